Source: an optimization exercise on an open RTL-to-GDS flow (aim: small area). Production flows keep margins and buffers that such runs may drop.
At most, simulation tests tie the RTL to the original design; equivalence was not proved.
Runs are listed by start time; runs that overlapped did not see each other's results, and the first one shown may already differ from the original design.
The series may have gaps, and a smaller design here may also do less where the tests do not look.
For runs 4 and 5, only the layout was checked, not whether the RTL still works.
Power figures rest on the tool's default switching activity, not on a simulated workload.

<file path="flow/config.mk">
export PLATFORM = sky130hd
export DESIGN_NAME = video_in_to_axis
export DESIGN_NICKNAME = video_in_to_axis
export VERILOG_FILES = /design/flow/design.v
export SDC_FILE = /design/flow/constraint.sdc
export NUM_CORES = 4
export LEC_CHECK = 0
export CAP_MARGIN = 20
export CORE_MARGIN = 2
export CORE_UTILIZATION = 40
export PLACE_DENSITY = 0.6
export SLEW_MARGIN = 20
</file>
<file path="flow/constraint.sdc">
create_clock -name core_clock -period 6.0 [get_ports {clk}]
set_input_delay 1.2000 -clock core_clock [delete_from_list [all_inputs] [get_ports {clk}]]
set_output_delay 1.2000 -clock core_clock [all_outputs]
set_load 0.01 [all_outputs]
</file>
<file path="flow/design.v">
package bdc_pkg;
    localparam int DATA_WIDTH_DEF = 24;
    localparam int WIDTH_DEF      = 1920;
    localparam int HEIGHT_DEF     = 1080;
    localparam int DROP_CNT_W     = 16;
    localparam int TLAST_BIT = 0;
    localparam int TUSER_BIT = 1;
    typedef enum logic [1:0] {
        ST_WAIT_VSYNC,
        ST_ARMED,
        ST_ACTIVE,
        ST_DROP
    } vin_state_e;
endpackage
module axis_sync_fifo #(
    parameter int WIDTH = 8,
    parameter int DEPTH = 4
)(
    input  logic                     clk,
    input  logic                     rst_n,
    input  logic                     i_wr_en,
    input  logic [WIDTH-1:0]         i_wr_data,
    input  logic                     i_rd_en,
    output logic [WIDTH-1:0]         o_rd_data,
    output logic                     o_full,
    output logic                     o_empty,
    output logic [$clog2(DEPTH):0]   o_level
);
    localparam int AW = $clog2(DEPTH);
    logic [WIDTH-1:0] r_mem [DEPTH];
    logic [AW-1:0]    r_wptr;
    logic [AW-1:0]    r_rptr;
    logic [AW:0]      r_level;
    logic             w_push;
    logic             w_pop;
    assign o_full    = (r_level == (AW+1)'(DEPTH));
    assign o_empty   = (r_level == '0);
    assign o_level   = r_level;
    assign o_rd_data = r_mem[r_rptr];
    assign w_pop  = i_rd_en & ~o_empty;
    assign w_push = i_wr_en & (~o_full | w_pop);
    always_ff @(posedge clk) begin
        if (w_push) r_mem[r_wptr] <= i_wr_data;
    end
    always_ff @(posedge clk or negedge rst_n) begin
        if (!rst_n) begin
            r_wptr  <= '0;
            r_rptr  <= '0;
            r_level <= '0;
        end else begin
            if (w_push) r_wptr <= r_wptr + 1'b1;
            if (w_pop)  r_rptr <= r_rptr + 1'b1;
            case ({w_push, w_pop})
                2'b10:   r_level <= r_level + 1'b1;
                2'b01:   r_level <= r_level - 1'b1;
                default: r_level <= r_level;
            endcase
        end
    end
endmodule
module video_in_to_axis #(
    parameter int WIDTH      = bdc_pkg::WIDTH_DEF,
    parameter int HEIGHT     = bdc_pkg::HEIGHT_DEF,
    parameter int DATA_WIDTH = bdc_pkg::DATA_WIDTH_DEF,
    parameter int FIFO_DEPTH = 64,
    parameter bit VSYNC_POL  = 1'b1
)(
    input  logic                          clk,
    input  logic                          rst_n,
    input  logic [DATA_WIDTH-1:0]         vid_data,
    input  logic                          vid_de,
    input  logic                          vid_vsync,
    output logic [DATA_WIDTH-1:0]         m_axis_tdata,
    output logic                          m_axis_tvalid,
    output logic                          m_axis_tlast,
    output logic                          m_axis_tuser,
    input  logic                          m_axis_tready,
    input  logic                          ovf_clr,
    output logic                          overflow,
    output logic [bdc_pkg::DROP_CNT_W-1:0]         drop_cnt,
    output logic [$clog2(FIFO_DEPTH):0]   fifo_level,
    output logic [15:0]                   meas_width,
    output logic [15:0]                   meas_height,
    output logic                          meas_valid
);
    localparam int          EW     = DATA_WIDTH + 2;
    localparam logic [15:0] X_LAST = 16'(WIDTH - 1);
    localparam logic [15:0] Y_LAST = 16'(HEIGHT - 1);
    logic [DATA_WIDTH-1:0] r_data;
    logic                  r_de;
    logic                  r_vs;
    logic                  r_vs_d;
    logic                  w_vs_edge;
    always_ff @(posedge clk or negedge rst_n) begin
        if (!rst_n) begin
            r_data <= '0;
            r_de   <= 1'b0;
            r_vs   <= 1'b0;
            r_vs_d <= 1'b0;
        end else begin
            r_data <= vid_data;
            r_de   <= vid_de;
            r_vs   <= VSYNC_POL ? vid_vsync : ~vid_vsync;
            r_vs_d <= r_vs;
        end
    end
    assign w_vs_edge = r_vs & ~r_vs_d;
    bdc_pkg::vin_state_e   r_state;
    logic [15:0]           r_x;
    logic [15:0]           r_y;
    logic                  r_wr;
    logic [EW-1:0]         r_wr_entry;
    logic                  r_ovf;
    logic [bdc_pkg::DROP_CNT_W-1:0] r_drop;
    logic                  w_full;
    logic                  w_empty;
    logic [EW-1:0]         w_rd_entry;
    logic                  w_rd;
    logic                  w_wr_lost;
    logic                  w_line_end;
    logic                  w_frame_end;
    logic [bdc_pkg::DROP_CNT_W-1:0] w_drop_inc;
    assign w_drop_inc  = (&r_drop) ? r_drop : r_drop + 1'b1;
    assign w_rd        = m_axis_tvalid & m_axis_tready;
    assign w_wr_lost   = r_wr & w_full & ~w_rd;
    assign w_line_end  = (r_x == X_LAST);
    assign w_frame_end = w_line_end & (r_y == Y_LAST);
    always_ff @(posedge clk or negedge rst_n) begin
        if (!rst_n) begin
            r_state    <= bdc_pkg::ST_WAIT_VSYNC;
            r_x        <= '0;
            r_y        <= '0;
            r_wr       <= 1'b0;
            r_wr_entry <= '0;
            r_ovf      <= 1'b0;
            r_drop     <= '0;
        end else begin
            r_wr <= 1'b0;
            if (ovf_clr)   r_ovf <= 1'b0;
            if (w_wr_lost) r_ovf <= 1'b1;
            if (w_vs_edge) begin
                r_state <= bdc_pkg::ST_ARMED;
                r_x     <= '0;
                r_y     <= '0;
                if (w_wr_lost || r_state == bdc_pkg::ST_ACTIVE) r_drop <= w_drop_inc;
            end else if (w_wr_lost) begin
                r_state <= bdc_pkg::ST_DROP;
                r_drop  <= w_drop_inc;
            end else begin
                case (r_state)
                    bdc_pkg::ST_ARMED, bdc_pkg::ST_ACTIVE: begin
                        if (r_de) begin
                            r_wr       <= 1'b1;
                            r_wr_entry <= {(r_state == bdc_pkg::ST_ARMED), w_line_end, r_data};
                            r_state    <= w_frame_end ? bdc_pkg::ST_WAIT_VSYNC : bdc_pkg::ST_ACTIVE;
                            if (w_line_end) begin
                                r_x <= '0;
                                r_y <= r_y + 1'b1;
                            end else begin
                                r_x <= r_x + 1'b1;
                            end
                        end
                    end
                    default: ;
                endcase
            end
        end
    end
    axis_sync_fifo #(
        .WIDTH (EW),
        .DEPTH (FIFO_DEPTH)
    ) u_fifo (
        .clk       (clk),
        .rst_n     (rst_n),
        .i_wr_en   (r_wr),
        .i_wr_data (r_wr_entry),
        .i_rd_en   (w_rd),
        .o_rd_data (w_rd_entry),
        .o_full    (w_full),
        .o_empty   (w_empty),
        .o_level   (fifo_level)
    );
    assign m_axis_tvalid = ~w_empty;
    assign m_axis_tdata  = w_empty ? '0 : w_rd_entry[DATA_WIDTH-1:0];
    assign m_axis_tlast  = ~w_empty & w_rd_entry[DATA_WIDTH + bdc_pkg::TLAST_BIT];
    assign m_axis_tuser  = ~w_empty & w_rd_entry[DATA_WIDTH + bdc_pkg::TUSER_BIT];
    assign overflow      = r_ovf;
    assign drop_cnt      = r_drop;
    logic        r_de_d;
    logic [15:0] r_mw_cnt;
    logic [15:0] r_mh_cnt;
    logic [15:0] r_mw;
    logic [15:0] r_mh;
    logic        r_first_done;
    logic        r_seen_vs;
    logic        r_mv;
    always_ff @(posedge clk or negedge rst_n) begin
        if (!rst_n) begin
            r_de_d       <= 1'b0;
            r_mw_cnt     <= '0;
            r_mh_cnt     <= '0;
            r_mw         <= '0;
            r_mh         <= '0;
            r_first_done <= 1'b0;
            r_seen_vs    <= 1'b0;
            r_mv         <= 1'b0;
        end else begin
            r_de_d <= r_de;
            if (w_vs_edge) begin
                if (r_seen_vs) begin
                    r_mw <= r_mw_cnt;
                    r_mh <= r_mh_cnt;
                    r_mv <= 1'b1;
                end
                r_seen_vs    <= 1'b1;
                r_mw_cnt     <= '0;
                r_mh_cnt     <= '0;
                r_first_done <= 1'b0;
            end else begin
                if (r_de && !r_first_done) r_mw_cnt <= r_mw_cnt + 1'b1;
                if (r_de_d && !r_de) begin
                    r_mh_cnt     <= r_mh_cnt + 1'b1;
                    r_first_done <= 1'b1;
                end
            end
        end
    end
    assign meas_width  = r_mw;
    assign meas_height = r_mh;
    assign meas_valid  = r_mv;
endmodule
</file>
<file path="flow/run.sh">
#!/bin/bash
# synth_recipe.tcl (not shown) runs the flow's synth.tcl, then flattens the netlist and writes it again
# the make line also repeats each setting of config.mk as NAME=value (left out here)
make -C /OpenROAD-flow-scripts/flow DESIGN_CONFIG=/design/flow/config.mk WORK_HOME=/design/flow/orfs CLKGATE_MAP_FILE= SYNTH_SCRIPT=/design/flow/synth_recipe.tcl finish
</file>
==> results.toml, run 1 <==
[outcome]
status = "finished clean"

[pwr]
p_leak_uw = 0.0276
power_uw = 40700
vdd_drop_max_mv = 0.425
p_per_area_nw_per_um2 = 489

[global_route]
grt_max_degree = 108
antenna_found_initial = 11
grt_overflow = 0
grt_pass1_wl_mm = 272
grt_usage_pct = 20.4
grt_pass1_vias = 37947

[sta]
hold_violations = 0
rsz0062_at_grt = "no"
setup_viol = 0
period_needed_ns = 5.86
setup_tns_ns = 0
period_share_pct = 97.6
worst_slew_pin_slew_ns = 1.17
fin_ws_ns = 0.144
max_freq_mhz = 171
holdWs_ns = 0.406
slew_headroom_pct = 21.9
skew_ns = 0.0473
drv_slew = 0

[clock_network]
clockRootBuffer = "clkbuf_16"
cts_tree = "built"
clk_pin_slew_worst_paths_ns = 0.06
cts_max_level = 4
cts_buffer_depth = 3
cts-buffers-inserted = 188
clkSinkCount = 1856
clk_latency_ns = 0.83
postCtsSetupBuffers = 0

[synthesis]
synth_commonest_cells = "edfxtp_1, mux4_2, nand2_1"
synth.avg_cell_area_um2 = 18.9
yosys.area_share.xor_xnor_pct = 0.730
ys.flop_type = "edfxtp_1"
synth_edf_count = 1664
ys_warn_count = 2
synth.most_common_cell = "edfxtp_1"
synthSimpleGateAreaFrac_pct = 4.00
ys_async_sr_fraction_pct = 10.3
synth_top_area_share_pct = 69.4
synth_comb_area_leader = "multiplexers"
synthAdderAreaFrac_pct = 0.174
synth_top_area_cell = "edfxtp_1"
synth_seq_cells = 1856
synth-compound-area-share_pct = 4.36
synthTopCellsByArea = "edfxtp_1, mux4_2, dfrtp_1"
synth_seq_area_share_pct = 76.1
synth_cell_types = 64
syn_area_um2 = 72000
synth_cells = 3799
synth.area.mux_share_pct = 13.2
synth_nets = 3839

[place]
dp_hpwl_mm = 108
place_inst = 6267
dp_slack_ns = 0.715
gp_congestion = 0.798
io_buffers = 113

[route]
via_count = 37894
drtPass1Iterations = 6
viasPerCell = 5.73
drtIter0Drc = 4661
antenna_left = 0
totalWireLength_mm = 190
drc_errors = 0
post_drt_wl_per_cell_um = 28.7

[setup_path]
endpoint_kind = "primary output"
start_kind = "flip-flop"
cp.required_ns = 4.80
worstSetupPathType = "flip-flop to primary output"
crit_arrival_ns = 4.66
crit_fanout = 55

[min_path]
hold_path_class = "input port to asynchronous set/reset pin"

[final_layout]
multi_input_area_um2 = 16500
nNetsFinal = 4142
layout-drive-gt1-share_pct = 21.9
area_delta_synth_final_pct = 15.7
num-fill-cells = 15031
fin_cells = 6615
regArea_um2 = 54800

[floorplan]
start_util_pct = 40.3
dieArea_um2 = 183000
ios = 114
row_count = 155
die_h_um = 428
die_w_um = 428
core_area_um2 = 179000

[job]
drv_cap = 0
[state kept, by name (all words and copies together) (netlist names), 2 cells and up]
name and count:
r_mh 16, r_mw_cnt 16, r_y 16, u_fifo.r_wptr 6, r_mh_cnt 16, r_drop 16, r_mw 16, r_data 24
u_fifo.r_rptr 6, u_fifo.r_level 7, r_x 16, u_fifo.r_mem 1664, r_state 2, r_wr_entry 26
[worst max-delay path: stages, from the launching register on]
cell and delay [ns]:
dfrtp_4 0.92, buf_12 0.44, mux4_2 0.58, mux2i_1 0.21, nor2_1 0.07, a211oi_1 0.57, o32ai_1 0.32, buf_4 0.23
clkdlybuf4s50_1 0.47
[cell type report]
cell class                      count  area share (%)
Inverter                           13          0.0601
Timing Repair Buffer              328            3.65
Clock inverter                    105            1.10
Sequential cell                  1856            65.8
Clock buffer                      241            6.00
Tap cell                         2355            3.54
Antenna cell                        2         0.00601
Multi-Input combinational cell   1715            19.8
[cell usage in the layout (no fill, tap or decap), drive strengths merged, types with 90 or more instances in the layout]
cell / instances
edfxtp: 1664
mux4: 286
nand2: 251
clkbuf: 242
mux2i: 240
buf: 214
dfrtp: 192
nor2: 152
clkdlybuf4s50: 112
o22ai: 90
[kinds of logic (layout without fill, tap and decap cells)]
group,after synthesis,count (layout)
flip-flops,1856,1856
adder cells (fa/ha/maj),10,10
other,0,2
AND/OR/NAND/NOR,617,617
XOR/XNOR,60,60
AO/OA/AOI/OAI,442,442
multiplexers,586,586
buffers and inverters,228,687
[where the power goes]
group / switching (µW) / internal [µW]
Sequential: 562 / 16100
Combinational: 8090 / 4630
Clock: 4950 / 6330
[timing repair]
item / in CTS / in global routing
gates resized for setup: 2 / 0
hold buffers: 0 / 0
endpoints found under the setup margin: 2 / 0
[path summary, 6_finish.rpt]
path | start | endpoint | slack, ns | depth (start not counted)
min in group core_clock | r_vs | r_vs_d | 0.41 | 0
worst min-delay path | rst_n | r_drop[11] | 0.41 | 1
max in group asynchronous | rst_n | u_fifo.r_rptr[0] | 4.46 | 2
worst max register to register | u_fifo.r_level[3] | u_fifo.r_mem[11][19] | 2.46 | 6
worst min register to register | r_vs | r_vs_d | 0.41 | 0
worst max-delay path | u_fifo.r_rptr[0] | m_axis_tdata[16] | 0.14 | 8
[stage by stage]
| step | util, % | instance area [µm²] |
|---|---|---|
| after global placement | 43.3 | 77300 |
| after CTS | 46.6 | 83300 |
| final | 46.6 | 83300 |
| after floorplan | - | 72000 |
| after global routing | 46.6 | 83300 |
| after detailed placement | 43.3 | 77300 |
[per-layer routing]
layer	global-route usage (%)	share of wire (%)	up-vias
li1	-	-	16015
met2	32.3	47	1513
met3	4.39	8.1	243
met5	0	0.016	-
met4	5.58	2.5	4
met1	28.6	42	20119
==> inputs of run 2 (changes only) <==
==> flow/design.v (replaced) <==
package bdc_pkg;
    localparam int DATA_WIDTH_DEF = 24;
    localparam int WIDTH_DEF      = 1920;
    localparam int HEIGHT_DEF     = 1080;
    localparam int DROP_CNT_W     = 16;
    localparam int TLAST_BIT = 0;
    localparam int TUSER_BIT = 1;
    typedef enum logic [1:0] {
        ST_WAIT_VSYNC,
        ST_ARMED,
        ST_ACTIVE,
        ST_DROP
    } vin_state_e;
endpackage
module video_in_to_axis #(
    parameter int WIDTH      = bdc_pkg::WIDTH_DEF,
    parameter int HEIGHT     = bdc_pkg::HEIGHT_DEF,
    parameter int DATA_WIDTH = bdc_pkg::DATA_WIDTH_DEF,
    parameter int FIFO_DEPTH = 64,
    parameter bit VSYNC_POL  = 1'b1
)(
    input  logic                          clk,
    input  logic                          rst_n,
    input  logic [DATA_WIDTH-1:0]         vid_data,
    input  logic                          vid_de,
    input  logic                          vid_vsync,
    output logic [DATA_WIDTH-1:0]         m_axis_tdata,
    output logic                          m_axis_tvalid,
    output logic                          m_axis_tlast,
    output logic                          m_axis_tuser,
    input  logic                          m_axis_tready,
    input  logic                          ovf_clr,
    output logic                          overflow,
    output logic [bdc_pkg::DROP_CNT_W-1:0]         drop_cnt,
    output logic [$clog2(FIFO_DEPTH):0]   fifo_level,
    output logic [15:0]                   meas_width,
    output logic [15:0]                   meas_height,
    output logic                          meas_valid
);
    localparam int AW = $clog2(FIFO_DEPTH);
    localparam int EW = DATA_WIDTH + 1;
    localparam int XW = $clog2(WIDTH);
    localparam int YW = $clog2(HEIGHT + 1);
    localparam logic [XW-1:0] X_LAST = XW'(WIDTH - 1);
    localparam logic [YW-1:0] Y_LAST = YW'(HEIGHT - 1);
    logic [DATA_WIDTH-1:0] r_data;
    logic                  r_de;
    logic                  r_vs;
    logic                  r_vs_d;
    logic                  w_vs_edge;
    always_ff @(posedge clk) r_data <= vid_data;
    always_ff @(posedge clk or negedge rst_n) begin
        if (!rst_n) begin
            r_de   <= 1'b0;
            r_vs   <= 1'b0;
            r_vs_d <= 1'b0;
        end else begin
            r_de   <= vid_de;
            r_vs   <= VSYNC_POL ? vid_vsync : ~vid_vsync;
            r_vs_d <= r_vs;
        end
    end
    assign w_vs_edge = r_vs & ~r_vs_d;
    logic                  r_armed;
    logic                  r_active;
    logic [XW-1:0]         r_x;
    logic [YW-1:0]         r_y;
    logic                  r_wr;
    logic [DATA_WIDTH-1:0] r_wr_data;
    logic                  r_wr_user;
    logic                  r_wr_last;
    logic                  r_ovf;
    logic [15:0]           r_drop;
    logic [AW:0]           r_level;
    logic                  w_full;
    logic                  w_empty;
    logic                  w_rd;
    logic                  w_push;
    logic                  w_wr_lost;
    logic                  w_line_end;
    logic                  w_frame_end;
    logic                  w_req;
    assign w_full      = r_level[AW];
    assign w_empty     = (r_level == '0);
    assign w_rd        = ~w_empty & m_axis_tready;
    assign w_wr_lost   = r_wr & w_full & ~m_axis_tready;
    assign w_push      = r_wr & ~w_wr_lost;
    assign w_line_end  = (r_x == X_LAST);
    assign w_frame_end = w_line_end & (r_y == Y_LAST);
    assign w_req       = ~w_vs_edge & ~w_wr_lost & r_de & (r_armed | r_active);
    always_ff @(posedge clk) begin
        r_wr_data <= r_data;
        r_wr_user <= r_armed;
        r_wr_last <= w_line_end;
    end
    always_ff @(posedge clk) begin
        if (w_vs_edge) begin
            r_x <= '0;
            r_y <= '0;
        end else if (w_req) begin
            if (w_line_end) begin
                r_x <= '0;
                r_y <= r_y + 1'b1;
            end else begin
                r_x <= r_x + 1'b1;
            end
        end
    end
    always_ff @(posedge clk or negedge rst_n) begin
        if (!rst_n) begin
            r_armed  <= 1'b0;
            r_active <= 1'b0;
            r_wr     <= 1'b0;
            r_ovf    <= 1'b0;
            r_drop   <= '0;
        end else begin
            r_wr <= w_req;
            if (ovf_clr)   r_ovf <= 1'b0;
            if (w_wr_lost) r_ovf <= 1'b1;
            if (w_wr_lost || (w_vs_edge && r_active))
                if (~&r_drop) r_drop <= r_drop + 1'b1;
            if (w_vs_edge) begin
                r_armed  <= 1'b1;
                r_active <= 1'b0;
            end else if (w_wr_lost) begin
                r_armed  <= 1'b0;
                r_active <= 1'b0;
            end else if (w_req) begin
                r_armed  <= 1'b0;
                r_active <= ~w_frame_end;
            end
        end
    end
    logic [EW-1:0]         r_mem [FIFO_DEPTH];
    logic [AW-1:0]         r_last_dist;
    logic                  r_last_vld;
    always_ff @(posedge clk) begin
        if (w_push) begin
            r_mem[0] <= {r_wr_user, r_wr_data};
            for (int i = 1; i < FIFO_DEPTH; i++) r_mem[i] <= r_mem[i-1];
        end
    end
    always_ff @(posedge clk) begin
        if (w_push && r_wr_last) r_last_dist <= AW'(r_level - {{AW{1'b0}}, w_rd});
        else if (w_rd)           r_last_dist <= r_last_dist - 1'b1;
    end
    always_ff @(posedge clk or negedge rst_n) begin
        if (!rst_n) begin
            r_level    <= '0;
            r_last_vld <= 1'b0;
        end else begin
            case ({w_push, w_rd})
                2'b10:   r_level <= r_level + 1'b1;
                2'b01:   r_level <= r_level - 1'b1;
                default: r_level <= r_level;
            endcase
            if (w_push && r_wr_last)
                r_last_vld <= 1'b1;
            else if (w_rd && r_last_dist == '0)
                r_last_vld <= 1'b0;
        end
    end
    logic [EW-1:0] w_head;
    always_comb begin
        w_head = '0;
        for (int i = 0; i < FIFO_DEPTH; i++)
            w_head = w_head | ({EW{r_level == (AW+1)'(i + 1)}} & r_mem[i]);
    end
    assign m_axis_tvalid = ~w_empty;
    assign m_axis_tdata  = w_head[DATA_WIDTH-1:0];
    assign m_axis_tuser  = w_head[DATA_WIDTH];
    assign m_axis_tlast  = r_last_vld & (r_last_dist == '0);
    assign fifo_level    = r_level;
    assign overflow      = r_ovf;
    assign drop_cnt      = r_drop;
    logic        r_de_d;
    logic [15:0] r_mw_cnt;
    logic [15:0] r_mh_cnt;
    logic [15:0] r_mw;
    logic [15:0] r_mh;
    logic        r_first_done;
    logic        r_seen_vs;
    logic        r_mv;
    always_ff @(posedge clk) begin
        r_de_d <= r_de;
        if (w_vs_edge) begin
            r_mw_cnt     <= '0;
            r_mh_cnt     <= '0;
            r_first_done <= 1'b0;
        end else begin
            if (r_de && !r_first_done) r_mw_cnt <= r_mw_cnt + 1'b1;
            if (r_de_d && !r_de) begin
                r_mh_cnt     <= r_mh_cnt + 1'b1;
                r_first_done <= 1'b1;
            end
        end
    end
    always_ff @(posedge clk or negedge rst_n) begin
        if (!rst_n) begin
            r_mw      <= '0;
            r_mh      <= '0;
            r_seen_vs <= 1'b0;
            r_mv      <= 1'b0;
        end else if (w_vs_edge) begin
            if (r_seen_vs) begin
                r_mw <= r_mw_cnt;
                r_mh <= r_mh_cnt;
                r_mv <= 1'b1;
            end
            r_seen_vs <= 1'b1;
        end
    end
    assign meas_width  = r_mw;
    assign meas_height = r_mh;
    assign meas_valid  = r_mv;
endmodule
==> run 2 against run 1 <==
Compared with the run above: the layout now fails its checks (setup timing); total power down 12%; register-to-register slack worse by 0.43 ns; clock skew down 0.0014 ns; critical path type unchanged.
==> results.toml, run 2 <==
[outcome]
status = "finished with violations"
violations = "setup timing"

[sta]
fin_ws_ns = -0.0772
slew_headroom_pct = 28.5
rsz0062_at_grt = "yes"
setup_viol = 6
hold_violations = 0
skew_ns = 0.0459
drv_slew = 0
max_freq_mhz = 165
worst_slew_pin_slew_ns = 1.07
period_needed_ns = 6.08
period_share_pct = 101

[place]
gp_congestion = 0.978
io_buffers = 113
dp_slack_ns = 0.331
place_area_um2 = 70900
dp_hpwl_mm = 160

[synthesis]
synth_cells = 3754
synth_cell_types = 74
ys.flop_type = "edfxtp_1"
synth_edf_count = 1606
synth_top_area_share_pct = 74.0
synth_seq_cells = 1777
synth.avg_cell_area_um2 = 17.4
ys_warn_count = 2
synth_commonest_cells = "edfxtp_1, a22oi_1, nand2_1"
synth_seq_area_share_pct = 79.8
synth_nets = 3798
ys_async_sr_fraction_pct = 3.66
synth_top_area_cell = "edfxtp_1"
synth.most_common_cell = "edfxtp_1"
syn_area_um2 = 65100
synthTopCellsByArea = "edfxtp_1, a22oi_1, dfxtp_1"

[pwr]
p_per_area_nw_per_um2 = 462
p_leak_uw = 0.0243
vdd_drop_max_mv = 0.512
power_uw = 35700

[setup_path]
endpoint_kind = "primary output"
timing.rr.start = "r_level[0]"
crit_fanout = 18
worstSetupPathType = "flip-flop to primary output"
rr_endpoint = "r_level[5]"
crit_arrival_ns = 4.88
cp.required_ns = 4.80
r2r_setup_slack_ns = 2.03
start_kind = "flip-flop"
r2r_cells = 11

[final_layout]
mostFrequentLayoutCells = "edfxtp_1, a22oi_1, buf_4, clkbuf_16, nand2_1"
top_regs = "r_mem (1600), r_data (24), r_wr_data (24)"
layout-drive-gt1-share_pct = 16.7
area_delta_synth_final_pct = 18.6
top_register = "r_mem"
num-fill-cells = 13878
nNetsFinal = 4190
final_common_cell = "edfxtp_1"
final_area_um2 = 77200
largest_reg_flops = 1600

[min_path]
worstHoldStart = "r_data[16]"
holdPathStages = 0
hold_path_class = "flip-flop to flip-flop"
hold_end = "r_wr_data[16]"

[global_route]
grt_max_degree = 157
grt_usage_pct = 28.7
grt_pass1_vias = 39508
grt_overflow = 0
grt_pass1_wl_mm = 329
antenna_found_initial = 17

[route]
totalWireLength_mm = 246
viasPerCell = 6.63
drtPass1Iterations = 7
drtIter0Drc = 9312
drc_errors = 0
post_drt_wl_per_cell_um = 38.0
antenna_left = 0
via_count = 42978

[job]
drv_cap = 0

[floorplan]
die_h_um = 408
dieArea_um2 = 166000
ios = 114
die_w_um = 408
start_util_pct = 40.2
row_count = 148
core_area_um2 = 162000

[clock_network]
clockRootBuffer = "clkbuf_16"
cts_buffer_depth = 3
clkSinkCount = 1777
clk_pin_slew_worst_paths_ns = 0.07
cts-buffers-inserted = 181
clk_latency_ns = 0.84
cts_max_level = 4
cts_tree = "built"
## run 2: cell types whose count changed after synthesis, moves of 95 or more
| cell | delta |
|---|---|
| a22oi_1 | +536 |
| mux4_2 | -286 |
| mux2i_1 | -196 |
| dfrtp_1 | -127 |
| dfxtp_1 | +106 |
| nand2_1 | -100 |
| nand4_1 | +95 |
## run 2: logic make-up (layout without fill, tap and decap cells)
| group | Yosys count | in the layout | share of synthesized area (%) |
|---|---|---|---|
| other | 0 | 11 | 0 |
| buffers and inverters | 211 | 752 | 1.35 |
| and+or+nand+nor | 715 | 715 | 5.78 |
| AOI/OAI and AO/OA | 868 | 868 | 10.3 |
| adders and majority gates | 14 | 14 | 0.269 |
| DFF | 1777 | 1777 | 79.8 |
| xor gates and xnor gates | 69 | 69 | 0.928 |
| muxes | 100 | 100 | 1.64 |
## run 2: timing repair
action	in CTS	in global routing
hold buffers	0	0
setup endpoints to repair	25	19
pin swaps	12	3
resized for setup	15	12
setup buffers	36	7
## run 2: worst max path at each step
stage	startpoint	endpoint	depth (start not counted)	slack, ns
global route	r_level[1]	m_axis_tdata[21]	10	-0.002
floorplan	m_axis_tready	r_mem[0][0]	3	-19.92
CTS	r_level[0]	m_axis_tdata[17]	8	-0.02
detailed placement	r_level[0]	m_axis_tdata[17]	10	0.33
finish	r_level[3]	m_axis_tdata[20]	9	-0.08
global placement	r_level[0]	m_axis_tdata[13]	10	0.30
## run 2: metrics by stage
step | TNS, ns | instances | hold WS, ns | utilization, %
detailed placement | 0 | 6095 | 0.312 | 43.7
global route | -0.00151 | 6470 | 0.326 | 47.6
global placement | 0 | 6092 | 0.311 | 43.7
floorplan | - | 3754 | 0.310 | -
finish | -0.177 | 6481 | 0.325 | 47.6
CTS | -0.0400 | 6463 | 0.324 | 47.5
## run 2: final cells by class
class | count | area (µm²) | share of cell area [%]
sequential | 1777 | 52000 | 67.3
multi-input combinational | 1766 | 12900 | 16.7
clock buffer | 234 | 4840 | 6.27
timing repair buffer | 403 | 3800 | 4.92
tap | 2175 | 2720 | 3.52
clock inverter | 98 | 921 | 1.19
inverter | 17 | 72.6 | 0.0940
antenna | 11 | 27.5 | 0.0356
## run 2: routing by layer
| metal | up-vias | global-route usage [%] | share of wire [%] |
|---|---|---|---|
| met5 | - | 0.460 | 0.17 |
| met4 | 24 | 14.3 | 5.8 |
| met3 | 790 | 10.5 | 16 |
| met2 | 4202 | 41.0 | 42 |
| met1 | 21686 | 38.5 | 36 |
| li1 | 16276 | - | - |
## run 2: worst max-delay path, stage by stage (launching register included)
cell	delay [ns]
dfrtp_4	0.68
buf_4	0.41
nand3b_1	0.49
nor2_2	0.62
buf_4	0.58
a22oi_1	0.21
nand4_1	0.18
nor2_1	0.06
nand4_1	0.19
clkdlybuf4s50_1	0.59
## run 2: power breakdown
part           internal [µW]  leakage (µW)  switching (µW)
clock network           6200       0.00281            5000
logic                   2620       0.00601            5920
registers              15000        0.0155             911
total                  23800        0.0243           11800
==> inputs of run 3 (changes only) <==
--- a/flow/design.v
+++ b/flow/design.v
@@ -12,6 +12,19 @@
         ST_DROP
     } vin_state_e;
 endpackage
+module vin_rd_aoi3 (
+    input  logic [2:0] i_sel,
+    input  logic [2:0] i_dat,
+    output logic       o_n
+);
+    assign o_n = ~|(i_sel & i_dat);
+endmodule
+module vin_rd_or22 (
+    input  logic [21:0] i_n,
+    output logic        o_y
+);
+    assign o_y = ~&i_n;
+endmodule
 module video_in_to_axis #(
     parameter int WIDTH      = bdc_pkg::WIDTH_DEF,
     parameter int HEIGHT     = bdc_pkg::HEIGHT_DEF,
@@ -160,11 +173,21 @@
                 r_last_vld <= 1'b0;
         end
     end
-    logic [EW-1:0] w_head;
-    always_comb begin
-        w_head = '0;
-        for (int i = 0; i < FIFO_DEPTH; i++)
-            w_head = w_head | ({EW{r_level == (AW+1)'(i + 1)}} & r_mem[i]);
+    logic [FIFO_DEPTH-1:0] w_sel;
+    logic [EW-1:0]         w_head;
+    always_comb
+        for (int i = 0; i < FIFO_DEPTH; i++) w_sel[i] = (r_level == (AW+1)'(i + 1));
+    for (genvar b = 0; b < EW; b++) begin : g_rd
+        logic [21:0] w_t;
+        for (genvar k = 0; k < 21; k++) begin : g_aoi
+            vin_rd_aoi3 u_aoi (
+                .i_sel (w_sel[3*k +: 3]),
+                .i_dat ({r_mem[3*k+2][b], r_mem[3*k+1][b], r_mem[3*k][b]}),
+                .o_n   (w_t[k])
+            );
+        end
+        assign w_t[21] = ~(w_sel[63] & r_mem[63][b]);
+        vin_rd_or22 u_or (.i_n(w_t), .o_y(w_head[b]));
     end
     assign m_axis_tvalid = ~w_empty;
     assign m_axis_tdata  = w_head[DATA_WIDTH-1:0];
--- a/flow/config.mk
+++ b/flow/config.mk
@@ -10,3 +10,4 @@
 export CORE_UTILIZATION = 40
 export PLACE_DENSITY = 0.6
 export SLEW_MARGIN = 20
+export SYNTH_HIERARCHICAL = 1
==> run 3 against run 2 <==
Compared with the run above: now clean on timing, DRC and antenna; global-route usage shrank 7.8 points; via count down 17%; non-clock buffer count fell by 160; wire length fell by 31%; sequential cell count unchanged; final area decreased by 5.7%; utilization shrank 0.23 points; clock-buffer cell count up 6; sequential share of layout area up 4.1 points; register-to-register slack better by 0.72 ns.
==> results.toml, run 3 <==
[outcome]
status = "finished clean"

[pwr]
power_uw = 31600
vdd_drop_max_mv = 0.254
switching_share_pct = 27.4
power.share.combinational_pct = 15.7
power.net_switching_uw = 8650
p_per_area_nw_per_um2 = 434
p_seq_share_pct = 50.1
p_leak_uw = 0.0220
clock_power_share_pct = 34.3
internal_power_uw = 22900

[sta]
fin_ws_ns = 0.150
slew_headroom_pct = 20.7
worst_slew_pin_slew_ns = 1.19
hold_violations = 0
skew_ns = 0.0356
max_freq_mhz = 171
period_needed_ns = 5.85
period_share_pct = 97.5
setup_viol = 0
drv_slew = 0
setup_tns_ns = 0

[setup_path]
crit_arrival_ns = 4.65
path_buf_inv = 2
cp.required_ns = 4.80
crit_family = "simple AND/OR/NAND/NOR gates"
critical_path.slowest_cell = "clkdlybuf4s50_1"
crit_fanout = 14
cpPeakStageDelay_ns = 0.62
endpoint_kind = "primary output"
worstSetupPathType = "flip-flop to primary output"
worstPathCellList = "ha_1 > nand2_1 > nor2_4 > buf_4 > a222oi_1 > nand4_1 > nor4_2 > nand4_1 > clkdlybuf4s50_1"
start_kind = "flip-flop"
rr_endpoint = "r_level[5]"
r2r_cells = 9
r2r_setup_slack_ns = 2.75
crit_top_cell = "nand4_1"
timing.rr.start = "r_level[0]"

[global_route]
grt_usage_pct = 21.0
grt_pass1_vias = 33487
grt_max_degree = 179
grt_overflow = 0
grt_pass1_wl_mm = 239
grtUsageMet3_pct = 5.28
antenna_found_initial = 6
use_met1_pct = 30.9
grt_busiest_layer = "met1"
grt_use_met2_pct = 30.7

[synthesis]
synthTopCellsByArea = "edfxtp_1, a222oi_1, dfxtp_1"
ys.flop_type = "edfxtp_1"
yosys.area_share.xor_xnor_pct = 0.780
synth_edf_count = 1606
synth_top_area_share_pct = 78.1
synth_commonest_cells = "edfxtp_1, a222oi_1, nand4_1"
synthSimpleGateAreaFrac_pct = 4.52
synth_nets = 3091
synth.avg_cell_area_um2 = 20.3
ys_warn_count = 8
synth.area.mux_share_pct = 0.674
ys_async_sr_fraction_pct = 3.66
synth_cell_types = 53
synth.most_common_cell = "edfxtp_1"
synth_seq_cells = 1777
synth_seq_area_share_pct = 84.1
synth-compound-area-share_pct = 9.23
synth_comb_area_leader = "compound AO/OA/AOI/OAI gates"
synthAdderAreaFrac_pct = 0.304
synth_cells = 3046
syn_area_um2 = 61800
synth_top_area_cell = "edfxtp_1"

[route]
post_drt_wl_per_cell_um = 30.2
antenna_left = 0
via_count = 35468
drc_errors = 0
totalWireLength_mm = 170
drtIter0Drc = 7667
drtPass1Iterations = 10
viasPerCell = 6.30

[job]
drv_cap = 0

[final_layout]
top_regs = "r_mem (1600), r_data (24), r_wr_data (24)"
mostFrequentLayoutCells = "edfxtp_1, a222oi_1, clkbuf_16, nand4_1, clkdlybuf4s50_1"
top_register = "r_mem"
num-fill-cells = 12684
nNetsFinal = 3480
final_util_pct = 47.4
area_delta_synth_final_pct = 17.9
largest_reg_flops = 1600
final_common_cell = "edfxtp_1"
layout-drive-gt1-share_pct = 13.6

[place]
io_buffers = 113
dp_hpwl_mm = 101
dp_slack_ns = 0.781
gp_congestion = 0.815

[floorplan]
start_util_pct = 40.2
core_area_um2 = 154000
ios = 114
die_w_um = 397
row_count = 144
die_h_um = 397
dieArea_um2 = 158000

[clock_network]
clockRootBuffer = "clkbuf_16"
clk_latency_ns = 0.81
cts_tree = "built"
cts_buffer_depth = 3
clk_pin_slew_worst_paths_ns = 0.06
clkSinkCount = 1777
cts-buffers-inserted = 177
hold_buffers = 0
cts_max_level = 4

[min_path]
hold_path_class = "input port to asynchronous set/reset pin"
==> run 3: worst max path at each step <==
stage                   from                to  depth (start not counted)
2_1_floorplan  m_axis_tready       r_mem[0][0]                          3
3_3_place_gp      r_level[4]   m_axis_tdata[0]                          8
3_5_place_dp      r_level[4]  m_axis_tdata[19]                          8
4_1_cts           r_level[0]  m_axis_tdata[19]                         10
5_1_grt           r_level[1]  m_axis_tdata[19]                          9
6_report          r_level[0]  m_axis_tdata[19]                          9
==> run 3: area by class of cell <==
class                   count  area, µm²  area share (%)
repair buffers            243       2500            3.44
clock inverters            84        762            1.05
multi-input cells        1218      10100            13.8
well taps                2044       2560            3.51
clock buffers             240       4890            6.71
diodes                      2       5.00         0.00687
flip-flops and latches   1777      52000            71.4
inverters                  18       71.3          0.0979
==> run 3: metrics by stage <==
stage          hold WS, ns  std cells  cell area [µm²]
2_1_floorplan        0.310       3046            61800
3_3_place_gp         0.311       5297            67100
4_1_cts              0.222       5621            72800
6_report             0.270       5626            72800
5_1_grt              0.252       5624            72800
3_5_place_dp         0.312       5297            67100
==> run 3: kinds of logic after synthesis <==
group	count (synthesis)
mux	38
simple gates	512
flops	1777
xor+xnor	55
fa+ha+maj	15
compound gates	598
buf+inv	51
==> run 3: worst register-to-register path, cell delays in order, from the launching register on <==
cell and delay [ns]:
dfrtp_1 0.46, inv_1 0.22, ha_1 0.25, or3b_4 0.48, o21ai_0 0.42, inv_1 0.16, ha_1 0.35, nand4b_1 0.27
a221oi_1 0.38, xor2_1 0.17
==> run 3: routing by layer <==
metal  share of wire [%]  wire length, µm
met5               0.016               28
met4                 2.6             4370
met2                  44            74800
met1                  41            69000
met3                  13            21800
==> run 3: what timing repair did <==
item,in CTS,in global routing
setup endpoints to repair,2,3
pin swaps,1,2
setup buffers,0,3
endpoints found under the hold margin,0,0
gates resized for setup,2,7
==> run 3: power by group through the flow <==
stage	combinational, µW	clock (µW)	sequential (µW)
2_1_floorplan	2160	0	16800
3_3_place_gp	4920	0	16000
3_5_place_dp	4940	0	16000
4_1_cts	4960	11000	15800
5_1_grt	5230	11500	15900
6_report	4950	10800	15800
==> run 3: Yosys stat by module (local to each module, per instance) <==
module | area [µm²] | copies in the design | flops+latches | cells inside
video_in_to_axis | 55400 | 1 | 1777 | 2346
vin_rd_or22 | 46.3 | 25 | 0 | 7
vin_rd_aoi3 | 10.0 | 525 | 0 | 1
==> inputs of run 4 (changes only) <==
--- a/flow/design.v
+++ b/flow/design.v
@@ -19,8 +19,8 @@
 );
     assign o_n = ~|(i_sel & i_dat);
 endmodule
-module vin_rd_or22 (
-    input  logic [21:0] i_n,
+module vin_rd_or23 (
+    input  logic [22:0] i_n,
     output logic        o_y
 );
     assign o_y = ~&i_n;
@@ -52,6 +52,7 @@
 );
     localparam int AW = $clog2(FIFO_DEPTH);
     localparam int EW = DATA_WIDTH + 1;
+    localparam int SD = FIFO_DEPTH - 1;
     localparam int XW = $clog2(WIDTH);
     localparam int YW = $clog2(HEIGHT + 1);
     localparam logic [XW-1:0] X_LAST = XW'(WIDTH - 1);
@@ -79,8 +80,7 @@
     logic [XW-1:0]         r_x;
     logic [YW-1:0]         r_y;
     logic                  r_wr;
-    logic [DATA_WIDTH-1:0] r_wr_data;
-    logic                  r_wr_user;
+    logic [EW-1:0]         r_wr_ent;
     logic                  r_wr_last;
     logic                  r_ovf;
     logic [15:0]           r_drop;
@@ -102,8 +102,7 @@
     assign w_frame_end = w_line_end & (r_y == Y_LAST);
     assign w_req       = ~w_vs_edge & ~w_wr_lost & r_de & (r_armed | r_active);
     always_ff @(posedge clk) begin
-        r_wr_data <= r_data;
-        r_wr_user <= r_armed;
+        r_wr_ent  <= {r_armed, r_data};
         r_wr_last <= w_line_end;
     end
     always_ff @(posedge clk) begin
@@ -144,13 +143,14 @@
             end
         end
     end
-    logic [EW-1:0]         r_mem [FIFO_DEPTH];
+    logic [EW-1:0]         r_mem [SD];
+    logic [EW-1:0]         r_head;
     logic [AW-1:0]         r_last_dist;
     logic                  r_last_vld;
     always_ff @(posedge clk) begin
         if (w_push) begin
-            r_mem[0] <= {r_wr_user, r_wr_data};
-            for (int i = 1; i < FIFO_DEPTH; i++) r_mem[i] <= r_mem[i-1];
+            r_mem[0] <= r_wr_ent;
+            for (int i = 1; i < SD; i++) r_mem[i] <= r_mem[i-1];
         end
     end
     always_ff @(posedge clk) begin
@@ -173,12 +173,16 @@
                 r_last_vld <= 1'b0;
         end
     end
-    logic [FIFO_DEPTH-1:0] w_sel;
-    logic [EW-1:0]         w_head;
+    logic [SD-1:0] w_sel;
+    logic          w_take_wr;
+    logic          w_hold;
+    logic [EW-1:0] w_next;
     always_comb
-        for (int i = 0; i < FIFO_DEPTH; i++) w_sel[i] = (r_level == (AW+1)'(i + 1));
+        for (int i = 0; i < SD; i++) w_sel[i] = w_rd & (r_level == (AW+1)'(i + 2));
+    assign w_hold    = ~w_rd & ~w_empty;
+    assign w_take_wr = w_push & (w_empty | (w_rd & r_level == (AW+1)'(1)));
     for (genvar b = 0; b < EW; b++) begin : g_rd
-        logic [21:0] w_t;
+        logic [22:0] w_t;
         for (genvar k = 0; k < 21; k++) begin : g_aoi
             vin_rd_aoi3 u_aoi (
                 .i_sel (w_sel[3*k +: 3]),
@@ -186,12 +190,17 @@
                 .o_n   (w_t[k])
             );
         end
-        assign w_t[21] = ~(w_sel[63] & r_mem[63][b]);
-        vin_rd_or22 u_or (.i_n(w_t), .o_y(w_head[b]));
+        assign w_t[21] = ~(w_take_wr & r_wr_ent[b]);
+        assign w_t[22] = ~(w_hold & r_head[b]);
+        vin_rd_or23 u_or (.i_n(w_t), .o_y(w_next[b]));
+    end
+    always_ff @(posedge clk or negedge rst_n) begin
+        if (!rst_n) r_head <= '0;
+        else        r_head <= w_next;
     end
     assign m_axis_tvalid = ~w_empty;
-    assign m_axis_tdata  = w_head[DATA_WIDTH-1:0];
-    assign m_axis_tuser  = w_head[DATA_WIDTH];
+    assign m_axis_tdata  = r_head[DATA_WIDTH-1:0];
+    assign m_axis_tuser  = r_head[DATA_WIDTH];
     assign m_axis_tlast  = r_last_vld & (r_last_dist == '0);
     assign fifo_level    = r_level;
     assign overflow      = r_ovf;
--- a/flow/config.mk
+++ b/flow/config.mk
@@ -7,7 +7,10 @@
 export LEC_CHECK = 0
 export CAP_MARGIN = 20
 export CORE_MARGIN = 2
-export CORE_UTILIZATION = 40
-export PLACE_DENSITY = 0.6
+export CORE_UTILIZATION = 60
+export CTS_BUF_LIST = sky130_fd_sc_hd__clkbuf_16
+export CTS_CLUSTER_DIAMETER = 60
+export CTS_CLUSTER_SIZE = 30
+export PLACE_DENSITY = 0.7
 export SLEW_MARGIN = 20
 export SYNTH_HIERARCHICAL = 1
==> run 4 against run 3 <==
Compared with the run above: total power down 12%; first-iteration DRC count up 18%; area after synthesis up 0.25%; sequential power about the same; clock power down 18%; global-route usage up 11 points; combinational power down 42%; via count up 3.0%; wire length about the same; largest cell class unchanged; highest routed layer unchanged.
==> results.toml, run 4 <==
[outcome]
status = "finished clean"

[global_route]
antenna_found_initial = 5
grt_max_degree = 150
grt_pass1_vias = 35245
grt_pass1_wl_mm = 242
grt_usage_pct = 31.5
grt_overflow = 0

[synthesis]
ys.flop_type = "edfxtp_1"
synth_commonest_cells = "edfxtp_1, a222oi_1, nand4_1"
synthTopCellsByArea = "edfxtp_1, a222oi_1, dfrtp_1"
synth_cells = 3121
synth_top_area_share_pct = 76.7
ys_async_sr_fraction_pct = 5.06
synth_cell_types = 55
synth_edf_count = 1581
synth.most_common_cell = "edfxtp_1"
synth_seq_cells = 1777
ys_warn_count = 8
synth_top_area_cell = "edfxtp_1"
syn_area_um2 = 61900
synth_nets = 3166
synth_seq_area_share_pct = 83.7
synth.avg_cell_area_um2 = 19.8

[clock_network]
cts_tree = "built"
clk_latency_ns = 0.75
cts-buffers-inserted = 117
cts_max_level = 3
cts_buffer_depth = 3
clk_pin_slew_worst_paths_ns = 0.09
cts_resized = 0
clockRootBuffer = "clkbuf_16"
postCtsSetupBuffers = 0
hold_buffers = 0
clkSinkCount = 1777

[route]
via_count = 36539
antenna_left = 0
totalWireLength_mm = 170
drc_errors = 0
drtPass1Iterations = 8
drtIter0Drc = 9069
post_drt_wl_per_cell_um = 34.6
viasPerCell = 7.44

[final_layout]
largest_reg_flops = 1575
layout-drive-gt1-share_pct = 12.6
final_util_pct = 68.9
nNetsFinal = 3477
top_register = "r_mem"
num-fill-cells = 6404
top_regs = "r_mem (1575), r_head (25), r_wr_ent (25)"
area_delta_synth_final_pct = 13.5
mostFrequentLayoutCells = "edfxtp_1, a222oi_1, nand4_1, clkbuf_16, nand2_1"
final_common_cell = "edfxtp_1"

[sta]
drv_slew = 0
setup_tns_ns = 0
rsz0062_at_grt = "no"
fin_ws_ns = 1.43
period_share_pct = 76.2
setup_viol = 0
slew_headroom_pct = 15.1
skew_ns = 0.0466
holdWs_ns = 0.328
worst_slew_pin_slew_ns = 1.27
period_needed_ns = 4.57
max_freq_mhz = 219
hold_violations = 0

[floorplan]
die_h_um = 325
start_util_pct = 60.7
core_area_um2 = 102000
ios = 114
die_w_um = 325
dieArea_um2 = 106000
row_count = 117

[setup_path]
endpoint_kind = "primary output"
crit_arrival_ns = 3.37
setup.worst_path.end = "m_axis_tvalid"
r2r_setup_slack_ns = 1.46
worstPathCellList = "inv_1 > ha_1 > or3b_1 > or4_4 > clkdlybuf4s50_1"
cp.required_ns = 4.80
r2r_cells = 12
start_kind = "flip-flop"
cp.depth = 5
critical_path.slowest_cell = "or3b_1"
crit_fanout = 6
timing.rr.start = "r_level[0]"
cpPeakStageDelay_ns = 0.54
path_buf_inv = 2
crit_start = "r_level[0]"
worstSetupPathType = "flip-flop to primary output"
crit_family = "simple AND/OR/NAND/NOR gates"
rr_endpoint = "r_head[8]"

[pwr]
vdd_drop_max_mv = 0.301
p_leak_uw = 0.0217
p_per_area_nw_per_um2 = 396

[place]
gp_congestion = 0.906
dp_hpwl_mm = 103
io_buffers = 113
dp_slack_ns = 1.29

[min_path]
hold_path_class = "flip-flop to flip-flop"

[job]
drv_cap = 0
-- run 4: cell types whose count changed in the layout (fill, tap and decap cells not counted), moves of 25 or more --
cell / delta
nor2_4: -34
clkbuf_16: -57
clkbuf_1: -44
nand2_1: +41
nand3_1: +33
dfrtp_1: +26
edfxtp_1: -25
nor2_2: +33
clkinv_1: -30
-- run 4: modules after synthesis (local to each module, per instance) --
module / times used / cell area (µm²) / flip-flops and latches
video_in_to_axis: 1 / 55400 / 1777
vin_rd_or23: 25 / 50.0 / 0
vin_rd_aoi3: 525 / 10.0 / 0
-- run 4: how the worst min path moves through the flow --
stage / end / depth (start not counted) / start / slack [ns]
2_1_floorplan: r_wr_ent[0] / 0 / r_data[0] / 0.31
3_3_place_gp: r_wr_ent[0] / 0 / r_data[0] / 0.31
3_5_place_dp: r_wr_ent[3] / 0 / r_data[3] / 0.31
4_1_cts: r_wr_ent[3] / 0 / r_data[3] / 0.33
5_1_grt: r_wr_ent[12] / 0 / r_data[12] / 0.33
6_report: r_wr_ent[3] / 0 / r_data[3] / 0.33
-- run 4: area by class of cell --
class	instances	area (µm²)	share of cell area (%)
sequential	1777	51800	73.8
inverter	14	52.6	0.0748
clock inverter	100	1210	1.73
multi-input combinational	1294	10200	14.5
timing repair buffer	228	2190	3.12
antenna	6	15.0	0.0214
clock buffer	123	3080	4.38
tap	1368	1710	2.44
-- run 4: logic make-up after synthesis --
logic type / share of synthesized area, %
flops: 83.7
compound gates: 9.27
simple gates: 4.95
buf+inv: 0.378
xor+xnor: 0.679
mux: 0.693
fa+ha+maj: 0.303
-- run 4: metal layers --
layer  part of all wire (%)  vias up  wire, µm  global-route usage (%)
li1                       -    14566         -                       -
met1                     36    18406     60800                    45.4
met2                     44     3166     74300                    45.2
met3                     16      395     27500                    10.0
met4                    4.3        6      7380                    12.5
met5                  0.021        -        36                       0
-- run 4: metrics by stage --
step | total power, µW | std cells | area (µm²)
final | 27800 | 4910 | 70300
after global routing | 28600 | 4905 | 70300
after CTS | 27800 | 4904 | 70300
after detailed placement | 19100 | 4681 | 66000
after global placement | 19000 | 4681 | 66000
after floorplan | 18200 | 3121 | 62000
-- run 4: report_power, final --
part	internal, µW	total (µW)	switching [µW]
combinational	922	2890	1960
clock	4120	8870	4750
sequential	15200	16000	876
==> inputs of run 5 (changes only) <==
--- a/flow/config.mk
+++ b/flow/config.mk
@@ -8,9 +8,9 @@
 export CAP_MARGIN = 20
 export CORE_MARGIN = 2
 export CORE_UTILIZATION = 60
-export CTS_BUF_LIST = sky130_fd_sc_hd__clkbuf_16
-export CTS_CLUSTER_DIAMETER = 60
-export CTS_CLUSTER_SIZE = 30
+export CTS_BUF_LIST = sky130_fd_sc_hd__clkbuf_8
+export CTS_CLUSTER_DIAMETER = 45
+export CTS_CLUSTER_SIZE = 18
 export PLACE_DENSITY = 0.7
 export SLEW_MARGIN = 20
 export SYNTH_HIERARCHICAL = 1
==> run 5 against run 4 <==
Compared with the run above: sequential power hardly changed; largest power group unchanged; highest routed layer unchanged; largest cell class unchanged; critical path type unchanged; synthesized cell count stayed put; worst setup slack worse by 0.14 ns; critical path depth stayed put; first-iteration DRC count is 2.0% higher; clock-buffer cell count is 29 higher; total power is 6.1% lower; maximum frequency is 3.0% lower; still clean.
==> results.toml, run 5 <==
[floorplan]
row_count = 117
start_util_pct = 60.7
dieArea_um2 = 106000
core_area_um2 = 102000
die_h_um = 325
ios = 114
die_w_um = 325

[final_layout]
top_regs = "r_mem (1575), r_head (25), r_wr_ent (25)"
largest_reg_flops = 1575
mostFrequentLayoutCells = "edfxtp_1, a222oi_1, clkbuf_8, nand4_1, nand2_1"
nNetsFinal = 3506
num-fill-cells = 6565
top_register = "r_mem"
regArea_um2 = 51800
layout-drive-gt1-share_pct = 13.0
final_area_um2 = 69100
final_common_cell = "edfxtp_1"
multi_input_area_um2 = 10200
area_delta_synth_final_pct = 11.6

[sta]
max_freq_mhz = 212
setup_tns_ns = 0
worst_slew_pin_slew_ns = 1.12
period_needed_ns = 4.71
slew_headroom_pct = 25.0
drv_slew = 0
hold_violations = 0
skew_ns = 0.0320
setup_viol = 0
holdWs_ns = 0.317
rsz0062_at_grt = "no"
period_share_pct = 78.6
fin_ws_ns = 1.29

[synthesis]
synth_cell_types = 55
synth_cells = 3121
synth_commonest_cells = "edfxtp_1, a222oi_1, nand4_1"
synth_top_area_share_pct = 76.7
syn_area_um2 = 61900
synth_nets = 3166
ys_async_sr_fraction_pct = 5.06
synth_seq_cells = 1777
ys_warn_count = 8
synthTopCellsByArea = "edfxtp_1, a222oi_1, dfrtp_1"
synth_top_area_cell = "edfxtp_1"
synth.most_common_cell = "edfxtp_1"
synth_seq_area_share_pct = 83.7
synth.avg_cell_area_um2 = 19.8
ys.flop_type = "edfxtp_1"
synth_edf_count = 1581

[setup_path]
cpPeakStageDelay_ns = 0.54
crit_start = "r_level[0]"
start_kind = "flip-flop"
timing.rr.start = "r_level[0]"
cp.required_ns = 4.80
critical_path.slowest_cell = "or3b_1"
endpoint_kind = "primary output"
worstPathCellList = "inv_1 > ha_1 > or3b_1 > or4_4 > clkdlybuf4s50_1"
crit_arrival_ns = 3.51
worstSetupPathType = "flip-flop to primary output"
crit_fanout = 6

[place]
dp_slack_ns = 1.29
io_buffers = 113
gp_congestion = 0.906
place_area_um2 = 66000
dp_hpwl_mm = 103

[clock_network]
cts_buffer_depth = 3
cts_tree = "built"
clk_pin_slew_worst_paths_ns = 0.10
cts_max_level = 4
clkSinkCount = 1777
clk_latency_ns = 0.88
cts_resized = 0
cts-buffers-inserted = 145
clockRootBuffer = "clkbuf_8"
hold_buffers = 0
postCtsSetupBuffers = 0

[global_route]
antenna_found_initial = 6
grt_max_degree = 150
grt_overflow = 0
grt_pass1_wl_mm = 244
grt_pass1_vias = 35494
grt_usage_pct = 31.9

[route]
viasPerCell = 7.44
via_count = 36818
drtIter0Drc = 9254
antenna_left = 0
drc_errors = 0
drtPass1Iterations = 10
totalWireLength_mm = 171
post_drt_wl_per_cell_um = 34.6

[job]
drv_cap = 0

[pwr]
vdd_drop_max_mv = 0.314
p_per_area_nw_per_um2 = 378
p_leak_uw = 0.0212

[min_path]
hold_path_class = "flip-flop to flip-flop"
worstHoldStart = "r_data[15]"

[outcome]
status = "finished clean"
[run 5: cells by family after synthesis]
group,Yosys count,synth area share [%]
buffers and inverters,50,0.378
muxes,39,0.693
adders and majority gates,15,0.303
AOI/OAI and AO/OA,607,9.27
DFF,1777,83.7
and+or+nand+nor,585,4.95
xor gates and xnor gates,48,0.679
[run 5: routing by layer]
| metal | global-route usage, % | share of wire, % | up-vias |
|---|---|---|---|
| met5 | 0 | 0.022 | - |
| met4 | 12.8 | 4.1 | 6 |
| met3 | 10.2 | 16 | 404 |
| met2 | 45.7 | 44 | 3268 |
| met1 | 45.8 | 36 | 18540 |
| li1 | - | - | 14600 |
[run 5: path summary, 6_finish.rpt]
check / end / slack (ns) / cells after the start
min: r_wr_ent[15] / 0.32 / 0
max in group asynchronous: r_drop[5] / 4.33 / 2
min in group asynchronous: r_mw[8] / 0.48 / 1
max: m_axis_tvalid / 1.29 / 5
min reg2reg: r_wr_ent[15] / 0.32 / 0
max reg2reg: r_head[14] / 1.54 / 12
[run 5: modules after synthesis (local to each module, per instance)]
module	flops+latches	cells inside	cell area [µm²]
video_in_to_axis	1777	2371	55400
vin_rd_aoi3	0	1	10.0
vin_rd_or23	0	9	50.0
[run 5: final cells by class]
type / count / area share, %
antenna: 4 / 0.0145
clock buffer: 152 / 3.03
clock inverter: 113 / 1.51
inverter: 14 / 0.0760
multi-input combinational: 1294 / 14.7
sequential: 1777 / 75.0
tap: 1368 / 2.48
timing repair buffer: 229 / 3.19
[run 5: report_power, final]
group	switching [µW]	internal, µW	total (µW)
logic	1970	922	2890
registers	877	15200	16000
clock network	4230	2950	7180
[run 5: worst max-delay path, delay by kind of cell (launching register included)]
| family | cells | cell delay, ns |
|---|---|---|
| and+or+nand+nor | 2 | 1.07 |
| buffers and inverters | 2 | 0.73 |
| DFF | 1 | 0.48 |
| adders and majority gates | 1 | 0.37 |
[run 5: metrics by stage]
step | util (%) | std cells | power (µW)
finish | 67.7 | 4951 | 26100
global placement | 64.6 | 4681 | 19000
global route | 67.7 | 4949 | 26900
floorplan | - | 3121 | 18200
CTS | 67.7 | 4946 | 26100
detailed placement | 64.7 | 4681 | 19100
==> inputs of run 6 (changes only) <==
--- a/flow/design.v
+++ b/flow/design.v
@@ -53,10 +53,6 @@
     localparam int AW = $clog2(FIFO_DEPTH);
     localparam int EW = DATA_WIDTH + 1;
     localparam int SD = FIFO_DEPTH - 1;
-    localparam int XW = $clog2(WIDTH);
-    localparam int YW = $clog2(HEIGHT + 1);
-    localparam logic [XW-1:0] X_LAST = XW'(WIDTH - 1);
-    localparam logic [YW-1:0] Y_LAST = YW'(HEIGHT - 1);
     logic [DATA_WIDTH-1:0] r_data;
     logic                  r_de;
     logic                  r_vs;
@@ -77,8 +73,8 @@
     assign w_vs_edge = r_vs & ~r_vs_d;
     logic                  r_armed;
     logic                  r_active;
-    logic [XW-1:0]         r_x;
-    logic [YW-1:0]         r_y;
+    logic [10:0]           r_x;
+    logic [10:0]           r_y;
     logic                  r_wr;
     logic [EW-1:0]         r_wr_ent;
     logic                  r_wr_last;
@@ -98,23 +94,34 @@
     assign w_rd        = ~w_empty & m_axis_tready;
     assign w_wr_lost   = r_wr & w_full & ~m_axis_tready;
     assign w_push      = r_wr & ~w_wr_lost;
-    assign w_line_end  = (r_x == X_LAST);
-    assign w_frame_end = w_line_end & (r_y == Y_LAST);
+    assign w_line_end  = (r_x == X_LAST_L);
+    assign w_frame_end = w_line_end & (r_y == Y_LAST_L);
     assign w_req       = ~w_vs_edge & ~w_wr_lost & r_de & (r_armed | r_active);
     always_ff @(posedge clk) begin
         r_wr_ent  <= {r_armed, r_data};
         r_wr_last <= w_line_end;
     end
+    function automatic logic [10:0] lfsr_step(input logic [10:0] v);
+        lfsr_step = {v[9:0], v[10] ^ v[8]};
+    endfunction
+    function automatic logic [10:0] lfsr_after(input int n);
+        logic [10:0] v;
+        v = '1;
+        for (int i = 0; i < n; i++) v = {v[9:0], v[10] ^ v[8]};
+        lfsr_after = v;
+    endfunction
+    localparam logic [10:0] X_LAST_L = lfsr_after(WIDTH - 1);
+    localparam logic [10:0] Y_LAST_L = lfsr_after(HEIGHT - 1);
     always_ff @(posedge clk) begin
         if (w_vs_edge) begin
-            r_x <= '0;
-            r_y <= '0;
+            r_x <= '1;
+            r_y <= '1;
         end else if (w_req) begin
             if (w_line_end) begin
-                r_x <= '0;
-                r_y <= r_y + 1'b1;
+                r_x <= '1;
+                r_y <= lfsr_step(r_y);
             end else begin
-                r_x <= r_x + 1'b1;
+                r_x <= lfsr_step(r_x);
             end
         end
     end
==> flow/flow/run.sh (new file) <==
#!/bin/bash
# Own layout flow: the standard layout (standard.sh, all of it), with two changes passed to
# ORFS through its own variables:
# - port buffers are the smallest buffer (buf_1) instead of the flow's default pick;
# - clock tree: clkbuf_8 buffers, sink clusters of at most 18 sinks within 45 um, and no dummy
#   loads for balancing.
# All tool output goes to logs in this folder (standard.log here, ORFS's per-step logs under orfs/logs).
set -e
export BUFFER_PORTS_ARGS="-buffer_cell sky130_fd_sc_hd__buf_1"
export CTS_ARGS="-sink_clustering_enable -repair_clock_nets -dont_use_dummy_load -sink_clustering_size 18 -sink_clustering_max_diameter 45 -buf_list sky130_fd_sc_hd__clkbuf_8"
bash standard.sh > standard.log 2>&1
==> flow/standard.sh (new file) <==
#!/bin/bash
# synth_recipe.tcl (not shown) runs the flow's synth.tcl, then flattens the netlist and writes it again
# the make line also repeats each setting of config.mk as NAME=value (left out here)
make -C /OpenROAD-flow-scripts/flow DESIGN_CONFIG=/design/flow/config.mk WORK_HOME=/design/flow/orfs CLKGATE_MAP_FILE= SYNTH_SCRIPT=/design/flow/synth_recipe.tcl "${@:-finish}"
--- a/flow/config.mk
+++ b/flow/config.mk
@@ -8,9 +8,6 @@
 export CAP_MARGIN = 20
 export CORE_MARGIN = 2
 export CORE_UTILIZATION = 60
-export CTS_BUF_LIST = sky130_fd_sc_hd__clkbuf_8
-export CTS_CLUSTER_DIAMETER = 45
-export CTS_CLUSTER_SIZE = 18
 export PLACE_DENSITY = 0.7
 export SLEW_MARGIN = 20
 export SYNTH_HIERARCHICAL = 1
removed: flow/run.sh
==> run 6 against run 5 <==
Compared with the run above: maximum frequency is 3.3% higher; total power decreased by 7.1%; global-route usage is essentially flat; via count is 0.98% lower; largest power group unchanged.
==> results.toml, run 6 <==
[final_layout]
multi_input_area_um2 = 9920
mostFrequentLayoutCells = "edfxtp_1, a222oi_1, clkbuf_8, nand4_1, nand2_1"
area_delta_synth_final_pct = 8.56
largest_reg_flops = 1575
top_register = "r_mem"
regArea_um2 = 51800
layout-drive-gt1-share_pct = 11.1
top_regs = "r_mem (1575), r_head (25), r_wr_ent (25)"
nNetsFinal = 3483
final_common_cell = "edfxtp_1"
num-fill-cells = 6718
final_area_um2 = 67100

[setup_path]
crit_fanout = 25
cp.required_ns = 6.70
cpPeakStageDelay_ns = 0.87
start_kind = "flip-flop"
crit_arrival_ns = 5.26
endpoint_kind = "flip-flop"
critical_path.slowest_cell = "nand3_1"
worstPathCellList = "inv_1 > ha_1 > or3b_1 > nand3_1 > nor2_2 > buf_4 > a222oi_1 > nand4_1 > nor2_1 > nand2_1"
worstSetupPathType = "flip-flop to flip-flop"
r2r_cells = 10

[synthesis]
ys_warn_count = 8
synthTopCellsByArea = "edfxtp_1, a222oi_1, dfrtp_1"
synth_top_area_cell = "edfxtp_1"
synth_nets = 3140
synth_seq_area_share_pct = 83.9
synth_seq_cells = 1777
ys.flop_type = "edfxtp_1"
synth_edf_count = 1581
synth_cells = 3097
synth_cell_types = 66
synth_top_area_share_pct = 76.8
synth_commonest_cells = "edfxtp_1, a222oi_1, nor2_1"
syn_area_um2 = 61800
synth.most_common_cell = "edfxtp_1"
synth.avg_cell_area_um2 = 20.0
ys_async_sr_fraction_pct = 5.06

[sta]
skew_ns = 0.0968
holdWs_ns = 0.255
setup_viol = 0
max_freq_mhz = 219
worst_slew_pin_slew_ns = 1.27
fin_ws_ns = 1.44
rsz0062_at_grt = "no"
period_share_pct = 76.0
setup_tns_ns = 0
slew_headroom_pct = 15.4
drv_slew = 0
period_needed_ns = 4.56
hold_violations = 0

[floorplan]
row_count = 117
ios = 114
dieArea_um2 = 106000
die_h_um = 325
die_w_um = 325
start_util_pct = 60.6
core_area_um2 = 102000

[job]
drv_cap = 0

[pwr]
p_seq_share_pct = 65.3
power.share.combinational_pct = 10.6
clock_power_share_pct = 24.2
p_per_area_nw_per_um2 = 362
p_leak_uw = 0.0205
internal_power_uw = 17900
power.net_switching_uw = 6370
power_uw = 24300
switching_share_pct = 26.2
vdd_drop_max_mv = 0.294

[clock_network]
cts_max_level = 4
clkSinkCount = 1777
cts_resized = 0
cts_tree = "built"
clk_latency_ns = 0.85
cts_buffer_depth = 3
postCtsSetupBuffers = 0
hold_buffers = 0
clockRootBuffer = "clkbuf_8"
cts-buffers-inserted = 149
clk_pin_slew_worst_paths_ns = 0.11

[place]
dp_slack_ns = 1.52
io_buffers = 113
gp_congestion = 0.926
dp_hpwl_mm = 104
place_area_um2 = 65000

[global_route]
grt_usage_pct = 31.8
grt_pass1_vias = 34543
grt_overflow = 0
use_met1_pct = 47.0
grt_pass1_wl_mm = 242
grt_use_met2_pct = 44.6
antenna_found_initial = 9
grt_busiest_layer = "met1"
grtUsageMet3_pct = 11.4
grt_max_degree = 184

[route]
drtIter0Drc = 9820
via_count = 36459
viasPerCell = 7.58
drtPass1Iterations = 12
antenna_left = 0
drc_errors = 0
totalWireLength_mm = 171
post_drt_wl_per_cell_um = 35.6

[min_path]
hold_path_class = "flip-flop to flip-flop"
holdPathStages = 0

[outcome]
status = "finished clean"
run 6: cell types whose count changed after synthesis, moves of 9 or more:
cell | before | now
nand4_1 | 147 | 134
o21ai_1 | 0 | 17
nor2_1 | 130 | 139
a21oi_1 | 31 | 9
o21ai_0 | 23 | 13
or4_1 | 13 | 2
nand3_1 | 59 | 70
buf_2 | 4 | 14
run 6: metal layers:
metal / up-vias / wire length, µm / share of wire [%]
met5: - / 0 / 0
met4: 0 / 5520 / 3.2
met3: 345 / 30900 / 18
met2: 3523 / 73600 / 43
met1: 18275 / 61400 / 36
li1: 14316 / - / -
run 6: area by class of cell:
cell class	instances	area share [%]
multi-input combinational	1270	14.8
sequential	1777	77.3
clock buffer	149	3.06
tap	1368	2.55
inverter	12	0.0746
antenna	6	0.0224
timing repair buffer	230	2.21
run 6: per-stage QoR:
stage | cells | utilization [%]
5_1_grt | 4811 | 65.8
6_report | 4812 | 65.8
2_1_floorplan | 3097 | -
3_3_place_gp | 4657 | 63.8
3_5_place_dp | 4657 | 63.8
4_1_cts | 4806 | 65.8
run 6: power by group through the flow:
stage          Clock, µW  Combinational (µW)  Sequential, µW
6_report            5870                2560           15800
2_1_floorplan          0                1480           16300
4_1_cts             5950                2520           15800
3_5_place_dp           0                2530           16000
3_3_place_gp           0                2450           16000
5_1_grt             6360                2740           15900
run 6: Yosys stat by module (local to each module, per instance):
module            flip-flops and latches  cells
video_in_to_axis                    1777   2347
vin_rd_aoi3                            0      1
vin_rd_or23                            0      9
run 6: logic make-up (layout without fill, tap and decap cells):
family	after synthesis	count (layout)	share of synthesized area [%]
adder cells (fa/ha/maj)	13	13	0.263
AND/OR/NAND/NOR	572	572	4.70
AO/OA/AOI/OAI	597	597	9.31
buffers and inverters	50	391	0.429
other	0	6	0
flip-flops	1777	1777	83.9
multiplexers	36	36	0.644
XOR/XNOR	52	52	0.737
run 6: worst max-delay path, delay by kind of cell, from the launching register on:
kind / cells / cell delay, ns
simple gates: 6 / 2.30
compound gates: 1 / 0.72
buf+inv: 2 / 0.56
flops: 1 / 0.45
fa+ha+maj: 1 / 0.42
run 6: final timing paths:
kind	startpoint	endpoint	slack, ns
min reg2reg	r_data[3]	r_wr_ent[3]	0.25
min in group asynchronous	rst_n	r_head[12]	0.56
min	r_data[3]	r_wr_ent[3]	0.25
max in group asynchronous	rst_n	r_level[5]	4.03
max reg2reg	r_level[0]	r_head[21]	1.44
max	r_level[0]	r_head[21]	1.44
==> inputs of run 7 (changes only) <==
==> flow/flow/run.sh (replaced) <==
#!/bin/bash
# Own layout flow: the standard layout (standard.sh, all of it), with changes passed to ORFS
# through its own variables:
# - port buffers are the smallest buffer (buf_1) instead of the flow's default pick;
# - clock tree: clkbuf_8 buffers, sink clusters of at most 16 sinks within 40 um, and no dummy
#   loads for balancing;
# - after global routing, gates off the critical paths are downsized (RECOVER_POWER).
# All tool output goes to logs in this folder (standard.log here, ORFS's per-step logs under orfs/logs).
set -e
export BUFFER_PORTS_ARGS="-buffer_cell sky130_fd_sc_hd__buf_1"
export CTS_ARGS="-sink_clustering_enable -repair_clock_nets -dont_use_dummy_load -sink_clustering_size 16 -sink_clustering_max_diameter 40 -buf_list sky130_fd_sc_hd__clkbuf_8"
export RECOVER_POWER=100
bash standard.sh > standard.log 2>&1
--- a/flow/config.mk
+++ b/flow/config.mk
@@ -5,9 +5,9 @@
 export SDC_FILE = /design/flow/constraint.sdc
 export NUM_CORES = 4
 export LEC_CHECK = 0
-export CAP_MARGIN = 20
+export CAP_MARGIN = 10
 export CORE_MARGIN = 2
 export CORE_UTILIZATION = 60
 export PLACE_DENSITY = 0.7
-export SLEW_MARGIN = 20
+export SLEW_MARGIN = 10
 export SYNTH_HIERARCHICAL = 1
==> run 7 against run 6 <==
Compared with the run above: the layout now fails its checks (capacitance limit, slew limit); critical path depth unchanged; sequential cell count unchanged; synthesized cell count unchanged; total power increased by 2.1%; non-clock buffer count increased by 1; sequential power about the same; via count increased by 0.39%; clock power increased by 7.5%; combinational power decreased by 2%; critical endpoint is now r_head[5]; highest routed layer is now met5.
==> results.toml, run 7 <==
[outcome]
status = "finished with violations"
violations = "capacitance limit, slew limit"

[floorplan]
ios = 114
core_area_um2 = 102000
die_w_um = 325
start_util_pct = 60.6
row_count = 117
die_h_um = 325
dieArea_um2 = 106000

[sta]
slew_headroom_pct = -175
skew_ns = 0.0777
fin_ws_ns = 0.834
drv_slew = 1566
hold_violations = 0
max_freq_mhz = 194
rsz0062_at_grt = "no"
period_share_pct = 86.1
setup_tns_ns = 0
worst_slew_pin_slew_ns = 4.13
period_needed_ns = 5.17
setup_viol = 0

[final_layout]
final_util_pct = 65.9
nNetsFinal = 3509
top_register = "r_mem"
largest_reg_flops = 1575
top_regs = "r_mem (1575), r_head (25), r_wr_ent (25)"
mostFrequentLayoutCells = "edfxtp_1, a222oi_1, clkbuf_8, nand4_1, nand2_1"
num-fill-cells = 6791
area_delta_synth_final_pct = 8.71
final_common_cell = "edfxtp_1"
layout-drive-gt1-share_pct = 10.9

[setup_path]
start_kind = "flip-flop"
crit_fanout = 15
crit_arrival_ns = 5.93
cp.required_ns = 6.77
worstSetupPathType = "flip-flop to flip-flop"
endpoint_kind = "flip-flop"

[global_route]
grt_pass1_wl_mm = 242
grt_usage_pct = 31.9
use_met1_pct = 46.9
antenna_found_initial = 10
grt_overflow = 0
grt_busiest_layer = "met1"
grt_use_met2_pct = 43.7
grt_max_degree = 184
grt_pass1_vias = 34788
grtUsageMet3_pct = 11.9

[synthesis]
ys.flop_type = "edfxtp_1"
synth.most_common_cell = "edfxtp_1"
synth_seq_area_share_pct = 83.9
synth_seq_cells = 1777
syn_area_um2 = 61800
synth_commonest_cells = "edfxtp_1, a222oi_1, nor2_1"
synth_edf_count = 1581
synth_nets = 3140
ys_async_sr_fraction_pct = 5.06
synth_cells = 3097
synth_cell_types = 66
synthTopCellsByArea = "edfxtp_1, a222oi_1, dfrtp_1"
ys_warn_count = 8
synth_top_area_cell = "edfxtp_1"
synth.avg_cell_area_um2 = 20.0
synth_top_area_share_pct = 76.8

[place]
io_buffers = 113
dp_slack_ns = 1.52
dp_hpwl_mm = 103
gp_congestion = 0.926

[clock_network]
clk_latency_ns = 0.87
hold_buffers = 0
clockRootBuffer = "clkbuf_8"
postCtsSetupBuffers = 0
clkSinkCount = 1777
cts_buffer_depth = 3
clk_pin_slew_worst_paths_ns = 0.07
cts_max_level = 4
cts-buffers-inserted = 174
cts_tree = "built"
cts_resized = 0

[route]
viasPerCell = 7.56
via_count = 36603
drtIter0Drc = 10029
totalWireLength_mm = 172
antenna_left = 0
drc_errors = 0
drtPass1Iterations = 14
post_drt_wl_per_cell_um = 35.5

[min_path]
hold_path_class = "flip-flop to flip-flop"

[pwr]
vdd_drop_max_mv = 0.319
p_per_area_nw_per_um2 = 369
p_leak_uw = 0.0205

[job]
drv_cap = 20
==> run 7: routing by layer <==
layer | wire (µm) | share of wire [%]
met3 | 30600 | 18
met1 | 61800 | 36
met5 | 92 | 0.054
met4 | 6500 | 3.8
met2 | 72600 | 42
==> run 7: cell type report <==
cell class / instances / area [µm²] / share of cell area [%]
sequential: 1777 / 51800 / 77.2
inverter: 12 / 46.3 / 0.0689
timing repair buffer: 231 / 1310 / 1.95
tap: 1368 / 1710 / 2.55
antenna: 10 / 25.0 / 0.0373
clock buffer: 174 / 2390 / 3.57
multi-input combinational: 1270 / 9840 / 14.6
==> run 7: power by group <==
group / internal, µW / switching [µW]
combinational: 639 / 1860
sequential: 15100 / 841
clock: 2580 / 3730
total: 18300 / 6430
==> run 7: cells by family after synthesis <==
family | Yosys count | synth area share (%)
mux | 36 | 0.644
compound gates | 597 | 9.31
simple gates | 572 | 4.70
fa+ha+maj | 13 | 0.263
buf+inv | 50 | 0.429
flops | 1777 | 83.9
xor+xnor | 52 | 0.737
==> run 7: final timing paths <==
kind | from | endpoint | slack (ns) | cells past startpoint
max | r_level[0] | r_head[5] | 0.83 | 10
min in group asynchronous | rst_n | r_head[11] | 1.75 | 1
min | r_data[3] | r_wr_ent[3] | 0.28 | 0
max reg2reg | r_level[0] | r_head[5] | 0.83 | 10
max in group asynchronous | rst_n | r_drop[12] | 1.26 | 2
min reg2reg | r_data[3] | r_wr_ent[3] | 0.28 | 0
==> run 7: worst max-delay path: stages (launching register included) <==
cell      delay (ns)
dfrtp_1         0.46
inv_1           0.17
ha_1            0.38
or3b_1          0.50
nand3_1         0.75
nor2_1          1.85
buf_4           0.48
a222oi_1        0.16
nand4_1         0.18
nor4_1          0.09
nand2_1         0.06
==> run 7: modules after synthesis, one instance, submodules excluded <==
module | cells | flip-flops and latches
video_in_to_axis | 2347 | 1777
vin_rd_or23 | 9 | 0
vin_rd_aoi3 | 1 | 0
==> run 7: metrics by stage <==
step | std cells | hold WS [ns] | total power, µW | area [µm²]
floorplan | 3097 | 0.310 | 17800 | 61800
global placement | 4657 | 0.315 | 18400 | 65000
detailed placement | 4657 | 0.312 | 18600 | 65000
CTS | 4831 | 0.295 | 24700 | 67400
global route | 4837 | 0.287 | 25500 | 67200
finish | 4842 | 0.280 | 24800 | 67200
==> inputs of run 8 (changes only) <==
--- a/flow/config.mk
+++ b/flow/config.mk
@@ -7,7 +7,7 @@
 export LEC_CHECK = 0
 export CAP_MARGIN = 10
 export CORE_MARGIN = 2
-export CORE_UTILIZATION = 60
-export PLACE_DENSITY = 0.7
+export CORE_UTILIZATION = 75
+export PLACE_DENSITY = 0.82
 export SLEW_MARGIN = 10
 export SYNTH_HIERARCHICAL = 1
==> run 8 against run 7 <==
Compared with the run above: the layout still fails its checks (capacitance limit, slew limit); worst setup slack worse by 0.085 ns; first-iteration DRC count grew 0.51%; die area fell by 20%; maximum frequency down 1.6%; clock power fell by 5.1%; area after synthesis did not move; final area down 1.0%; critical endpoint is now r_head[4]; highest routed layer unchanged.
==> results.toml, run 8 <==
[clock_network]
cts_max_level = 4
clk_pin_slew_worst_paths_ns = 0.08
cts_resized = 0
cts-buffers-inserted = 157
postCtsSetupBuffers = 0
cts_buffer_depth = 3
clockRootBuffer = "clkbuf_8"
clkSinkCount = 1777
cts_tree = "built"
hold_buffers = 0
clk_latency_ns = 0.86

[global_route]
grt_pass1_wl_mm = 241
antenna_found_initial = 2
grt_max_degree = 176
grt_pass1_vias = 35592
grt_overflow = 0
grt_usage_pct = 40.1

[synthesis]
synth_seq_cells = 1777
synth_seq_area_share_pct = 83.9
synth_commonest_cells = "edfxtp_1, a222oi_1, nor2_1"
synth.most_common_cell = "edfxtp_1"
synthTopCellsByArea = "edfxtp_1, a222oi_1, dfrtp_1"
syn_area_um2 = 61800
synth_cells = 3097
synth_top_area_share_pct = 76.8
ys_async_sr_fraction_pct = 5.06
synth_top_area_cell = "edfxtp_1"
synth_cell_types = 66
synth_edf_count = 1581
synth_nets = 3140
ys_warn_count = 8
synth.avg_cell_area_um2 = 20.0
ys.flop_type = "edfxtp_1"

[pwr]
clock_power_share_pct = 24.6
power.net_switching_uw = 6330
p_per_area_nw_per_um2 = 366
internal_power_uw = 18000
power.share.combinational_pct = 10.5
p_leak_uw = 0.0203
vdd_drop_max_mv = 0.254
p_seq_share_pct = 64.9
switching_share_pct = 26.0

[final_layout]
layout-drive-gt1-share_pct = 9.99
top_regs = "r_mem (1575), r_head (25), r_wr_ent (25)"
area_delta_synth_final_pct = 7.57
largest_reg_flops = 1575
final_common_cell = "edfxtp_1"
nNetsFinal = 3468
final_util_pct = 81.2
mostFrequentLayoutCells = "edfxtp_1, a222oi_1, clkbuf_8, nand4_1, nand2_1"
top_register = "r_mem"

[outcome]
violations = "capacitance limit, slew limit"
status = "finished with violations"

[route]
via_count = 36869
drc_errors = 0
post_drt_wl_per_cell_um = 37.9
viasPerCell = 8.20
drtIter0Drc = 10080
totalWireLength_mm = 171
antenna_left = 0
drtPass1Iterations = 14

[sta]
setup_viol = 0
slew_headroom_pct = -187
hold_violations = 0
worst_slew_pin_slew_ns = 4.31
rsz0062_at_grt = "no"
drv_slew = 174
skew_ns = 0.0762
max_freq_mhz = 190
fin_ws_ns = 0.749
setup_tns_ns = 0
period_needed_ns = 5.25
period_share_pct = 87.5

[place]
gp_congestion = 0.901
io_buffers = 113
dp_hpwl_mm = 97.6
dp_slack_ns = 1.51

[floorplan]
die_w_um = 291
core_area_um2 = 81800
ios = 114
dieArea_um2 = 84700
die_h_um = 291
row_count = 105
start_util_pct = 75.5

[setup_path]
endpoint_kind = "flip-flop"
worstSetupPathType = "flip-flop to flip-flop"
cp.required_ns = 6.79
start_kind = "flip-flop"
crit_arrival_ns = 6.04
crit_fanout = 14

[min_path]
hold_path_class = "flip-flop to flip-flop"

[job]
drv_cap = 5
-- run 8: power by group through the flow --
| stage | clock, µW | sequential (µW) | combinational (µW) |
|---|---|---|---|
| floorplan | 0 | 16300 | 1480 |
| global placement | 0 | 15900 | 2420 |
| detailed placement | 0 | 16000 | 2520 |
| CTS | 5990 | 15700 | 2510 |
| global route | 6380 | 15900 | 2710 |
| finish | 5990 | 15800 | 2560 |
-- run 8: final timing paths --
path | cells past startpoint | to | slack (ns) | startpoint
worst max-delay path | 10 | r_head[4] | 0.75 | r_level[0]
worst min-delay path | 0 | r_wr_ent[5] | 0.31 | r_data[5]
worst max register to register | 10 | r_head[4] | 0.75 | r_level[0]
max in group asynchronous | 1 | r_last_vld | 1.63 | rst_n
worst min register to register | 0 | r_wr_ent[5] | 0.31 | r_data[5]
min in group asynchronous | 1 | r_head[4] | 1.86 | rst_n
-- run 8: stage by stage --
stage	cells	hold WS [ns]	instance area, µm²	power, µW
6_report	4498	0.310	66500	24400
5_1_grt	4494	0.301	66500	25000
4_1_cts	4493	0.306	66600	24200
3_5_place_dp	4336	0.312	64400	18500
3_3_place_gp	4336	0.313	64400	18300
2_1_floorplan	3097	0.310	61800	17800
-- run 8: worst max-delay path, cell delays in order, from the launching register on --
cell and delay (ns):
dfrtp_1 0.47, inv_1 0.17, ha_1 0.34, or3b_1 0.44, nand3_1 0.70, nor2_1 1.96, clkbuf_1 0.55, a222oi_1 0.30
nand4_1 0.12, nor2_1 0.07, nand2_1 0.08
-- run 8: cells by family (layout without fill, tap and decap cells) --
| kind of cell | Yosys count | in the layout | share of synthesized area, % |
|---|---|---|---|
| flip-flops | 1777 | 1777 | 83.9 |
| AO/OA/AOI/OAI | 597 | 597 | 9.31 |
| AND/OR/NAND/NOR | 572 | 572 | 4.70 |
| XOR/XNOR | 52 | 52 | 0.737 |
| buffers and inverters | 50 | 376 | 0.429 |
| multiplexers | 36 | 36 | 0.644 |
| adder cells (fa/ha/maj) | 13 | 13 | 0.263 |
| other | 0 | 5 | 0 |
-- run 8: per-module statistics from Yosys, one instance, submodules excluded --
module	cell area, µm²	cells	copies in the design	flops+latches
vin_rd_or23	50.0	9	25	0
video_in_to_axis	55300	2347	1	1777
vin_rd_aoi3	10.0	1	525	0
-- run 8: cell type report --
cell class              instances  area [µm²]
repair buffers                207        1240
flip-flops and latches       1777       51800
fillers                      3951       15400
diodes                          5        12.5
well taps                    1070        1340
clock buffers                 157        2160
inverters                      12        46.3
multi-input cells            1270        9820
-- run 8: routing by layer --
| metal | share of wire (%) | global-route usage (%) |
|---|---|---|
| met5 | 0.013 | 0 |
| met4 | 6.2 | 21.5 |
| met3 | 18 | 14.3 |
| met2 | 44 | 58.2 |
| met1 | 32 | 54.5 |
==> inputs of run 9 (changes only) <==
==> flow/flow/run.sh (replaced) <==
#!/bin/bash
# Own layout flow: the standard layout (standard.sh, all of it), with changes passed to ORFS
# through its own variables:
# - port buffers are the smallest buffer (buf_1) instead of the flow's default pick;
# - clock tree: clkbuf_16 leaf buffers for sink clusters of at most 32 sinks within 50 um,
#   clkbuf_8 above them, and no dummy loads for balancing.
# All tool output goes to logs in this folder (standard.log here, ORFS's per-step logs under orfs/logs).
set -e
export BUFFER_PORTS_ARGS="-buffer_cell sky130_fd_sc_hd__buf_1"
export CTS_ARGS="-sink_clustering_enable -repair_clock_nets -dont_use_dummy_load -sink_clustering_size 32 -sink_clustering_max_diameter 50 -sink_clustering_buffer sky130_fd_sc_hd__clkbuf_16 -buf_list sky130_fd_sc_hd__clkbuf_8"
bash standard.sh > standard.log 2>&1
==> flow/config.mk (replaced) <==
export PLATFORM = sky130hd
export DESIGN_NAME = video_in_to_axis
export DESIGN_NICKNAME = video_in_to_axis
export VERILOG_FILES = /design/flow/design.v
export SDC_FILE = /design/flow/constraint.sdc
export NUM_CORES = 4
export LEC_CHECK = 0
export CAP_MARGIN = 20
export CORE_MARGIN = 2
export CORE_UTILIZATION = 60
export PLACE_DENSITY = 0.7
export SLEW_MARGIN = 20
export SYNTH_HIERARCHICAL = 1
==> run 9 against run 8 <==
Compared with the run above: the run now finishes clean; sequential power about the same; final area grew 2.8%; cell count up 6.7%; area after synthesis did not move; combinational power about the same; global-route usage is 8.2 points lower; clock power grew 28%; largest power group unchanged.
==> results.toml, run 9 <==
[synthesis]
synth_cell_types = 66
ys_warn_count = 8
ys.flop_type = "edfxtp_1"
synth_cells = 3097
synth_commonest_cells = "edfxtp_1, a222oi_1, nor2_1"
syn_area_um2 = 61800
synthTopCellsByArea = "edfxtp_1, a222oi_1, dfrtp_1"
synth.most_common_cell = "edfxtp_1"
ys_async_sr_fraction_pct = 5.06
synth_seq_cells = 1777
synth_nets = 3140
synth_seq_area_share_pct = 83.9
synth_edf_count = 1581
synth_top_area_share_pct = 76.8
synth.avg_cell_area_um2 = 20.0
synth_top_area_cell = "edfxtp_1"

[sta]
setup_tns_ns = 0
hold_violations = 0
rsz0062_at_grt = "no"
slew_headroom_pct = 20.9
setup_viol = 0
worst_slew_pin_slew_ns = 1.18
period_share_pct = 77.8
skew_ns = 0.0931
holdWs_ns = 0.260
max_freq_mhz = 214
period_needed_ns = 4.67
drv_slew = 0

[clock_network]
cts_tree = "built"
hold_buffers = 0
cts_resized = 0
clk_latency_ns = 0.91
clk_pin_slew_worst_paths_ns = 0.09
cts-buffers-inserted = 139
clkSinkCount = 1777
clockRootBuffer = "clkbuf_8"
cts_max_level = 4
cts_buffer_depth = 3
postCtsSetupBuffers = 0

[floorplan]
row_count = 117
start_util_pct = 60.6
die_w_um = 325
die_h_um = 325
core_area_um2 = 102000
dieArea_um2 = 106000
ios = 114

[pwr]
p_seq_share_pct = 60.8
internal_power_uw = 19500
power_uw = 26100
power.net_switching_uw = 6590
switching_share_pct = 25.3
power.share.combinational_pct = 9.8
p_per_area_nw_per_um2 = 382
p_leak_uw = 0.0210
vdd_drop_max_mv = 0.298
clock_power_share_pct = 29.4

[setup_path]
endpoint_kind = "flip-flop"
start_kind = "flip-flop"
crit_arrival_ns = 5.44
worstSetupPathType = "flip-flop to flip-flop"
crit_fanout = 25
cp.required_ns = 6.77

[route]
drc_errors = 0
topRoutingLayerUsed = "met5"
wl_met2_mm = 73.4
wl_met1_mm = 61.4
antenna_left = 0
drtIter0Drc = 9601
via_count = 36408
viasPerCell = 7.59
dr_wl_met3_mm = 30.7
totalWireLength_mm = 171
post_drt_wl_per_cell_um = 35.7
drtPass1Iterations = 10

[min_path]
hold_path_class = "flip-flop to flip-flop"

[outcome]
status = "finished clean"

[place]
gp_congestion = 0.926
dp_hpwl_mm = 104
io_buffers = 113

[global_route]
grt_pass1_wl_mm = 243
grt_usage_pct = 31.9
grt_pass1_vias = 34554
grt_max_degree = 184
grt_overflow = 0
antenna_found_initial = 6

[final_layout]
num-fill-cells = 6626
mostFrequentLayoutCells = "edfxtp_1, a222oi_1, nand4_1, nand2_1, clkbuf_16"
final_util_pct = 67.1
area_delta_synth_final_pct = 10.6
layout-drive-gt1-share_pct = 10.9
final_common_cell = "edfxtp_1"
multi_input_area_um2 = 9920
regArea_um2 = 51800
nNetsFinal = 3475
top_register = "r_mem"
top_regs = "r_mem (1575), r_head (25), r_wr_ent (25)"
largest_reg_flops = 1575

[job]
drv_cap = 0
run 9: cell counts after synthesis:
No cell type changed its count.
run 9: power groups by stage:
stage / Sequential (µW) / Clock, µW / Combinational, µW
2_1_floorplan: 16300 / 0 / 1480
3_3_place_gp: 16000 / 0 / 2450
3_5_place_dp: 16000 / 0 / 2530
4_1_cts: 15800 / 7760 / 2520
5_1_grt: 15900 / 8180 / 2740
6_report: 15800 / 7680 / 2560
run 9: logic make-up after synthesis:
logic type / after synthesis / share of synthesized area (%)
compound gates: 597 / 9.31
xor+xnor: 52 / 0.737
fa+ha+maj: 13 / 0.263
buf+inv: 50 / 0.429
flops: 1777 / 83.9
mux: 36 / 0.644
simple gates: 572 / 4.70
run 9: per-module statistics from Yosys (local to each module, per instance):
module	cells inside	cell area, µm²
video_in_to_axis	2347	55300
vin_rd_aoi3	1	10.0
vin_rd_or23	9	50.0
run 9: worst max-delay path, stage by stage, from the launching register on:
cell	delay (ns)
dfrtp_1	0.46
inv_1	0.21
ha_1	0.42
or3b_1	0.61
nand3_1	0.87
nor2_2	0.08
buf_4	0.34
a222oi_1	0.79
nand4_1	0.16
nor2_1	0.47
nand2_1	0.12
run 9: worst paths after layout:
path	from	to	slack (ns)	cells past startpoint
max	r_level[0]	r_head[21]	1.33	10
min	r_data[3]	r_wr_ent[3]	0.26	0
max reg2reg	r_level[0]	r_head[21]	1.33	10
min reg2reg	r_data[3]	r_wr_ent[3]	0.26	0
max in group asynchronous	rst_n	r_level[5]	4.15	2
min in group asynchronous	rst_n	r_head[6]	0.51	1
run 9: metal layers:
metal  track usage [%]  vias to the layer above
met1              47.0                    18289
met4              10.8                        2
li1                  -                    14323
met5             0.181                        -
met2              44.6                     3422
met3              11.6                      372
run 9: cell type report:
| cell class | count | share of cell area (%) |
|---|---|---|
| multi-input cells | 1270 | 14.5 |
| repair buffers | 232 | 2.19 |
| inverters | 12 | 0.0733 |
| diodes | 1 | 0.00366 |
| clock buffers | 139 | 4.81 |
| well taps | 1368 | 2.51 |
| flip-flops and latches | 1777 | 75.9 |
run 9: stage by stage:
step	instance area (µm²)	std cells	setup WS, ns
finish	68300	4799	1.33
global route	68300	4799	1.18
CTS	68300	4796	1.54
detailed placement	65000	4657	1.52
global placement	65000	4657	1.62
floorplan	61800	3097	-7.55
==> inputs of run 10 (changes only) <==
==> flow/flow/run.sh (replaced) <==
#!/bin/bash
# Own layout flow: the standard layout (standard.sh, all of it), with changes passed to ORFS
# through its own variables:
# - port buffers are the smallest buffer (buf_1) instead of the flow's default pick;
# - clock tree: clkbuf_4 leaf buffers for sink clusters of at most 10 sinks within 30 um,
#   clkbuf_8 above them, and no dummy loads for balancing.
# All tool output goes to logs in this folder (standard.log here, ORFS's per-step logs under orfs/logs).
set -e
export BUFFER_PORTS_ARGS="-buffer_cell sky130_fd_sc_hd__buf_1"
export CTS_ARGS="-sink_clustering_enable -repair_clock_nets -dont_use_dummy_load -sink_clustering_size 10 -sink_clustering_max_diameter 30 -sink_clustering_buffer sky130_fd_sc_hd__clkbuf_4 -buf_list sky130_fd_sc_hd__clkbuf_8"
bash standard.sh > standard.log 2>&1
==> run 10 against run 9 <==
Compared with the run above: still clean; die area stayed put; total power fell by 3.8%; wire length up 1.1%; area after synthesis unchanged; critical endpoint is now r_head[7].
==> results.toml, run 10 <==
[pwr]
vdd_drop_max_mv = 0.302
p_per_area_nw_per_um2 = 371
p_seq_share_pct = 63.1
power.net_switching_uw = 6680
internal_power_uw = 18400
clock_power_share_pct = 26.6
switching_share_pct = 26.6
power.share.combinational_pct = 10.2
p_leak_uw = 0.0210
power_uw = 25100

[min_path]
hold_path_class = "flip-flop to flip-flop"

[final_layout]
final_common_cell = "edfxtp_1"
mostFrequentLayoutCells = "edfxtp_1, a222oi_1, clkbuf_4, nand4_1, nand2_1"
top_register = "r_mem"
layout-drive-gt1-share_pct = 15.1
top_regs = "r_mem (1575), r_head (25), r_wr_ent (25)"
nNetsFinal = 3644
largest_reg_flops = 1575
area_delta_synth_final_pct = 9.50

[sta]
max_freq_mhz = 217
worst_slew_pin_slew_ns = 1.24
hold_violations = 0
period_share_pct = 76.9
drv_slew = 0
skew_ns = 0.0924
setup_tns_ns = 0
holdWs_ns = 0.230
period_needed_ns = 4.62
fin_ws_ns = 1.38
slew_headroom_pct = 16.9
setup_viol = 0
rsz0062_at_grt = "no"

[route]
drtIter0Drc = 9999
drc_errors = 0
viasPerCell = 7.50
post_drt_wl_per_cell_um = 34.9
via_count = 37306
drtPass1Iterations = 14
totalWireLength_mm = 173
antenna_left = 0

[floorplan]
start_util_pct = 60.6
die_h_um = 325
die_w_um = 325
row_count = 117
core_area_um2 = 102000
dieArea_um2 = 106000
ios = 114

[synthesis]
synth.avg_cell_area_um2 = 20.0
synth_nets = 3140
ys_warn_count = 8
synth_cells = 3097
synth.most_common_cell = "edfxtp_1"
synth_edf_count = 1581
synth_top_area_share_pct = 76.8
synthTopCellsByArea = "edfxtp_1, a222oi_1, dfrtp_1"
synth_seq_area_share_pct = 83.9
synth_cell_types = 66
ys_async_sr_fraction_pct = 5.06
synth_seq_cells = 1777
synth_commonest_cells = "edfxtp_1, a222oi_1, nor2_1"
synth_top_area_cell = "edfxtp_1"
syn_area_um2 = 61800
ys.flop_type = "edfxtp_1"

[setup_path]
path_buf_inv = 3
endpoint_kind = "flip-flop"
cpPeakStageDelay_ns = 0.86
start_kind = "flip-flop"
worstPathCellList = "inv_1 > ha_1 > or3b_1 > nand3_1 > nor2_2 > buf_4 > a222oi_1 > buf_4 > nand4_1 > nor2_1 > nand2_1"
critical_path.slowest_cell = "nand3_1"
crit_top_cell = "buf_4"
worstSetupPathType = "flip-flop to flip-flop"
crit_fanout = 25
crit_family = "simple AND/OR/NAND/NOR gates"
crit_arrival_ns = 5.42
cp.required_ns = 6.80

[place]
gp_congestion = 0.926
io_buffers = 113
dp_hpwl_mm = 104
dp_slack_ns = 1.52

[clock_network]
clk_pin_slew_worst_paths_ns = 0.10
clk_latency_ns = 0.97
clockRootBuffer = "clkbuf_8"
cts_max_level = 5
postCtsSetupBuffers = 0
cts_tree = "built"
cts_buffer_depth = 4
hold_buffers = 0
cts-buffers-inserted = 308
cts_resized = 0
clkSinkCount = 1777

[global_route]
grt_overflow = 0
grt_usage_pct = 32.3
antenna_found_initial = 6
grt_pass1_vias = 36089
grt_pass1_wl_mm = 246
grt_max_degree = 184

[outcome]
status = "finished clean"

[job]
drv_cap = 0
==> run 10: cell counts after synthesis <==
No cell type changed its count.
==> run 10: path summary, 6_finish.rpt <==
check | start | end | slack, ns | cells past startpoint
hold / removal | r_data[3] | r_wr_ent[3] | 0.23 | 0
hold reg to reg | r_data[3] | r_wr_ent[3] | 0.23 | 0
max in group asynchronous | rst_n | r_level[5] | 4.18 | 2
setup reg to reg | r_level[0] | r_head[7] | 1.38 | 11
min in group asynchronous | rst_n | r_head[12] | 0.46 | 1
setup / recovery | r_level[0] | r_head[7] | 1.38 | 11
==> run 10: kinds of logic after synthesis <==
logic type	Yosys count	synth area share (%)
muxes	36	0.644
and+or+nand+nor	572	4.70
adders and majority gates	13	0.263
AOI/OAI and AO/OA	597	9.31
xor gates and xnor gates	52	0.737
buffers and inverters	50	0.429
DFF	1777	83.9
==> run 10: cell type report <==
class | count | area [µm²]
diodes | 6 | 15.0
repair buffers | 232 | 1490
inverters | 12 | 50.0
multi-input cells | 1270 | 9920
clock buffers | 308 | 2620
fillers | 6779 | 34200
well taps | 1368 | 1710
flip-flops and latches | 1777 | 51800
==> run 10: power groups by stage <==
stage / registers (µW) / logic [µW] / clock network [µW]
finish: 15800 / 2560 / 6680
global route: 15900 / 2740 / 7300
CTS: 15800 / 2520 / 6780
detailed placement: 16000 / 2530 / 0
global placement: 16000 / 2450 / 0
floorplan: 16300 / 1480 / 0
==> run 10: per-stage QoR <==
step / std cells / utilization (%) / area, µm²
6_report: 4973 / 66.4 / 67700
5_1_grt: 4968 / 66.4 / 67600
2_1_floorplan: 3097 / - / 61800
4_1_cts: 4965 / 66.4 / 67600
3_3_place_gp: 4657 / 63.8 / 65000
3_5_place_dp: 4657 / 63.8 / 65000
==> run 10: Yosys stat by module, one instance, submodules excluded <==
module            copies in the design  cell area, µm²
video_in_to_axis                     1           55300
vin_rd_aoi3                        525            10.0
vin_rd_or23                         25            50.0
==> run 10: metal layers <==
metal	vias to the layer above	part of all wire, %	GRT usage (%)
met1	18519	36	47.1
met4	2	3.4	12.0
met2	3647	43	44.4
met3	397	18	12.6
met5	-	0.0063	0.136
li1	14741	-	-
==> inputs of run 11 (changes only) <==
==> flow/flow/run.sh (replaced) <==
#!/bin/bash
# Own layout flow: the standard layout (standard.sh, all of it), with two changes passed to
# ORFS through its own variables:
# - port buffers are the smallest buffer (buf_1) instead of the flow's default pick;
# - clock tree: clkbuf_8 buffers, sink clusters of at most 18 sinks within 45 um, and no dummy
#   loads for balancing.
# All tool output goes to logs in this folder (standard.log here, ORFS's per-step logs under orfs/logs).
set -e
export BUFFER_PORTS_ARGS="-buffer_cell sky130_fd_sc_hd__buf_1"
export CTS_ARGS="-sink_clustering_enable -repair_clock_nets -dont_use_dummy_load -sink_clustering_size 18 -sink_clustering_max_diameter 45 -buf_list sky130_fd_sc_hd__clkbuf_8"
bash standard.sh > standard.log 2>&1
--- a/flow/config.mk
+++ b/flow/config.mk
@@ -7,7 +7,7 @@
 export LEC_CHECK = 0
 export CAP_MARGIN = 20
 export CORE_MARGIN = 2
-export CORE_UTILIZATION = 60
-export PLACE_DENSITY = 0.7
+export CORE_UTILIZATION = 75
+export PLACE_DENSITY = 0.82
 export SLEW_MARGIN = 20
 export SYNTH_HIERARCHICAL = 1
==> run 11 against run 10 <==
Compared with the run above: clock-buffer cell count is 166 lower; combinational power is essentially flat; still clean; area after synthesis is the same; maximum frequency is 2.4% higher; sequential share of layout area rose by 1.5 points; final area down 1.9%; clock power decreased by 15%; first-iteration DRC count grew 2.5%; total power decreased by 4.1%; largest cell class unchanged; die area shrank 20%; wire length is 2.4% lower; hold slack gained 0.084 ns.
==> results.toml, run 11 <==
[clock_network]
cts_buffer_depth = 3
cts_tree = "built"
hold_buffers = 0
postCtsSetupBuffers = 0
clkSinkCount = 1777
clockRootBuffer = "clkbuf_8"
clk_latency_ns = 0.84
cts_max_level = 4
cts_resized = 0
clk_pin_slew_worst_paths_ns = 0.10
cts-buffers-inserted = 142

[route]
antenna_left = 0
totalWireLength_mm = 169
viasPerCell = 8.17
drtPass1Iterations = 14
drc_errors = 0
post_drt_wl_per_cell_um = 37.7
drtIter0Drc = 10248
via_count = 36647

[min_path]
hold_path_class = "flip-flop to flip-flop"
hold_end = "r_wr_ent[9]"
worstHoldStart = "r_data[9]"
holdPathStages = 0

[pwr]
p_per_area_nw_per_um2 = 362
p_leak_uw = 0.0203
power.net_switching_uw = 6260
internal_power_uw = 17800
power.share.combinational_pct = 10.7
switching_share_pct = 26.0
p_seq_share_pct = 65.6
vdd_drop_max_mv = 0.234
clock_power_share_pct = 23.7

[sta]
setup_tns_ns = 0
drv_slew = 0
slew_headroom_pct = 20.8
period_share_pct = 75.1
fin_ws_ns = 1.49
rsz0062_at_grt = "no"
hold_violations = 0
skew_ns = 0.109
period_needed_ns = 4.51
worst_slew_pin_slew_ns = 1.19
max_freq_mhz = 222
setup_viol = 0
holdWs_ns = 0.314

[outcome]
status = "finished clean"

[setup_path]
r2r_setup_slack_ns = 1.49
crit_fanout = 14
r2r_cells = 11
cp.required_ns = 6.65
timing.rr.start = "r_level[0]"
start_kind = "flip-flop"
rr_endpoint = "r_head[24]"
crit_arrival_ns = 5.15
worstSetupPathType = "flip-flop to flip-flop"
endpoint_kind = "flip-flop"

[place]
gp_congestion = 0.901
dp_slack_ns = 1.52
io_buffers = 113
dp_hpwl_mm = 97.4

[global_route]
grt_max_degree = 176
grt_usage_pct = 39.7
grt_overflow = 0
grt_pass1_vias = 35227
antenna_found_initial = 5
grt_pass1_wl_mm = 238

[floorplan]
dieArea_um2 = 84700
ios = 114
die_h_um = 291
start_util_pct = 75.5
row_count = 105
core_area_um2 = 81800
die_w_um = 291

[job]
drv_cap = 0

[synthesis]
synthTopCellsByArea = "edfxtp_1, a222oi_1, dfrtp_1"
synth.most_common_cell = "edfxtp_1"
ys.flop_type = "edfxtp_1"
ys_warn_count = 8
synth_nets = 3140
synth_commonest_cells = "edfxtp_1, a222oi_1, nor2_1"
synth.avg_cell_area_um2 = 20.0
synth_seq_area_share_pct = 83.9
synth_top_area_share_pct = 76.8
syn_area_um2 = 61800
synth_top_area_cell = "edfxtp_1"
synth_cells = 3097
ys_async_sr_fraction_pct = 5.06
synth_edf_count = 1581
synth_seq_cells = 1777
synth_cell_types = 66

[final_layout]
top_register = "r_mem"
mostFrequentLayoutCells = "edfxtp_1, a222oi_1, clkbuf_8, nand4_1, nand2_1"
final_common_cell = "edfxtp_1"
top_regs = "r_mem (1575), r_head (25), r_wr_ent (25)"
area_delta_synth_final_pct = 7.46
regArea_um2 = 51800
multi_input_area_um2 = 9900
nNetsFinal = 3453
layout-drive-gt1-share_pct = 10.3
num-fill-cells = 3929
largest_reg_flops = 1575
[run 11: cell counts after synthesis]
No cell type changed its count.
[run 11: per-stage QoR]
step / util (%) / std cells / area (µm²) / total power [µW]
after floorplan: - / 3097 / 61800 / 17800
after global placement: 78.7 / 4336 / 64400 / 18300
after detailed placement: 78.7 / 4336 / 64400 / 18500
after CTS: 81.1 / 4478 / 66400 / 24000
after global routing: 81.1 / 4479 / 66400 / 24700
final: 81.1 / 4488 / 66400 / 24100
[run 11: cell families after synthesis]
family          share of synthesized area [%]
compound gates                           9.31
xor+xnor                                0.737
flops                                    83.9
fa+ha+maj                               0.263
simple gates                             4.70
mux                                     0.644
buf+inv                                 0.429
[run 11: layout make-up]
class,instances,area share (%)
Sequential cell,1777,78.1
Clock buffer,142,2.94
Antenna cell,10,0.0377
Tap cell,1070,2.02
Timing Repair Buffer,207,1.93
Multi-Input combinational cell,1270,14.9
Inverter,12,0.0754
[run 11: power groups by stage]
stage               clock network [µW]  registers, µW  logic (µW)
CTS                               5710          15700        2520
global route                      6110          15900        2720
finish                            5710          15800        2570
floorplan                            0          16300        1480
detailed placement                   0          16000        2520
global placement                     0          15900        2420
[run 11: per-module statistics from Yosys, one instance, submodules excluded]
| module | area, µm² | times used | cells inside | flip-flops and latches |
|---|---|---|---|---|
| video_in_to_axis | 55300 | 1 | 2347 | 1777 |
| vin_rd_or23 | 50.0 | 25 | 9 | 0 |
| vin_rd_aoi3 | 10.0 | 525 | 1 | 0 |
[run 11: worst max-delay path, cell delays in order, from the launching register on]
cell      delay [ns]
dfrtp_1         0.46
inv_1           0.21
ha_1            0.35
or3b_1          0.57
nand3_1         0.76
nor2_2          0.23
buf_4           0.30
buf_4           0.23
a222oi_1        0.66
nand4_1         0.15
nor2_1          0.29
nand2_1         0.09
[run 11: worst max path at each step]
stage	startpoint	endpoint	cells past startpoint
floorplan	m_axis_tready	r_level[6]	8
global placement	m_axis_tready	r_head[4]	9
detailed placement	m_axis_tready	r_head[19]	10
CTS	r_level[0]	r_head[24]	11
global route	r_level[0]	r_head[24]	11
finish	r_level[0]	r_head[24]	11
[run 11: per-layer routing]
| layer | global-route usage, % | part of all wire [%] |
|---|---|---|
| met2 | 57.5 | 44 |
| met3 | 14.5 | 18 |
| met1 | 54.1 | 32 |
| met4 | 20.7 | 5.8 |
| met5 | 0 | 0.024 |
==> inputs of run 12 (changes only) <==
==> flow/flow/run.sh (replaced) <==
#!/bin/bash
# Own layout flow: the standard layout (standard.sh, all of it), with two changes passed to
# ORFS through its own variables:
# - port buffers are the smallest buffer (buf_1) instead of the flow's default pick;
# - clock tree: clkbuf_8 buffers, sink clusters of at most 21 sinks within 45 um, and no dummy
#   loads for balancing.
# All tool output goes to logs in this folder (standard.log here, ORFS's per-step logs under orfs/logs).
set -e
export BUFFER_PORTS_ARGS="-buffer_cell sky130_fd_sc_hd__buf_1"
export CTS_ARGS="-sink_clustering_enable -repair_clock_nets -dont_use_dummy_load -sink_clustering_size 21 -sink_clustering_max_diameter 45 -buf_list sky130_fd_sc_hd__clkbuf_8"
bash standard.sh > standard.log 2>&1
==> run 12 against run 11 <==
Compared with the run above: global-route usage about the same; area after synthesis unchanged; non-clock buffer count did not move; utilization about the same; maximum frequency rose by 0.60%; clock-buffer cell count unchanged; die area did not move; critical path type unchanged; largest cell class unchanged; largest power group unchanged.
==> results.toml, run 12 <==
[synthesis]
synth_edf_count = 1581
synthTopCellsByArea = "edfxtp_1, a222oi_1, dfrtp_1"
synth_seq_cells = 1777
synth_nets = 3140
synth_seq_area_share_pct = 83.9
synth_top_area_share_pct = 76.8
synth.avg_cell_area_um2 = 20.0
synth_commonest_cells = "edfxtp_1, a222oi_1, nor2_1"
ys_async_sr_fraction_pct = 5.06
synth_top_area_cell = "edfxtp_1"
synth.most_common_cell = "edfxtp_1"
ys_warn_count = 8
syn_area_um2 = 61800
synth_cell_types = 66
ys.flop_type = "edfxtp_1"
synth_cells = 3097

[final_layout]
largest_reg_flops = 1575
final_common_cell = "edfxtp_1"
mostFrequentLayoutCells = "edfxtp_1, a222oi_1, clkbuf_8, nand4_1, nand2_1"
nNetsFinal = 3453
top_register = "r_mem"
top_regs = "r_mem (1575), r_head (25), r_wr_ent (25)"
num-fill-cells = 3942
area_delta_synth_final_pct = 7.46
final_util_pct = 81.1
layout-drive-gt1-share_pct = 10.3
final_area_um2 = 66400

[pwr]
p_leak_uw = 0.0203
vdd_drop_max_mv = 0.234
p_per_area_nw_per_um2 = 362
power_uw = 24100

[setup_path]
crit_top_cell = "buf_4"
cp.required_ns = 6.65
crit_fanout = 14
cpPeakStageDelay_ns = 0.75
worstPathCellList = "inv_1 > ha_1 > or3b_1 > nand3_1 > nor2_2 > buf_4 > buf_4 > a222oi_1 > nand4_1 > nor2_1 > nand2_1"
critical_path.slowest_cell = "nand3_1"
worstSetupPathType = "flip-flop to flip-flop"
start_kind = "flip-flop"
crit_arrival_ns = 5.13
endpoint_kind = "flip-flop"

[floorplan]
dieArea_um2 = 84700
die_h_um = 291
row_count = 105
start_util_pct = 75.5
die_w_um = 291
core_area_um2 = 81800
ios = 114

[clock_network]
clockRootBuffer = "clkbuf_8"
clk_pin_slew_worst_paths_ns = 0.11
cts_buffer_depth = 3
hold_buffers = 0
postCtsSetupBuffers = 0
cts_resized = 0
clk_latency_ns = 0.83
cts-buffers-inserted = 142
cts_tree = "built"
clkSinkCount = 1777
cts_max_level = 4

[global_route]
antenna_found_initial = 4
grt_overflow = 0
grt_max_degree = 176
grt_pass1_vias = 35220
grt_usage_pct = 39.7
grt_pass1_wl_mm = 238

[sta]
period_share_pct = 74.7
drv_slew = 0
period_needed_ns = 4.48
rsz0062_at_grt = "no"
hold_violations = 0
setup_viol = 0
skew_ns = 0.109
slew_headroom_pct = 13.7
max_freq_mhz = 223
worst_slew_pin_slew_ns = 1.29
setup_tns_ns = 0

[job]
drv_cap = 0

[route]
totalWireLength_mm = 169
via_count = 36733
antenna_left = 0
viasPerCell = 8.19
drc_errors = 0
post_drt_wl_per_cell_um = 37.7
drtPass1Iterations = 12
drtIter0Drc = 9910

[place]
place_area_um2 = 64400
io_buffers = 113
dp_hpwl_mm = 97.4
gp_congestion = 0.901

[min_path]
hold_path_class = "flip-flop to flip-flop"

[outcome]
status = "finished clean"
==> run 12: cell types whose count changed in the layout (fill, tap and decap cells not counted), sizes merged <==
cell | before | now
diode | 10 | 8
==> run 12: area by class of cell <==
type / count / area (µm²) / area share [%]
sequential: 1777 / 51800 / 78.1
tap: 1070 / 1340 / 2.02
multi-input combinational: 1270 / 9900 / 14.9
timing repair buffer: 207 / 1280 / 1.93
inverter: 12 / 50.0 / 0.0754
antenna: 8 / 20.0 / 0.0302
clock buffer: 142 / 1950 / 2.94
==> run 12: final timing paths <==
kind,endpoint,slack [ns],cells after the start,from
hold reg to reg,r_wr_ent[9],0.31,0,r_data[9]
max in group asynchronous,r_level[5],4.05,2,rst_n
setup reg to reg,r_head[24],1.52,11,r_level[0]
setup / recovery,r_head[24],1.52,11,r_level[0]
hold / removal,r_wr_ent[9],0.31,0,r_data[9]
min in group asynchronous,r_head[0],0.57,1,rst_n
==> run 12: worst max-delay path: cells and delay by family (launching register included) <==
family          cells  cell delay, ns
compound gates      1            0.67
buf+inv             3            0.74
fa+ha+maj           1            0.35
simple gates        6            2.07
flops               1            0.46
==> run 12: through the flow <==
step | setup slack, ns | instances | hold WS [ns]
after floorplan | -7.55 | 3097 | 0.310
after global placement | 1.68 | 4336 | 0.313
after detailed placement | 1.52 | 4336 | 0.312
after CTS | 1.73 | 4478 | 0.307
after global routing | 1.39 | 4479 | 0.320
final | 1.52 | 4486 | 0.305
==> run 12: modules after synthesis, one instance, submodules excluded <==
module	cells inside	flip-flops and latches
video_in_to_axis	2347	1777
vin_rd_aoi3	1	0
vin_rd_or23	9	0
==> run 12: layer usage <==
metal,vias to the layer above,share of wire (%),track usage (%)
met2,4011,44,57.6
li1,14268,-,-
met3,561,18,14.4
met5,-,0,0
met4,0,5.6,19.5
met1,17893,32,54.6
==> run 12: cell families (layout without fill, tap and decap cells) <==
group,Yosys count,count (layout),synth area share [%]
xor+xnor,52,52,0.737
fa+ha+maj,13,13,0.263
compound gates,597,597,9.31
simple gates,572,572,4.70
other cells,0,8,0
flops,1777,1777,83.9
buf+inv,50,361,0.429
mux,36,36,0.644
==> run 12: where the power goes <==
| part | total (µW) | internal (µW) | switching, µW | leakage, µW |
|---|---|---|---|---|
| Clock | 5700 | 2120 | 3580 | 0.00102 |
| Combinational | 2570 | 695 | 1880 | 0.00357 |
| Sequential | 15800 | 15000 | 796 | 0.0157 |
| Total | 24100 | 17800 | 6260 | 0.0203 |
==> inputs of run 13 (changes only) <==
==> flow/flow/run.sh (replaced) <==
#!/bin/bash
# Own layout flow: the standard layout (standard.sh, all of it), with two changes passed to
# ORFS through its own variables:
# - port buffers are the smallest buffer (buf_1) instead of the flow's default pick;
# - clock tree: clkbuf_8 buffers, sink clusters of at most 18 sinks within 45 um, and no dummy
#   loads for balancing.
# All tool output goes to logs in this folder (standard.log here, ORFS's per-step logs under orfs/logs).
set -e
export BUFFER_PORTS_ARGS="-buffer_cell sky130_fd_sc_hd__buf_1"
export CTS_ARGS="-sink_clustering_enable -repair_clock_nets -dont_use_dummy_load -sink_clustering_size 18 -sink_clustering_max_diameter 45 -buf_list sky130_fd_sc_hd__clkbuf_8"
bash standard.sh > standard.log 2>&1
--- a/flow/config.mk
+++ b/flow/config.mk
@@ -5,9 +5,9 @@
 export SDC_FILE = /design/flow/constraint.sdc
 export NUM_CORES = 4
 export LEC_CHECK = 0
-export CAP_MARGIN = 20
+export CAP_MARGIN = 10
 export CORE_MARGIN = 2
 export CORE_UTILIZATION = 75
 export PLACE_DENSITY = 0.82
-export SLEW_MARGIN = 20
+export SLEW_MARGIN = 10
 export SYNTH_HIERARCHICAL = 1
==> run 13 against run 12 <==
Compared with the run above: clock skew rose by 0.0093 ns; highest routed layer is now met5; global-route usage is 0.23 points higher; final area barely moved; cell count barely moved; total power rose by 0.16%; worst setup slack improved by 0.074 ns; area after synthesis stayed put; still clean on timing, DRC and antenna; utilization barely moved; clock-buffer cell count up 2; wire length is 0.12% higher; synthesized cell count unchanged; clock power grew 0.7%; largest power group unchanged.
==> results.toml, run 13 <==
[sta]
max_freq_mhz = 227
drv_slew = 0
period_share_pct = 73.4
holdWs_ns = 0.315
skew_ns = 0.118
fin_ws_ns = 1.59
hold_violations = 0
rsz0062_at_grt = "no"
slew_headroom_pct = 4.13
period_needed_ns = 4.41
worst_slew_pin_slew_ns = 1.44
setup_viol = 0
setup_tns_ns = 0

[route]
drtPass1Iterations = 17
totalWireLength_mm = 170
antenna_left = 0
drtIter0Drc = 9687
via_count = 36685
drc_errors = 0
post_drt_wl_per_cell_um = 37.8
viasPerCell = 8.18

[final_layout]
layout-drive-gt1-share_pct = 10.3
num-fill-cells = 3934
regArea_um2 = 51800
top_register = "r_mem"
mostFrequentLayoutCells = "edfxtp_1, a222oi_1, clkbuf_8, nand4_1, nand2_1"
top_regs = "r_mem (1575), r_head (25), r_wr_ent (25)"
multi_input_area_um2 = 9880
largest_reg_flops = 1575
area_delta_synth_final_pct = 7.46
nNetsFinal = 3455
final_common_cell = "edfxtp_1"

[setup_path]
crit_fanout = 14
start_kind = "flip-flop"
timing.rr.start = "r_level[0]"
worstPathCellList = "inv_1 > ha_1 > or3b_1 > nand3_1 > nor2_2 > buf_4 > a222oi_1 > nand4_1 > nor2_1 > nand2_1"
rr_endpoint = "r_head[8]"
crit_arrival_ns = 5.14
endpoint_kind = "flip-flop"
r2r_cells = 10
r2r_setup_slack_ns = 1.59
cpPeakStageDelay_ns = 0.76
critical_path.slowest_cell = "nand3_1"
worstSetupPathType = "flip-flop to flip-flop"
cp.required_ns = 6.73

[synthesis]
synth_seq_area_share_pct = 83.9
synth_cell_types = 66
synth_nets = 3140
synth_seq_cells = 1777
synth_top_area_share_pct = 76.8
synth_commonest_cells = "edfxtp_1, a222oi_1, nor2_1"
synth.avg_cell_area_um2 = 20.0
ys_warn_count = 8
syn_area_um2 = 61800
synth_top_area_cell = "edfxtp_1"
synthTopCellsByArea = "edfxtp_1, a222oi_1, dfrtp_1"
ys_async_sr_fraction_pct = 5.06
synth_edf_count = 1581
ys.flop_type = "edfxtp_1"
synth_cells = 3097
synth.most_common_cell = "edfxtp_1"

[floorplan]
ios = 114
dieArea_um2 = 84700
core_area_um2 = 81800
die_w_um = 291
start_util_pct = 75.5
die_h_um = 291
row_count = 105

[clock_network]
cts_max_level = 4
postCtsSetupBuffers = 0
cts_buffer_depth = 3
cts-buffers-inserted = 144
cts_tree = "built"
clkSinkCount = 1777
cts_resized = 0
clockRootBuffer = "clkbuf_8"
clk_latency_ns = 0.87
clk_pin_slew_worst_paths_ns = 0.10
hold_buffers = 0

[global_route]
grt_usage_pct = 39.9
grt_overflow = 0
grt_pass1_wl_mm = 239
antenna_found_initial = 4
grt_pass1_vias = 35184
grt_max_degree = 176

[min_path]
hold_path_class = "flip-flop to flip-flop"
hold_end = "r_wr_ent[9]"
holdPathStages = 0
worstHoldStart = "r_data[9]"

[pwr]
p_seq_share_pct = 65.5
power.share.combinational_pct = 10.7
switching_share_pct = 26.0
p_leak_uw = 0.0203
vdd_drop_max_mv = 0.240
internal_power_uw = 17800
p_per_area_nw_per_um2 = 363
clock_power_share_pct = 23.8
power.net_switching_uw = 6270

[place]
gp_congestion = 0.901
dp_hpwl_mm = 97.6
io_buffers = 113
dp_slack_ns = 1.51

[job]
drv_cap = 0

[outcome]
status = "finished clean"
## run 13: changes by cell type in the layout (fill, tap and decap cells not counted)
cell,delta
clkbuf_8,+2
diode_2,-4
nor2_2,+3
nor2_4,-3
## run 13: worst max-delay path: cells and delay by family (launching register included)
kind | cells | cell delay [ns]
adders and majority gates | 1 | 0.35
and+or+nand+nor | 6 | 2.52
DFF | 1 | 0.46
AOI/OAI and AO/OA | 1 | 0.51
buffers and inverters | 2 | 0.52
## run 13: how the worst max path moves through the flow
| stage | from | endpoint | slack, ns | cells after the start |
|---|---|---|---|---|
| final | r_level[0] | r_head[8] | 1.59 | 10 |
| after detailed placement | m_axis_tready | r_head[19] | 1.51 | 10 |
| after floorplan | m_axis_tready | r_level[6] | -7.55 | 8 |
| after global routing | r_level[0] | r_head[8] | 1.54 | 10 |
| after global placement | m_axis_tready | r_head[4] | 1.68 | 9 |
| after CTS | r_level[0] | r_head[6] | 1.85 | 10 |
## run 13: modules after synthesis, one instance, submodules excluded
module,flops+latches,cells inside,area [µm²],copies in the design
video_in_to_axis,1777,2347,55300,1
vin_rd_aoi3,0,1,10.0,525
vin_rd_or23,0,9,50.0,25
## run 13: per-stage QoR
| step | cells | cell area (µm²) | total power [µW] | utilization [%] |
|---|---|---|---|---|
| 2_1_floorplan | 3097 | 61800 | 17800 | - |
| 3_3_place_gp | 4336 | 64400 | 18300 | 78.7 |
| 3_5_place_dp | 4336 | 64400 | 18500 | 78.7 |
| 4_1_cts | 4480 | 66400 | 24000 | 81.1 |
| 5_1_grt | 4481 | 66400 | 24700 | 81.1 |
| 6_report | 4484 | 66400 | 24100 | 81.1 |
## run 13: area by class of cell
type | instances | area share (%)
flip-flops and latches | 1777 | 78.1
multi-input cells | 1270 | 14.9
clock buffers | 144 | 2.98
well taps | 1070 | 2.02
repair buffers | 207 | 1.93
inverters | 12 | 0.0754
diodes | 4 | 0.0151
## run 13: power groups by stage
stage / Combinational (µW) / Sequential, µW / Clock (µW)
after global routing: 2720 / 15900 / 6150
after floorplan: 1480 / 16300 / 0
final: 2570 / 15800 / 5740
after global placement: 2420 / 15900 / 0
after CTS: 2510 / 15700 / 5750
after detailed placement: 2520 / 16000 / 0
## run 13: layer usage
| layer | GRT usage (%) | wire length [µm] |
|---|---|---|
| met2 | 57.8 | 74600 |
| met1 | 54.6 | 54600 |
| met4 | 20.2 | 9800 |
| met3 | 14.7 | 30500 |
| met5 | 0 | 12 |
## run 13: cell families after synthesis
family	Yosys count	share of synthesized area [%]
DFF	1777	83.9
AOI/OAI and AO/OA	597	9.31
and+or+nand+nor	572	4.70
xor gates and xnor gates	52	0.737
buffers and inverters	50	0.429
muxes	36	0.644
adders and majority gates	13	0.263
==> inputs of run 14 (changes only) <==
==> flow/flow/run.sh (replaced) <==
#!/bin/bash
# Own layout flow: the standard layout (standard.sh, all of it), with two changes passed to
# ORFS through its own variables:
# - port buffers are the smallest buffer (buf_1) instead of the flow's default pick;
# - clock tree: clkbuf_8 buffers, sink clusters of at most 18 sinks within 55 um, and no dummy
#   loads for balancing.
# All tool output goes to logs in this folder (standard.log here, ORFS's per-step logs under orfs/logs).
set -e
export BUFFER_PORTS_ARGS="-buffer_cell sky130_fd_sc_hd__buf_1"
export CTS_ARGS="-sink_clustering_enable -repair_clock_nets -dont_use_dummy_load -sink_clustering_size 18 -sink_clustering_max_diameter 55 -buf_list sky130_fd_sc_hd__clkbuf_8"
bash standard.sh > standard.log 2>&1
--- a/flow/config.mk
+++ b/flow/config.mk
@@ -5,9 +5,9 @@
 export SDC_FILE = /design/flow/constraint.sdc
 export NUM_CORES = 4
 export LEC_CHECK = 0
-export CAP_MARGIN = 10
+export CAP_MARGIN = 20
 export CORE_MARGIN = 2
 export CORE_UTILIZATION = 75
 export PLACE_DENSITY = 0.82
-export SLEW_MARGIN = 10
+export SLEW_MARGIN = 20
 export SYNTH_HIERARCHICAL = 1
==> run 14 against run 13 <==
Compared with the run above: still clean; final area down 0.25%; cell count down 0.31%; clock skew about the same; highest routed layer unchanged.
==> results.toml, run 14 <==
[outcome]
status = "finished clean"

[sta]
setup_viol = 0
hold_violations = 0
rsz0062_at_grt = "no"
period_needed_ns = 4.41
slew_headroom_pct = 15.5
drv_slew = 0
max_freq_mhz = 227
skew_ns = 0.117
worst_slew_pin_slew_ns = 1.27
fin_ws_ns = 1.59
period_share_pct = 73.4
setup_tns_ns = 0

[route]
antenna_left = 0
drc_errors = 0
drtIter0Drc = 10026
post_drt_wl_per_cell_um = 37.8
viasPerCell = 8.18
totalWireLength_mm = 169
via_count = 36558
drtPass1Iterations = 13

[clock_network]
hold_buffers = 0
cts-buffers-inserted = 131
cts_max_level = 4
clk_latency_ns = 0.85
cts_resized = 0
clkSinkCount = 1777
clockRootBuffer = "clkbuf_8"
cts_buffer_depth = 3
postCtsSetupBuffers = 0
clk_pin_slew_worst_paths_ns = 0.10
cts_tree = "built"

[place]
io_buffers = 113
dp_hpwl_mm = 97.4
gp_congestion = 0.901
dp_slack_ns = 1.52

[final_layout]
final_util_pct = 80.9
area_delta_synth_final_pct = 7.19
mostFrequentLayoutCells = "edfxtp_1, a222oi_1, nand4_1, clkbuf_8, nand2_1"
top_register = "r_mem"
nNetsFinal = 3442
final_common_cell = "edfxtp_1"
largest_reg_flops = 1575
top_regs = "r_mem (1575), r_head (25), r_wr_ent (25)"
layout-drive-gt1-share_pct = 10.0

[global_route]
antenna_found_initial = 2
grt_pass1_wl_mm = 239
grt_max_degree = 176
grt_overflow = 0
grt_pass1_vias = 35192
grt_usage_pct = 39.8

[synthesis]
synthTopCellsByArea = "edfxtp_1, a222oi_1, dfrtp_1"
synth_top_area_cell = "edfxtp_1"
synth_top_area_share_pct = 76.8
syn_area_um2 = 61800
synth_commonest_cells = "edfxtp_1, a222oi_1, nor2_1"
synth.avg_cell_area_um2 = 20.0
synth_edf_count = 1581
synth_cell_types = 66
synth.most_common_cell = "edfxtp_1"
ys.flop_type = "edfxtp_1"
synth_nets = 3140
synth_seq_cells = 1777
synth_seq_area_share_pct = 83.9
ys_warn_count = 8
synth_cells = 3097
ys_async_sr_fraction_pct = 5.06

[min_path]
hold_path_class = "flip-flop to flip-flop"

[floorplan]
row_count = 105
die_w_um = 291
start_util_pct = 75.5
core_area_um2 = 81800
dieArea_um2 = 84700
ios = 114
die_h_um = 291

[job]
drv_cap = 0

[setup_path]
endpoint_kind = "flip-flop"
crit_arrival_ns = 5.10
cp.required_ns = 6.70
crit_fanout = 14
worstSetupPathType = "flip-flop to flip-flop"
start_kind = "flip-flop"

[pwr]
p_per_area_nw_per_um2 = 360
vdd_drop_max_mv = 0.232
p_leak_uw = 0.0202
==> run 14: cell types whose count changed in the layout (fill, tap and decap cells not counted) <==
cell / previous run / this run
nand2b_1: 4 / 3
nor2_2: 60 / 57
diode_2: 4 / 3
nor2_4: 2 / 5
clkbuf_8: 144 / 131
nand2b_2: 0 / 1
==> run 14: logic make-up after synthesis <==
logic type,after synthesis,share of synthesized area (%)
flip-flops,1777,83.9
buffers and inverters,50,0.429
AO/OA/AOI/OAI,597,9.31
XOR/XNOR,52,0.737
adder cells (fa/ha/maj),13,0.263
AND/OR/NAND/NOR,572,4.70
multiplexers,36,0.644
==> run 14: worst paths after layout <==
check	from	to	slack (ns)	cells after the start
max	r_level[0]	r_head[8]	1.59	10
min	r_data[5]	r_wr_ent[5]	0.31	0
max reg2reg	r_level[0]	r_head[8]	1.59	10
min reg2reg	r_data[5]	r_wr_ent[5]	0.31	0
max in group asynchronous	rst_n	r_level[5]	4.05	2
min in group asynchronous	rst_n	r_head[9]	0.56	1
==> run 14: modules after synthesis, one instance, submodules excluded <==
module / cell area [µm²] / cells inside / copies in the design
vin_rd_aoi3: 10.0 / 1 / 525
vin_rd_or23: 50.0 / 9 / 25
video_in_to_axis: 55300 / 2347 / 1
==> run 14: worst max-delay path, cell delays in order, from the launching register on <==
cell and delay, ns:
dfrtp_1 0.47, inv_1 0.21, ha_1 0.35, or3b_1 0.57, nand3_1 0.78, nor2_2 0.48, buf_4 0.31, a222oi_1 0.55
nand4_1 0.20, nor2_1 0.29, nand2_1 0.09
==> run 14: through the flow <==
step	instance area, µm²	cells	hold slack, ns	power [µW]
5_1_grt	66200	4468	0.315	24500
6_report	66200	4470	0.314	23800
4_1_cts	66200	4467	0.313	23800
3_3_place_gp	64400	4336	0.313	18300
3_5_place_dp	64400	4336	0.312	18500
2_1_floorplan	61800	3097	0.310	17800
==> run 14: routing by layer <==
layer	vias to the layer above	share of wire (%)	global-route usage, %
met5	-	0.014	0
met4	2	6.3	20.7
met3	580	18	14.4
met2	3841	44	57.5
met1	17886	32	54.3
li1	14249	-	-
==> run 14: layout make-up <==
class | instances | area [µm²]
multi-input combinational | 1270 | 9900
tap | 1070 | 1340
sequential | 1777 | 51800
timing repair buffer | 207 | 1280
inverter | 12 | 50.0
fill | 3955 | 15600
antenna | 3 | 7.51
clock buffer | 131 | 1800
==> run 14: power breakdown <==
part | internal [µW] | leakage, µW | total [µW] | switching (µW)
clock | 1970 | 0.000942 | 5490 | 3530
combinational | 695 | 0.00357 | 2570 | 1870
sequential | 15000 | 0.0157 | 15800 | 790
total | 17700 | 0.0202 | 23800 | 6190
==> inputs of run 15 (changes only) <==
==> flow/flow/run.sh (replaced) <==
#!/bin/bash
# Own layout flow: the standard layout (standard.sh, all of it), with two changes passed to
# ORFS through its own variables:
# - port buffers are the smallest buffer (buf_1) instead of the flow's default pick;
# - clock tree: clkbuf_8 buffers, sink clusters of at most 19 sinks within 58 um, and no dummy
#   loads for balancing.
# All tool output goes to logs in this folder (standard.log here, ORFS's per-step logs under orfs/logs).
set -e
export BUFFER_PORTS_ARGS="-buffer_cell sky130_fd_sc_hd__buf_1"
export CTS_ARGS="-sink_clustering_enable -repair_clock_nets -dont_use_dummy_load -sink_clustering_size 19 -sink_clustering_max_diameter 58 -buf_list sky130_fd_sc_hd__clkbuf_8"
bash standard.sh > standard.log 2>&1
==> run 15 against run 14 <==
Compared with the run above: maximum frequency is 0.19% higher; critical path depth is the same; sequential power barely moved; clock skew fell by 0.039 ns; via count decreased by 0.37%; critical endpoint unchanged; largest power group unchanged.
==> results.toml, run 15 <==
[final_layout]
final_common_cell = "edfxtp_1"
regArea_um2 = 51800
area_delta_synth_final_pct = 6.85
nNetsFinal = 3426
layout-drive-gt1-share_pct = 9.55
multi_input_area_um2 = 9900
num-fill-cells = 3993
mostFrequentLayoutCells = "edfxtp_1, a222oi_1, nand4_1, nand2_1, clkbuf_8"
top_regs = "r_mem (1575), r_head (25), r_wr_ent (25)"
largest_reg_flops = 1575
final_util_pct = 80.7
top_register = "r_mem"

[pwr]
switching_share_pct = 26.0
clock_power_share_pct = 22.0
vdd_drop_max_mv = 0.230
power.net_switching_uw = 6120
internal_power_uw = 17400
p_per_area_nw_per_um2 = 356
p_leak_uw = 0.0201
power.share.combinational_pct = 10.9
power_uw = 23500
p_seq_share_pct = 67.1

[global_route]
grt_max_degree = 176
grt_pass1_vias = 34995
grt_usage_pct = 39.5
grt_overflow = 0
antenna_found_initial = 6
grt_pass1_wl_mm = 238

[synthesis]
syn_area_um2 = 61800
synth_seq_area_share_pct = 83.9
ys_warn_count = 8
synth_cells = 3097
synth_nets = 3140
synth_seq_cells = 1777
synth_top_area_share_pct = 76.8
synth_commonest_cells = "edfxtp_1, a222oi_1, nor2_1"
synth.avg_cell_area_um2 = 20.0
ys_async_sr_fraction_pct = 5.06
synth.most_common_cell = "edfxtp_1"
synth_edf_count = 1581
synthTopCellsByArea = "edfxtp_1, a222oi_1, dfrtp_1"
synth_top_area_cell = "edfxtp_1"
synth_cell_types = 66
ys.flop_type = "edfxtp_1"

[setup_path]
worstPathCellList = "inv_1 > ha_1 > or3b_1 > nand3_1 > nor2_2 > buf_4 > a222oi_1 > nand4_1 > nor2_1 > nand2_1"
critical_path.slowest_cell = "nand3_1"
start_kind = "flip-flop"
crit_fanout = 14
worstSetupPathType = "flip-flop to flip-flop"
endpoint_kind = "flip-flop"
crit_arrival_ns = 5.04
cp.required_ns = 6.64
cpPeakStageDelay_ns = 0.75

[route]
totalWireLength_mm = 169
antenna_left = 0
drtIter0Drc = 10588
viasPerCell = 8.17
via_count = 36424
post_drt_wl_per_cell_um = 37.8
drtPass1Iterations = 12
drc_errors = 0

[clock_network]
hold_buffers = 0
cts_max_level = 3
clockRootBuffer = "clkbuf_8"
cts_tree = "built"
cts_buffer_depth = 3
cts_resized = 0
postCtsSetupBuffers = 0
clkSinkCount = 1777
cts-buffers-inserted = 115
clk_latency_ns = 0.80
clk_pin_slew_worst_paths_ns = 0.11

[sta]
setup_tns_ns = 0
skew_ns = 0.0782
rsz0062_at_grt = "no"
period_needed_ns = 4.40
setup_viol = 0
worst_slew_pin_slew_ns = 1.22
period_share_pct = 73.3
slew_headroom_pct = 18.9
drv_slew = 0
max_freq_mhz = 227
hold_violations = 0

[floorplan]
die_w_um = 291
core_area_um2 = 81800
ios = 114
start_util_pct = 75.5
die_h_um = 291
dieArea_um2 = 84700
row_count = 105

[place]
dp_hpwl_mm = 97.4
io_buffers = 113
gp_congestion = 0.901

[job]
drv_cap = 0

[min_path]
hold_path_class = "flip-flop to flip-flop"

[outcome]
status = "finished clean"
==> run 15: changes by cell type in the layout (fill, tap and decap cells not counted), sizes merged <==
cell	change
clkbuf	-16
diode	+3
==> run 15: worst paths after layout <==
kind | cells after the start | slack, ns | start | endpoint
setup / recovery | 10 | 1.60 | r_level[0] | r_head[8]
hold / removal | 0 | 0.32 | r_data[5] | r_wr_ent[5]
setup reg to reg | 10 | 1.60 | r_level[0] | r_head[8]
hold reg to reg | 0 | 0.32 | r_data[5] | r_wr_ent[5]
max in group asynchronous | 2 | 4.03 | rst_n | r_mw[9]
min in group asynchronous | 1 | 0.61 | rst_n | r_head[0]
==> run 15: power by group through the flow <==
stage | logic (µW) | clock network, µW | registers [µW]
after floorplan | 1480 | 0 | 16300
after global placement | 2420 | 0 | 15900
after detailed placement | 2520 | 0 | 16000
after CTS | 2520 | 5170 | 15700
after global routing | 2720 | 5560 | 15900
final | 2570 | 5170 | 15800
==> run 15: critical path: cells and delay by family, from the launching register on <==
family | cells | cell delay [ns]
AOI/OAI and AO/OA | 1 | 0.55
and+or+nand+nor | 6 | 2.36
buffers and inverters | 2 | 0.52
adders and majority gates | 1 | 0.36
DFF | 1 | 0.47
==> run 15: layer usage <==
metal	up-vias	wire length [µm]	global-route usage, %
li1	14210	-	-
met1	17747	54100	54.1
met2	3885	73900	57.1
met3	576	30000	14.4
met4	6	10500	20.4
met5	-	93	0
==> run 15: cell type report <==
| type | instances | area share [%] |
|---|---|---|
| repair buffers | 207 | 1.94 |
| well taps | 1070 | 2.03 |
| clock buffers | 115 | 2.40 |
| flip-flops and latches | 1777 | 78.5 |
| inverters | 12 | 0.0758 |
| diodes | 6 | 0.0227 |
| multi-input cells | 1270 | 15.0 |
==> run 15: cells by family after synthesis <==
kind of cell / synth area share, %
compound gates: 9.31
xor+xnor: 0.737
fa+ha+maj: 0.263
buf+inv: 0.429
flops: 83.9
mux: 0.644
simple gates: 4.70
==> run 15: through the flow <==
stage	instances	hold WS (ns)	worst slack (ns)	instance area [µm²]
after floorplan	3097	0.310	-7.55	61800
after detailed placement	4336	0.312	1.52	64400
final	4457	0.320	1.60	66000
after global placement	4336	0.313	1.68	64400
after CTS	4451	0.321	1.77	66000
after global routing	4453	0.317	1.48	66000
==> run 15: per-module statistics from Yosys (local to each module, per instance) <==
module	cells inside	flip-flops and latches
video_in_to_axis	2347	1777
vin_rd_or23	9	0
vin_rd_aoi3	1	0

==> afterwards: timing with drivers on the ports <==
No port has a modelled driver above. Below, the same layouts with a new extraction and two added sets of constraints. Step 1: set_driving_cell puts a clkbuf_16 on clk and a buf_2 on each other input, an assumption about the parent block. Step 2 moves the port delays by t, midway between the first and last clock arrival at a register: inputs arrive t later, outputs are due t later. That takes back most of the time a late clock gives input paths. a / b / c = ideal / step 1 / step 2; a / b = the first two.
| run | shift t [ns] | setup WS [ns] | cell pins on the clock port's net |
|---|---|---|---|
| run 1 | 0.881 | 0.144 / 0.066 / 0.947 | 1 |
| run 2 | 0.920 | -0.077 / -0.167 / 0.753 | 1 |
| run 3 | 0.878 | 0.150 / 0.071 / 0.949 | 1 |
| run 4 | 0.794 | 1.427 / 1.356 / 1.100 | 1 |
| run 5 | 0.925 | 1.286 / 1.218 / 1.101 | 1 |
| run 6 | 0.874 | 1.437 / 1.437 / 1.387 | 1 |
| run 7 | 0.889 | 0.834 / 0.834 / 0.174 | 1 |
| run 8 | 0.901 | 0.749 / 0.749 / 0.188 | 1 |
| run 9 | 0.917 | 1.331 / 1.331 / 1.322 | 1 |
| run 10 | 0.980 | 1.385 / 1.385 / 1.307 | 1 |
| run 11 | 0.861 | 1.494 / 1.494 / 1.334 | 1 |
| run 12 | 0.854 | 1.521 / 1.521 / 1.247 | 1 |
| run 13 | 0.882 | 1.595 / 1.595 / 1.208 | 1 |
| run 14 | 0.864 | 1.593 / 1.593 / 1.290 | 1 |
| run 15 | 0.824 | 1.601 / 1.601 / 1.364 | 1 |
The setup slack of run 7, which loses most, moves by 0.000 ns with the drivers and by -0.660 ns with both steps.
